What follows belongs to an exercise in optimizing a design on an open flow for small area, a short achievable clock period and few clock cycles per item; a production flow would make more cautious choices.
RTL that was checked went through simulation tests only; none was proved equivalent to the original.
The runs stand in the order in which they began. Some may have run side by side, so a run need not build on the results above it, and the first need not be the original design.
The series may have gaps, and a smaller design here may also do less where the tests do not look.
Function not checked in runs 1, 2, 7 and 10: the RTL went through the layout flow alone.
Power is estimated from default activity; no workload was simulated.

**run.sh**
```bash
#!/bin/bash
# synth_recipe.tcl (not shown) runs the flow's synth.tcl, then flattens the netlist and writes it again
# the make line also repeats each setting of config.mk as NAME=value (left out here)
make -C /OpenROAD-flow-scripts/flow DESIGN_CONFIG=/design/flow/config.mk WORK_HOME=/design/flow/orfs CLKGATE_MAP_FILE= SYNTH_SCRIPT=/design/flow/synth_recipe.tcl finish
```
**config.mk**
```make
export PLATFORM = sky130hd
export DESIGN_NAME = simd_alu_pipe
export DESIGN_NICKNAME = simd_alu_pipe
export VERILOG_FILES = /design/flow/design.v
export SDC_FILE = /design/flow/constraint.sdc
export NUM_CORES = 4
export LEC_CHECK = 0
export CAP_MARGIN = 20
export CORE_MARGIN = 2
export CORE_UTILIZATION = 40
export SLEW_MARGIN = 20
```
**constraint.sdc**
```tcl
create_clock -name core_clock -period 11.0 [get_ports {clk}]
set_input_delay 2.2000 -clock core_clock [delete_from_list [all_inputs] [get_ports {clk}]]
set_output_delay 2.2000 -clock core_clock [all_outputs]
set_load 0.01 [all_outputs]
```
**design.v**
```verilog
module simd_lane_adder (
  input  logic [63:0] a,
  input  logic [63:0] b,
  input  logic [1:0]  mode,
  input  logic [3:0]  op,
  output logic [63:0] res,
  output logic [3:0]  eq,
  output logic [3:0]  slt,
  output logic [3:0]  ult
);
  localparam int Q = 16;
  logic m2, m4;
  assign m2 = (mode == 2'd1);
  assign m4 = (mode == 2'd2);
  logic [2:0] brk;
  assign brk = {m4, m2 | m4, m4};
  function automatic logic [1:0] top_of(input logic m2f, input logic m4f, input int q);
    if (m4f)      top_of = 2'(q);
    else if (m2f) top_of = {q[1], 1'b1};
    else          top_of = 2'd3;
  endfunction
  logic [63:0] x;
  assign x = a ^ b;
  logic [3:0] ltq, eqq, lt_c, eq_c, slt_c, amsb, bmsb;
  for (genvar q = 0; q < 4; q++) begin : g_cmpq
    assign ltq[q]  = a[q*Q +: Q] < b[q*Q +: Q];
    assign eqq[q]  = ~|x[q*Q +: Q];
    assign amsb[q] = a[q*Q+Q-1];
    assign bmsb[q] = b[q*Q+Q-1];
    if (q == 0) begin : g_c0
      assign lt_c[q] = ltq[q];
      assign eq_c[q] = eqq[q];
    end else begin : g_cn
      assign lt_c[q] = ltq[q] | (eqq[q] & ~brk[q-1] & lt_c[q-1]);
      assign eq_c[q] = eqq[q] & (brk[q-1] | eq_c[q-1]);
    end
    assign slt_c[q] = (amsb[q] ^ bmsb[q]) ? amsb[q] : lt_c[q];
  end
  assign eq  = m4 ? eq_c  : m2 ? {2'b00, eq_c[3],  eq_c[1]}  : {3'b000, eq_c[3]};
  assign ult = m4 ? lt_c  : m2 ? {2'b00, lt_c[3],  lt_c[1]}  : {3'b000, lt_c[3]};
  assign slt = m4 ? slt_c : m2 ? {2'b00, slt_c[3], slt_c[1]} : {3'b000, slt_c[3]};
  logic        sub;
  logic [63:0] bx;
  assign sub = op[0];    
  assign bx  = b ^ {64{sub}};
  logic [67:0] sa, sb, ss;
  assign sa = {1'b0, a[63:48], brk[2] ? sub : 1'b1, a[47:32], brk[1] ? sub : 1'b1,
               a[31:16], brk[0] ? sub : 1'b1, a[15:0]};
  assign sb = {1'b0, bx[63:48], brk[2] & sub, bx[47:32], brk[1] & sub,
               bx[31:16], brk[0] & sub, bx[15:0]};
  assign ss = sa + sb + {67'd0, sub};
  logic [63:0] sum;
  logic [3:0]  co, ov;
  assign sum = {ss[66:51], ss[49:34], ss[32:17], ss[15:0]};
  assign co  = {ss[67], ss[50] ^ ~brk[2], ss[33] ^ ~brk[1], ss[16] ^ ~brk[0]};
  for (genvar q = 0; q < 4; q++) begin : g_ov
    assign ov[q] = (amsb[q] == bx[q*Q+Q-1]) & (sum[q*Q+Q-1] != amsb[q]);
  end
  logic        left, arith;
  assign left  = (op == 4'd5);
  assign arith = (op == 4'd7);
  function automatic logic [63:0] rev64(input logic [63:0] v);
    for (int i = 0; i < 64; i++) rev64[i] = v[63-i];
  endfunction
  logic [5:0] amt [4];
  for (genvar q = 0; q < 4; q++) begin : g_amt
    localparam int QR = 3 - q;           
    localparam int HN = q / 2;           
    localparam int HR = 1 - q / 2;       
    logic [5:0] an, ar;
    assign an = m4 ? {2'b00, b[q*Q +: 4]}  : m2 ? {1'b0, b[HN*32 +: 5]} : b[5:0];
    assign ar = m4 ? {2'b00, b[QR*Q +: 4]} : m2 ? {1'b0, b[HR*32 +: 5]} : b[5:0];
    assign amt[q] = left ? ar : an;
  end
  logic [3:0] fill;
  for (genvar q = 0; q < 4; q++) begin : g_fill
    assign fill[q] = arith & (m4 ? amsb[q] : m2 ? amsb[q | 1] : amsb[3]);
  end
  logic [63:0] st [7];
  assign st[0] = left ? rev64(a) : a;
  for (genvar k = 0; k < 6; k++) begin : g_stage
    localparam int D = 1 << k;
    for (genvar i = 0; i < 64; i++) begin : g_bit
      localparam int QI = i / Q;
      localparam int QS = (i + D) / Q;
      logic src;
      if (i + D > 63) begin : g_out
        assign src = fill[QI];
      end else if (QS == QI) begin : g_in
        assign src = st[k][i+D];
      end else if (k == 5) begin : g_k5
        assign src = st[k][i+D];
      end else if (k == 4) begin : g_k4
        if (QI == 1) begin : g_q1
          assign src = m2 ? fill[QI] : st[k][i+D];
        end else begin : g_qo
          assign src = st[k][i+D];
        end
      end else begin : g_lo
        assign src = brk[QI] ? fill[QI] : st[k][i+D];
      end
      assign st[k+1][i] = amt[QI][k] ? src : st[k][i];
    end
  end
  logic [63:0] shr, shl;
  assign shr = st[6];
  assign shl = rev64(st[6]);
  for (genvar q = 0; q < 4; q++) begin : g_res
    logic [1:0]   t;
    logic         is_top, l_ov, l_co, l_slt, l_ult, pick_a, s_msb;
    logic [Q-1:0] aq, bq, sq, sat, rq;
    assign t      = top_of(m2, m4, q);
    assign is_top = (t == 2'(q));
    assign aq     = a[q*Q +: Q];
    assign bq     = b[q*Q +: Q];
    assign sq     = sum[q*Q +: Q];
    assign l_ov   = ov[t];
    assign l_co   = co[t];
    assign l_slt  = slt_c[t];
    assign l_ult  = lt_c[t];
    assign s_msb  = amsb[t];
    assign sat    = is_top ? {s_msb, {(Q-1){~s_msb}}} : {Q{~s_msb}};
    assign pick_a = (op[1] ? l_ult : l_slt) ^ op[0];
    always_comb begin
      case (op)
        4'd0, 4'd1:   rq = sq;
        4'd2:         rq = aq & bq;
        4'd3:         rq = aq | bq;
        4'd4:         rq = x[q*Q +: Q];
        4'd5:         rq = shl[q*Q +: Q];
        4'd6, 4'd7:   rq = shr[q*Q +: Q];
        4'd8, 4'd9:   rq = l_ov ? sat : sq;
        4'd10:        rq = l_co ? '1 : sq;
        4'd11:        rq = l_co ? sq : '0;
        default:      rq = pick_a ? aq : bq;
      endcase
    end
    assign res[q*Q +: Q] = rq;
  end
endmodule
module simd_alu_pipe #(
  parameter int unsigned WIDTH     = 64,
  parameter int unsigned LANES_MAX = 4
) (
  input  logic             clk,
  input  logic             rst,
  input  logic             in_valid,
  output logic             in_ready,
  input  logic [WIDTH-1:0] a,
  input  logic [WIDTH-1:0] b,
  input  logic [1:0]       lane_mode,
  input  logic [3:0]       op,
  output logic             out_valid,
  input  logic             out_ready,
  output logic [WIDTH-1:0] result,
  output logic [LANES_MAX-1:0] eq,
  output logic [LANES_MAX-1:0] slt,
  output logic [LANES_MAX-1:0] ult
);
  logic [63:0] res_d;
  logic [3:0]  eq_d, slt_d, ult_d;
  simd_lane_adder u_dp (
    .a(a), .b(b), .mode(lane_mode), .op(op),
    .res(res_d), .eq(eq_d), .slt(slt_d), .ult(ult_d)
  );
  logic v;
  assign in_ready  = ~v | out_ready;
  assign out_valid = v;
  always_ff @(posedge clk or posedge rst) begin
    if (rst) v <= 1'b0;
    else if (in_ready) v <= in_valid;
  end
  always_ff @(posedge clk) begin
    if (in_ready) begin
      result <= res_d;
      eq     <= eq_d;
      slt    <= slt_d;
      ult    <= ult_d;
    end
  end
endmodule
```
==> results of run 1 <==
[power groups by stage]
stage	sequential [uW]	combinational [uW]	clock, uW
2_1_floorplan	447	1010	0
3_3_place_gp	426	1860	0
4_1_cts	419	1870	316
3_5_place_dp	424	1860	0
5_1_grt	422	2030	319
6_report	419	2000	314
[flip-flops by register name, indices dropped and copies added (netlist names)]
signal,flops
eq,4
slt,4
v,1
ult,4
result,64
[metal layers]
layer	up-vias	GRT usage, %	share of wire [%]
li1	11800	-	-
met1	13900	61.3	38
met2	2506	68.4	40
met3	552	21.1	16
met4	16	23.7	6.1
met5	-	0	0.12
[worst max-delay path: stages]
cell             delay (ps)
clkdlybuf4s50_1        1080
clkinv_1                880
ha_1                    690
nor4_1                  560
and3b_1                 290
nand3_1                 190
nor4_2                  890
nor3_1                  100
a211oi_1               1020
nor2_2                  240
xnor2_4                 800
mux2i_1                 260
a221oi_1                380
nand3_1                 160
[final cells by class]
type / count / share of cell area, %
multi-input combinational: 2590 / 72.4
timing repair buffer: 314 / 11.3
sequential: 77 / 9.03
tap: 748 / 3.66
inverter: 174 / 2.56
clock buffer: 11 / 0.911
clock inverter: 4 / 0.103
antenna: 7 / 0.0686
[cell usage after synthesis, types with 42 or more instances]
library cell  count
a21o_1           50
clkbuf_1        167
o21ai_0         232
edfxtp_1         76
inv_1           170
a22oi_1          51
nand3_1          93
xor2_1           85
a211oi_1         58
ha_1            257
nor2_1          217
mux2i_1         148
a221oi_1         51
nor3_1           58
xnor2_1          42
a31oi_1          55
nand2_1         264
o211ai_1         75
a21oi_1         252
[cell families (layout without fill, tap and decap cells)]
| family | Yosys count | count (layout) | synth area share [%] |
|---|---|---|---|
| AOI/OAI and AO/OA | 1166 | 1166 | 35.7 |
| buffers and inverters | 400 | 503 | 7.01 |
| adders and majority gates | 258 | 258 | 14.6 |
| other | 0 | 7 | 0 |
| DFF | 77 | 77 | 10.4 |
| muxes | 176 | 176 | 8.31 |
| and+or+nand+nor | 861 | 861 | 18.7 |
| xor gates and xnor gates | 129 | 129 | 5.26 |
[worst paths after layout]
path / slack (ps) / end / cells after the start / start
setup / recovery: 1330 / result[42] / 14 / a[47]
hold / removal: 740 / v / 2 / v
setup reg to reg: 8690 / result[0] / 3 / v
hold reg to reg: 740 / v / 2 / v
max in group asynchronous: 8980 / v / 2 / rst
min in group asynchronous: 1930 / v / 2 / rst
[per-stage QoR]
step	hold slack [ps]	utilization, %	setup WS [ps]
2_1_floorplan	1930	-	3890
3_3_place_gp	706	45.9	1510
3_5_place_dp	731	45.9	1580
4_1_cts	740	46.4	1990
5_1_grt	769	46.4	1550
6_report	745	46.4	1330
[cells in the final DEF, fill, tap and decap left out, types with 23 or more instances in the layout]
cell type / n
nand3_1: 92
a31oi_1: 55
o2111ai_1: 24
ha_1: 256
mux2_2: 23
inv_1: 170
nor2b_1: 29
a211oi_1: 58
o22ai_1: 24
clkdlybuf4s50_1: 213
nand4_1: 32
mux2i_1: 147
nor2_1: 216
a221oi_1: 50
a21oi_1: 251
o21ai_0: 228
a211o_1: 26
o221ai_1: 41
a21o_1: 50
and2_1: 23
edfxtp_1: 76
xor2_1: 84
nor3_1: 55
buf_4: 100
nand2_1: 264
a22oi_1: 51
o31ai_1: 30
o211ai_1: 75
xnor2_1: 41
==> impl_metrics.tcl, run 1 <==
set metrics [dict create \
    multi_input_area_um2 18500 \
    worst_ep_arrival_time_ps 9770 \
    outcome "finished clean" \
    switchingPower_uw 1520 \
    drt_iter0_markers 5244 \
    htreeDepth 3 \
    dieArea_um2 57400 \
    io_buffers 215 \
    routedWlPerCell_um 36.5 \
    cellLeakagePower_uw 0.0108 \
    cts_setup_buffers 0 \
    fin_crit_sh_pct 87.9 \
    synth_top_area_share_pct 14.5 \
    gp_congestion 1.13 \
    postRouteAntennaNets 0 \
    place_area_um2 25300 \
    grt_pass1_wl_um 197000 \
    fmax_mhz 103 \
    layout.nets 3562 \
    clock-sinks 77 \
    final_hold_viol_count 0 \
    startpoint_type "input pin" \
    cts_buffers 9 \
    hpwl_um 112000 \
    finalMaxSlewViolations 0 \
    tightest_slew_ps 1300 \
    fin_skew_ps 29.7 \
    clk_pin_slew_ps 70 \
    synthFlopType "edfxtp_1" \
    areaGrowthSynthToFinish_pct 15.1 \
    hp-class "reg2reg" \
    drive_above_1_share_pct 6.50 \
    crit_type "in2reg" \
    yosys_warnings 4 \
    cts_tree "built" \
    yosys-top-cells-area "ha_1 (14%), edfxtp_1 (10%), mux2i_1 (6.7%)" \
    drcViolationCount 0 \
    fin_area_um2 25500 \
    syn_area_um2 22200 \
    clock_latency_ps 430 \
    die_x_um 240 \
    synth.avg_cell_area_um2 7.24 \
    antenna_found_initial 12 \
    timing.setup.tns_ps 0 \
    critPathMaxFanout 16 \
    syn_inst 3067 \
    root_buffer "clkbuf_16" \
    ys_seq_elements 77 \
    synth-seq-area-share_pct 10.4 \
    power_uw 2730 \
    place_inst 3903 \
    die_h_um 240 \
    cp-end-kind "flip-flop" \
    cts_resized 0 \
    p_seq_share_pct 15.3 \
    yosysUniqueCellTypes 93 \
    wl_um 143000 \
    grt_usage_pct 48.1 \
    swShare_pct 55.8 \
    p_clk_share_pct 11.5 \
    nFillCells 5604 \
    postSynth.asyncResetShare_pct 1.30 \
    powerDensity_nw_per_um2 107 \
    ff_latch_area_um2 2310 \
    grt_pass1_vias 26400 \
    comb_power_share_pct 73.1 \
    relSlewSlack_pct 12.5 \
    rows 86 \
    synth_edf_count 76 \
    rsz0062_at_grt "false" \
    grt_max_degree 62 \
    gr-total-overflow 0 \
    vias_per_cell 7.35 \
    ctsHoldBuffers 0 \
    peakVddDrop_v 0.0000902 \
    clock_path_buffers 2 \
    io_pins 216 \
    syn_nets 3463 \
    internal_power_uw 1210 \
    firstDrtPassIters 10 \
    cap_viol_max_count 0 \
    yosysTopAreaCell "ha_1" \
    start_util_pct 40.4 \
    vias 28900 \
    required_ps 11100 \
    fin_cells 3925 \
    coreArea_um2 55000 \
    setup_violations 0 \
    period_minus_slack_ps 9670 \
]
==> run 2, diff against run 1 <==
==> design.v (replaced) <==
module simd_cmp16 (
  input  logic [15:0] a,
  input  logic [15:0] b,
  input  logic [15:0] x,
  output logic        lt,
  output logic        eq
);
  logic [15:0] l0, e0;
  logic [7:0]  l1, e1;
  logic [3:0]  l2, e2;
  logic [1:0]  l3, e3;
  assign l0 = ~a & b;
  assign e0 = ~x;
  for (genvar i = 0; i < 8; i++) begin : g1
    assign l1[i] = l0[2*i+1] | (e0[2*i+1] & l0[2*i]);
    assign e1[i] = e0[2*i+1] & e0[2*i];
  end
  for (genvar i = 0; i < 4; i++) begin : g2
    assign l2[i] = l1[2*i+1] | (e1[2*i+1] & l1[2*i]);
    assign e2[i] = e1[2*i+1] & e1[2*i];
  end
  for (genvar i = 0; i < 2; i++) begin : g3
    assign l3[i] = l2[2*i+1] | (e2[2*i+1] & l2[2*i]);
    assign e3[i] = e2[2*i+1] & e2[2*i];
  end
  assign lt = l3[1] | (e3[1] & l3[0]);
  assign eq = e3[1] & e3[0];
endmodule
module simd_add (
  input  logic [63:0] a, input logic [63:0] bx, input logic sub, input logic [2:0] brk,
  output logic [63:0] sum, output logic [3:0] co);
  logic [63:0] p, g;
  assign p = a ^ bx;
  assign g = a & bx;
  logic [15:0] G [4][5];
  logic [15:0] P [4][5];
  logic [3:0] gq, pq, cin;
  for (genvar q = 0; q < 4; q++) begin : gq_
    assign G[q][0] = g[q*16 +: 16];
    assign P[q][0] = p[q*16 +: 16];
    for (genvar l = 0; l < 4; l++) begin : gl
      for (genvar i = 0; i < 16; i++) begin : gi
        if (i >= (1 << l)) begin : gc
          assign G[q][l+1][i] = G[q][l][i] | (P[q][l][i] & G[q][l][i-(1<<l)]);
          assign P[q][l+1][i] = P[q][l][i] & P[q][l][i-(1<<l)];
        end else begin : gp
          assign G[q][l+1][i] = G[q][l][i];
          assign P[q][l+1][i] = P[q][l][i];
        end
      end
    end
    assign gq[q] = G[q][4][15];
    assign pq[q] = P[q][4][15];
    logic [15:0] c;
    assign c = {G[q][4][14:0] | (P[q][4][14:0] & {15{cin[q]}}), cin[q]};
    assign sum[q*16 +: 16] = p[q*16 +: 16] ^ c;
    assign co[q] = gq[q] | (pq[q] & cin[q]);
  end
  assign cin[0] = sub;
  assign cin[1] = brk[0] ? sub : co[0];
  assign cin[2] = brk[1] ? sub : co[1];
  assign cin[3] = brk[2] ? sub : co[2];
endmodule
module simd_shr (
  input  logic [63:0] d,
  input  logic [5:0]  amt0, amt1, amt2, amt3,
  input  logic [3:0]  fill,
  input  logic [2:0]  brk,
  input  logic        m2,
  output logic [63:0] q
);
  localparam int Q = 16;
  logic [5:0] amt [4];
  assign amt[0] = amt0;
  assign amt[1] = amt1;
  assign amt[2] = amt2;
  assign amt[3] = amt3;
  logic [63:0] st [7];
  assign st[0] = d;
  for (genvar k = 0; k < 6; k++) begin : g_stage
    localparam int D = 1 << k;
    for (genvar i = 0; i < 64; i++) begin : g_bit
      localparam int QI = i / Q;
      localparam int QS = (i + D) / Q;
      logic src;
      if (i + D > 63) begin : g_out
        assign src = fill[QI];
      end else if (QS == QI) begin : g_in
        assign src = st[k][i+D];
      end else if (k == 5) begin : g_k5
        assign src = st[k][i+D];
      end else if (k == 4) begin : g_k4
        if (QI == 1) begin : g_q1
          assign src = m2 ? fill[QI] : st[k][i+D];
        end else begin : g_qo
          assign src = st[k][i+D];
        end
      end else begin : g_lo
        assign src = brk[QI] ? fill[QI] : st[k][i+D];
      end
      assign st[k+1][i] = amt[QI][k] ? src : st[k][i];
    end
  end
  assign q = st[6];
endmodule
module simd_lane_adder (
  input  logic [63:0] a,
  input  logic [63:0] b,
  input  logic [1:0]  mode,
  input  logic [3:0]  op,
  input  logic        hold,
  input  logic [63:0] hq,
  output logic [63:0] res,
  output logic [3:0]  eq,
  output logic [3:0]  slt,
  output logic [3:0]  ult
);
  localparam int Q = 16;
  logic m2, m4;
  assign m2 = (mode == 2'd1);
  assign m4 = (mode == 2'd2);
  logic [2:0] brk;
  assign brk = {m4, m2 | m4, m4};
  function automatic logic [1:0] top_of(input logic m2f, input logic m4f, input int q);
    if (m4f)      top_of = 2'(q);
    else if (m2f) top_of = {q[1], 1'b1};
    else          top_of = 2'd3;
  endfunction
  logic [63:0] x;
  assign x = a ^ b;
  logic [3:0] ltq, eqq, lt_c, eq_c, slt_c, amsb, bmsb;
  for (genvar q = 0; q < 4; q++) begin : g_cmpq
    simd_cmp16 u_c (.a(a[q*Q +: Q]), .b(b[q*Q +: Q]), .x(x[q*Q +: Q]),
                    .lt(ltq[q]), .eq(eqq[q]));
    assign amsb[q] = a[q*Q+Q-1];
    assign bmsb[q] = b[q*Q+Q-1];
    if (q == 0) begin : g_c0
      assign lt_c[q] = ltq[q];
      assign eq_c[q] = eqq[q];
    end else begin : g_cn
      assign lt_c[q] = ltq[q] | (eqq[q] & ~brk[q-1] & lt_c[q-1]);
      assign eq_c[q] = eqq[q] & (brk[q-1] | eq_c[q-1]);
    end
    assign slt_c[q] = (amsb[q] ^ bmsb[q]) ? amsb[q] : lt_c[q];
  end
  assign eq  = m4 ? eq_c  : m2 ? {2'b00, eq_c[3],  eq_c[1]}  : {3'b000, eq_c[3]};
  assign ult = m4 ? lt_c  : m2 ? {2'b00, lt_c[3],  lt_c[1]}  : {3'b000, lt_c[3]};
  assign slt = m4 ? slt_c : m2 ? {2'b00, slt_c[3], slt_c[1]} : {3'b000, slt_c[3]};
  logic        sub;
  logic [63:0] bx, sum;
  logic [3:0]  co, ov;
  assign sub = op[0];    
  assign bx  = b ^ {64{sub}};
  simd_add u_add (.a(a), .bx(bx), .sub(sub), .brk(brk), .sum(sum), .co(co));
  for (genvar q = 0; q < 4; q++) begin : g_ov
    assign ov[q] = (amsb[q] == bx[q*Q+Q-1]) & (sum[q*Q+Q-1] != amsb[q]);
  end
  logic        left, arith;
  assign left  = (op == 4'd5);
  assign arith = (op == 4'd7);
  function automatic logic [63:0] rev64(input logic [63:0] v);
    for (int i = 0; i < 64; i++) rev64[i] = v[63-i];
  endfunction
  logic [5:0] amt [4];
  for (genvar q = 0; q < 4; q++) begin : g_amt
    localparam int QR = 3 - q;           
    localparam int HN = q / 2;           
    localparam int HR = 1 - q / 2;       
    logic [5:0] an, ar;
    assign an = m4 ? {2'b00, b[q*Q +: 4]}  : m2 ? {1'b0, b[HN*32 +: 5]} : b[5:0];
    assign ar = m4 ? {2'b00, b[QR*Q +: 4]} : m2 ? {1'b0, b[HR*32 +: 5]} : b[5:0];
    assign amt[q] = left ? ar : an;
  end
  logic [3:0] fill;
  for (genvar q = 0; q < 4; q++) begin : g_fill
    assign fill[q] = arith & (m4 ? amsb[q] : m2 ? amsb[q | 1] : amsb[3]);
  end
  logic [63:0] shr;
  simd_shr u_shr (.d(left ? rev64(a) : a), .amt0(amt[0]), .amt1(amt[1]), .amt2(amt[2]),
                  .amt3(amt[3]), .fill(fill), .brk(brk), .m2(m2), .q(shr));
  logic is_as, is_and, is_or, is_xor, is_sll, is_shr, is_sats, is_addsu, is_subsu, is_mm;
  assign is_as    = (op[3:1] == 3'b000);
  assign is_and   = (op == 4'd2);
  assign is_or    = (op == 4'd3);
  assign is_xor   = (op == 4'd4);
  assign is_sll   = (op == 4'd5);
  assign is_shr   = (op[3:1] == 3'b011);
  assign is_sats  = (op[3:1] == 3'b100);
  assign is_addsu = (op == 4'd10);
  assign is_subsu = (op == 4'd11);
  assign is_mm    = (op[3:2] == 2'b11);
  for (genvar q = 0; q < 4; q++) begin : g_res
    logic [1:0]   t;
    logic         is_top, l_ov, l_co, pick_a, s_msb;
    logic         c_n, c_10, c_01, c_s, c_r, c_l, c_k, c_kt;
    logic [Q-1:0] aq, bq, sq, rq, lq, kq;
    assign t      = top_of(m2, m4, q);
    assign is_top = (t == 2'(q));
    assign aq     = a[q*Q +: Q];
    assign bq     = b[q*Q +: Q];
    assign sq     = sum[q*Q +: Q];
    assign l_ov   = ov[t];
    assign l_co   = co[t];
    assign s_msb  = amsb[t];
    assign pick_a = (op[1] ? lt_c[t] : slt_c[t]) ^ op[0];
    assign c_n  = ~hold & (is_and | is_or | is_mm);
    assign c_10 = ~hold & (is_or | is_xor | (is_mm & pick_a));
    assign c_01 = ~hold & (is_or | is_xor | (is_mm & ~pick_a));
    assign c_s  = ~hold & (is_as | (is_sats & ~l_ov) | (is_addsu & ~l_co) | (is_subsu & l_co));
    assign c_r  = ~hold & is_shr;
    assign c_l  = ~hold & is_sll;
    assign c_k  = ~hold & ((is_sats & l_ov & ~s_msb) | (is_addsu & l_co));
    assign c_kt = ~hold & ((is_sats & l_ov & (is_top ? s_msb : ~s_msb)) | (is_addsu & l_co));
    assign kq = {c_kt, {(Q-1){c_k}}};
    for (genvar i = 0; i < Q; i++) begin : g_bit
      assign rq[i] = (aq[i] & bq[i] & c_n) | (aq[i] & ~bq[i] & c_10) | (~aq[i] & bq[i] & c_01)
                   | (sq[i] & c_s) | (shr[q*Q+i] & c_r) | (shr[63-(q*Q+i)] & c_l)
                   | kq[i] | (hq[q*Q+i] & hold);
    end
    assign res[q*Q +: Q] = rq;
  end
endmodule
module simd_alu_pipe #(
  parameter int unsigned WIDTH     = 64,
  parameter int unsigned LANES_MAX = 4
) (
  input  logic             clk,
  input  logic             rst,
  input  logic             in_valid,
  output logic             in_ready,
  input  logic [WIDTH-1:0] a,
  input  logic [WIDTH-1:0] b,
  input  logic [1:0]       lane_mode,
  input  logic [3:0]       op,
  output logic             out_valid,
  input  logic             out_ready,
  output logic [WIDTH-1:0] result,
  output logic [LANES_MAX-1:0] eq,
  output logic [LANES_MAX-1:0] slt,
  output logic [LANES_MAX-1:0] ult
);
  logic        v;
  logic [63:0] res_d;
  logic [3:0]  eq_d, slt_d, ult_d;
  assign in_ready  = ~v | out_ready;
  assign out_valid = v;
  simd_lane_adder u_dp (
    .a(a), .b(b), .mode(lane_mode), .op(op), .hold(~in_ready), .hq(result),
    .res(res_d), .eq(eq_d), .slt(slt_d), .ult(ult_d)
  );
  always_ff @(posedge clk or posedge rst) begin
    if (rst) v <= 1'b0;
    else if (in_ready) v <= in_valid;
  end
  always_ff @(posedge clk) begin
    result <= res_d;
    if (in_ready) begin
      eq  <= eq_d;
      slt <= slt_d;
      ult <= ult_d;
    end
  end
endmodule
--- a/config.mk
+++ b/config.mk
@@ -6,6 +6,7 @@
 export NUM_CORES = 4
 export LEC_CHECK = 0
+export ABC_AREA = 1
 export CAP_MARGIN = 20
 export CORE_MARGIN = 2
-export CORE_UTILIZATION = 40
+export CORE_UTILIZATION = 25
 export SLEW_MARGIN = 20
==> run 2 against run 1 <==
  * Hold slack worse by 110 ps
  * Synthesized cell count up 6.3%
  * Clock power up 11%
  * Critical endpoint is now result[44]
==> impl_metrics.tcl, run 2 <==
set metrics [dict create \
    clk_pin_slew_ps 70 \
    synth_compound_area_share_pct 19.5 \
    relSlewSlack_pct 31.1 \
    syn_nets 3660 \
    vias_per_cell 5.28 \
    rsz0062_at_grt "false" \
    path_cells "buf_4, inv_4, nor2_4, nand2_4, inv_4, nand2_1, nand2_1, o21ai_0, o21ai_1, nand2_1, a21oi_1, o21ai_1, nand2_1, o21ai_1, o21ai_0, nor2_1, nor3_1, nand3_1" \
    postRouteAntennaNets 0 \
    dieArea_um2 77900 \
    wl_met1_um 40800 \
    postSynth.asyncResetShare_pct 1.30 \
    cts_setup_buffers 0 \
    synth_edf_count 12 \
    cap_viol_max_count 0 \
    yosysUniqueCellTypes 60 \
    p_clk_share_pct 15.1 \
    required_ps 11240 \
    place_inst 4312 \
    synth_top_area_share_pct 18.9 \
    ys_seq_elements 77 \
    grt_max_degree 89 \
    routedWlPerCell_um 22.2 \
    top_layer_used "met4" \
    coreArea_um2 74700 \
    synth-seq-area-share_pct 8.81 \
    fin_crit_sh_pct 64.2 \
    synth_xor_area_share_pct 5.83 \
    drt_iter0_markers 2622 \
    fmax_mhz 142 \
    internal_power_uw 1090 \
    gr-total-overflow 0 \
    final_hold_viol_count 0 \
    p_seq_share_pct 18.3 \
    root_buffer "clkbuf_16" \
    crit_type "in2reg" \
    largest_reg_flops 64 \
    grt_pass1_vias 21300 \
    period_minus_slack_ps 7060 \
    slowest_delay_ps 640 \
    fin_skew_ps 12.5 \
    worst_ep_arrival_time_ps 7300 \
    htreeDepth 3 \
    hp-class "reg2reg" \
    yosys.area_share.simple_pct 37.4 \
    synth_adder_area_share_pct 17.4 \
    synthTopCellsByCount "nand2_1 (954), nand3_1 (382), inv_1 (291)" \
    clock_path_buffers 2 \
    final_cell_mix "nand2_1 (953), nand3_1 (382), inv_1 (290), ha_1 (258), o21ai_1 (225)" \
    synth.avg_cell_area_um2 5.81 \
    layout.nets 3755 \
    ctsHoldBuffers 0 \
    syn_area_um2 18900 \
    critPathMaxFanout 88 \
    outcome "finished clean" \
    yosys_warnings 10 \
    multi_input_area_um2 15300 \
    cts_resized 0 \
    crit_slowest_cell "buf_4" \
    powerDensity_nw_per_um2 106 \
    antenna_found_initial 1 \
    fin_cells 4330 \
    met3WireLength_um 8040 \
    cp-end-kind "flip-flop" \
    areaGrowthSynthToFinish_pct 16.2 \
    die_x_um 279 \
    tightest_slew_ps 1030 \
    switchingPower_uw 1230 \
    nFillCells 8502 \
    synthFlopType "dfxtp_1" \
    vias 22900 \
    drcViolationCount 0 \
    grt_pass1_wl_um 139000 \
    clock-sinks 77 \
    power_uw 2320 \
    met2_length_um 42600 \
    synth.mux.area_fraction_pct 0.317 \
    clock_latency_ps 390 \
    yosys-top-cells-area "nand2_1 (19%), ha_1 (17%), nand3_1 (10%)" \
    peakVddDrop_v 0.0000955 \
    path_common_cell "nand2_1" \
    startpoint_type "input pin" \
    swShare_pct 52.9 \
    gp_congestion 1.01 \
    grt_usage_pct 23.7 \
    mostFrequentLayoutCell "nand2_1" \
    cellLeakagePower_uw 0.0106 \
    drive_above_1_share_pct 3.84 \
    io_pins 216 \
    final_util_pct 29.5 \
    synth_comb_area_leader "simple AND/OR/NAND/NOR gates" \
    comb_power_share_pct 66.7 \
    synth.most_common_cell "nand2_1" \
    ff_latch_area_um2 1670 \
    die_h_um 279 \
    rows 100 \
    io_buffers 215 \
    hpwl_um 78200 \
    yosysTopAreaCell "nand2_1" \
    firstDrtPassIters 6 \
    cts_tree "built" \
    finalMaxSlewViolations 0 \
    wl_um 96100 \
    start_util_pct 25.3 \
    cts_buffers 9 \
    timing.setup.tns_ps 0 \
    syn_inst 3260 \
    regMostFlops "result" \
    setup_violations 0 \
]
==> run 2: worst max-delay path: cells and delay by family <==
kind,cells,cell delay (ps)
compound gates,6,1590
buf+inv,3,1290
simple gates,9,2160
==> run 2: power by group through the flow <==
stage                     logic, uW  registers, uW  clock network (uW)
after floorplan                 881            430                   0
after global placement         1510            431                   0
after detailed placement       1510            430                   0
after CTS                      1510            425                 354
after global routing           1670            429                 366
final                          1550            424                 350
==> run 2: through the flow <==
stage,worst slack [ps],hold WS [ps],area (um^2)
after global placement,3700,613,21600
after floorplan,5070,616,18900
after CTS,4080,638,22000
final,3940,632,22000
after global routing,3560,692,22000
after detailed placement,3680,609,21600
==> run 2: cell type report <==
type	count	share of cell area, %
multi-input cells	2715	69.5
clock inverters	6	0.398
inverters	317	5.44
diodes	1	0.0114
clock buffers	10	1.04
flip-flops and latches	77	7.58
repair buffers	235	10.5
well taps	969	5.51
==> run 2: final timing paths <==
kind | slack, ps | cells past startpoint | startpoint | end
max reg2reg | 7520 | 12 | v | result[2]
max in group asynchronous | 8960 | 2 | rst | v
min reg2reg | 630 | 4 | result[44] | result[44]
min in group asynchronous | 1950 | 2 | rst | v
min | 630 | 4 | result[44] | result[44]
max | 3940 | 18 | op[0] | result[44]
==> run 2: metal layers <==
metal	global-route usage, %	vias up
li1	-	11000
met1	31.7	10600
met2	37.6	1034
met3	3.55	208
met4	10.7	0
met5	0	-
==> run 2: cell families after synthesis <==
family / count (synthesis)
multiplexers: 6
buffers and inverters: 468
XOR/XNOR: 126
AND/OR/NAND/NOR: 1659
AO/OA/AOI/OAI: 662
adder cells (fa/ha/maj): 262
flip-flops: 77
==> run 3, diff against run 2 <==
--- a/design.v
+++ b/design.v
@@ -28,9 +28,8 @@
 endmodule
 module simd_add (
-  input  logic [63:0] a, input logic [63:0] bx, input logic sub, input logic [2:0] brk,
+  input  logic [63:0] a, input logic [63:0] p, input logic sub, input logic [2:0] brk,
   output logic [63:0] sum, output logic [3:0] co);
-  logic [63:0] p, g;
-  assign p = a ^ bx;
-  assign g = a & bx;
+  logic [63:0] g;
+  assign g = a & ~p;
   logic [15:0] G [4][5];
   logic [15:0] P [4][5];
@@ -41,7 +40,8 @@
     for (genvar l = 0; l < 4; l++) begin : gl
       for (genvar i = 0; i < 16; i++) begin : gi
-        if (i >= (1 << l)) begin : gc
-          assign G[q][l+1][i] = G[q][l][i] | (P[q][l][i] & G[q][l][i-(1<<l)]);
-          assign P[q][l+1][i] = P[q][l][i] & P[q][l][i-(1<<l)];
+        if (((i >> l) & 1) == 1) begin : gc
+          localparam int J = ((i >> l) << l) - 1;
+          assign G[q][l+1][i] = G[q][l][i] | (P[q][l][i] & G[q][l][J]);
+          assign P[q][l+1][i] = P[q][l][i] & P[q][l][J];
         end else begin : gp
           assign G[q][l+1][i] = G[q][l][i];
@@ -148,11 +148,10 @@
   assign slt = m4 ? slt_c : m2 ? {2'b00, slt_c[3], slt_c[1]} : {3'b000, slt_c[3]};
   logic        sub;
-  logic [63:0] bx, sum;
+  logic [63:0] sum;
   logic [3:0]  co, ov;
   assign sub = op[0];    
-  assign bx  = b ^ {64{sub}};
-  simd_add u_add (.a(a), .bx(bx), .sub(sub), .brk(brk), .sum(sum), .co(co));
+  simd_add u_add (.a(a), .p(x ^ {64{sub}}), .sub(sub), .brk(brk), .sum(sum), .co(co));
   for (genvar q = 0; q < 4; q++) begin : g_ov
-    assign ov[q] = (amsb[q] == bx[q*Q+Q-1]) & (sum[q*Q+Q-1] != amsb[q]);
+    assign ov[q] = (amsb[q] == (bmsb[q] ^ sub)) & (sum[q*Q+Q-1] != amsb[q]);
   end
   logic        left, arith;
@@ -214,5 +213,5 @@
     assign kq = {c_kt, {(Q-1){c_k}}};
     for (genvar i = 0; i < Q; i++) begin : g_bit
-      assign rq[i] = (aq[i] & bq[i] & c_n) | (aq[i] & ~bq[i] & c_10) | (~aq[i] & bq[i] & c_01)
+      assign rq[i] = ((c_n & aq[i]) & bq[i]) | ((c_10 & aq[i]) & ~bq[i]) | ((c_01 & bq[i]) & ~aq[i])
                    | (sq[i] & c_s) | (shr[q*Q+i] & c_r) | (shr[63-(q*Q+i)] & c_l)
                    | kq[i] | (hq[q*Q+i] & hold);
--- a/config.mk
+++ b/config.mk
@@ -9,4 +9,4 @@
 export CAP_MARGIN = 20
 export CORE_MARGIN = 2
-export CORE_UTILIZATION = 25
+export CORE_UTILIZATION = 40
 export SLEW_MARGIN = 20
==> run 3 against run 2 <==
  * Still clean
  * First-iteration DRC count up 19%
  * Via count is 3.1% lower
  * Synthesized area down 13%
  * Sequential cell count stayed put
  * Hold slack worse by 47 ps
  * Global-route usage rose by 17 points
  * Die area shrank 45%
  * Sequential power is 2% higher
  * Critical path depth grew 1
  * Non-clock buffer count increased by 11
  * Clock skew is 6.8 ps lower
  * Critical endpoint is now result[41]
==> impl_metrics.tcl, run 3 <==
set metrics [dict create \
    final_cell_mix "nand2_1 (794), inv_1 (294), o21ai_0 (289), nor2_1 (274), nand3_1 (253)" \
    path_common_cell "o21ai_1" \
    use_met1_pct 58.4 \
    largest_reg_flops 64 \
    ys_seq_elements 77 \
    cts_buffers 9 \
    required_ps 11230 \
    final_hold_viol_count 0 \
    synth_edf_count 12 \
    start_util_pct 40.4 \
    synth.avg_cell_area_um2 5.47 \
    hpwl_um 72800 \
    die_h_um 207 \
    crit_slowest_cell "a211oi_1" \
    r2r_slack_ps 7510 \
    synth-seq-area-share_pct 10.2 \
    root_buffer "clkbuf_16" \
    ctsHoldBuffers 0 \
    postRouteAntennaNets 0 \
    io_buffers 215 \
    io_pins 216 \
    yosys-top-cells-area "nand2_1 (18%), o21ai_0 (8.9%), dfxtp_1 (7.8%)" \
    gr-total-overflow 0 \
    cp_num_buf_inv 3 \
    powerDensity_nw_per_um2 122 \
    regMostFlops "result" \
    gp_congestion 1.11 \
    yosysTopAreaCell "nand2_1" \
    cts_resized 0 \
    worst_ep_arrival_time_ps 8100 \
    fin_skew_ps 5.76 \
    syn_inst 2997 \
    multi_input_area_um2 12800 \
    syn_area_um2 16400 \
    endpoint "result[41]" \
    synthFlopType "dfxtp_1" \
    place_inst 3624 \
    firstDrtPassIters 6 \
    use_met3_pct 12.7 \
    outcome "finished clean" \
    grt_pass1_vias 20000 \
    critPathMaxFanout 67 \
    dieArea_um2 42600 \
    drt_iter0_markers 3114 \
    hp-class "reg2reg" \
    grt_max_degree 68 \
    relSlewSlack_pct 27.2 \
    yosysUniqueCellTypes 66 \
    grt_busiest_layer "met1" \
    routedWlPerCell_um 24.8 \
    clock_latency_ps 390 \
    peakVddDrop_v 0.0000817 \
    cts_tree "built" \
    synth_top_area_share_pct 18.2 \
    cts_setup_buffers 0 \
    htreeDepth 3 \
    layout.nets 3307 \
    fin_crit_sh_pct 71.6 \
    fmax_mhz 127 \
    wl_um 90300 \
    synth.most_common_cell "nand2_1" \
    vias_per_cell 6.09 \
    drive_above_1_share_pct 4.95 \
    coreArea_um2 40600 \
    crit_type "in2reg" \
    fin_cells 3642 \
    syn_nets 3201 \
    nFillCells 4475 \
    cp_top_family "compound AO/OA/AOI/OAI gates" \
    clock-sinks 77 \
    path_cells "clkdlybuf4s50_1, clkinv_1, nand4_4, buf_4, o21ai_0, o21ai_1, nand2_1, o21ai_1, nand2_1, o21ai_1, o21ai_1, a22oi_1, o21ai_1, o21ai_1, nor2_1, a211oi_1, nand2_1, nor2_1, nand3_1" \
    rsz0062_at_grt "false" \
    period_minus_slack_ps 7870 \
    clock_path_buffers 2 \
    final_util_pct 46.8 \
    synthTopCellsByCount "nand2_1 (794), inv_1 (295), o21ai_0 (291)" \
    min_from "result[38]" \
    met2_usage_pct 58.3 \
    die_x_um 207 \
    cellLeakagePower_uw 0.00903 \
    timing.hold.ws_ps 585 \
    tightest_slew_ps 1090 \
    cp-end-kind "flip-flop" \
    areaGrowthSynthToFinish_pct 16.0 \
    worstSetupStartpoint "op[1]" \
    grt_pass1_wl_um 129000 \
    reg2regPathDepth 10 \
    timing.setup.tns_ps 0 \
    r2r_end "result[41]" \
    setup_violations 0 \
    r2r-start "v" \
    startpoint_type "input pin" \
    finalMaxSlewViolations 0 \
    crit_cells 19 \
    rows 74 \
    cap_viol_max_count 0 \
    slowest_delay_ps 900 \
    grt_usage_pct 41.2 \
    postSynth.asyncResetShare_pct 1.30 \
    ff_latch_area_um2 1670 \
    antenna_found_initial 4 \
    yosys_warnings 10 \
    mostFrequentLayoutCell "nand2_1" \
    vias 22200 \
    clk_pin_slew_ps 70 \
    drcViolationCount 0 \
]
==> run 3: where the power goes <==
part	internal, uW	total, uW	switching, uW
Sequential	355	432	77.4
Clock	200	365	165
Combinational	514	1520	1010
Total	1070	2320	1250
==> run 3: area by class of cell <==
type,instances,area share (%)
multi-input combinational,2449,67.2
sequential,77,8.76
clock buffer,9,1.18
tap,532,3.50
clock inverter,7,0.520
inverter,320,6.33
antenna,2,0.0263
timing repair buffer,246,12.5
==> run 3: per-stage QoR <==
step | power, uW | setup slack, ps | area, um^2
2_1_floorplan | 1280 | 5620 | 16400
3_3_place_gp | 1890 | 2990 | 18700
3_5_place_dp | 1890 | 3050 | 18700
4_1_cts | 2250 | 3450 | 19000
5_1_grt | 2420 | 3040 | 19000
6_report | 2320 | 3130 | 19000
==> run 3: worst min path at each step <==
stage                 end  slack, ps  depth (start not counted)
4_1_cts        result[38]        570                          4
6_report       result[38]        580                          4
3_3_place_gp   result[38]        550                          4
5_1_grt        result[26]        630                          4
2_1_floorplan  result[38]        590                          4
3_5_place_dp   result[38]        560                          4
==> run 3: logic make-up (layout without fill, tap and decap cells) <==
| logic type | Yosys count | in the layout | share of synthesized area [%] |
|---|---|---|---|
| AND/OR/NAND/NOR | 1455 | 1455 | 38.0 |
| AO/OA/AOI/OAI | 808 | 808 | 27.5 |
| buffers and inverters | 471 | 582 | 12.2 |
| XOR/XNOR | 95 | 95 | 5.71 |
| flip-flops | 77 | 77 | 10.2 |
| adder cells (fa/ha/maj) | 66 | 66 | 5.03 |
| multiplexers | 25 | 25 | 1.53 |
| other | 0 | 2 | 0 |
==> run 3: worst reg2reg max path, delay by kind of cell (launching register included) <==
family | cells | cell delay (ps)
and+or+nand+nor | 3 | 240
AOI/OAI and AO/OA | 3 | 910
DFF | 1 | 390
buffers and inverters | 4 | 1870
==> run 3: metal layers <==
metal  vias up  wire [um]
met3       201      11900
met5         -         11
met4         2       3370
met1     10300      38700
li1      10200          -
met2      1428      36200
Testbench counts for the RTL of run 3, summed over its fixed seeds: cycles 16,008, items 16,000.
==> run 4, diff against run 3 <==
--- a/config.mk
+++ b/config.mk
@@ -10,3 +10,4 @@
 export CORE_MARGIN = 2
 export CORE_UTILIZATION = 40
+export SETUP_SLACK_MARGIN = 5
 export SLEW_MARGIN = 20
==> run 4 against run 3 <==
  * Now fails the layout checks on max-capacitance violations, max-slew violations
  * Worst setup slack gained 1800 ps
  * Count of clock-buffer cells in the layout unchanged
  * Via count rose by 3.8%
  * Clock skew shrank 1.6 ps
  * Core utilization grew 5.4 points
  * Fmax rose by 30%
  * Critical path depth down 2
  * Global-route usage up 1.2 points
==> impl_metrics.tcl, run 4 <==
set metrics [dict create \
    htreeDepth 3 \
    final_hold_viol_count 0 \
    cts_tree "built" \
    peakVddDrop_v 0.0000793 \
    r2r-start "v" \
    path_cells "clkdlybuf4s50_1, inv_2, ha_4, buf_4, nor2_4, inv_1, nor2_4, buf_4, inv_1, buf_4, nand2_1, o22ai_4, nor2_1, a211oi_4, nand2_1, nor2_1, nand3_1" \
    clock-sinks 77 \
    cp_num_buf_inv 7 \
    layout.nets 3384 \
    crit_slowest_cell "buf_4" \
    relSlewSlack_pct -9.36 \
    required_ps 11250 \
    grt_usage_pct 42.4 \
    tightest_slew_ps 1640 \
    powerDensity_nw_per_um2 118 \
    comb_power_share_pct 68.1 \
    finalMaxSlewViolations 10 \
    yosys_warnings 10 \
    fmax_mhz 166 \
    yosys-top-cells-area "nand2_1 (18%), o21ai_0 (8.9%), dfxtp_1 (7.8%)" \
    fin_skew_ps 4.15 \
    synthTopCellsByCount "nand2_1 (794), inv_1 (295), o21ai_0 (291)" \
    synth_edf_count 12 \
    syn_inst 2997 \
    grt_pass1_vias 20500 \
    root_buffer "clkbuf_16" \
    grt_pass1_wl_um 133000 \
    hp-class "reg2reg" \
    crit_cells 17 \
    final_cell_mix "nand2_1 (767), inv_1 (282), nor2_1 (259), o21ai_0 (243), nand3_1 (240)" \
    regMostFlops "result" \
    internal_power_uw 1160 \
    crit_type "in2reg" \
    postSynth.asyncResetShare_pct 1.30 \
    p_seq_share_pct 17.4 \
    start_util_pct 40.4 \
    largest_reg_flops 64 \
    cellLeakagePower_uw 0.00997 \
    mostFrequentLayoutCell "nand2_1" \
    worst_ep_arrival_time_ps 6290 \
    postRouteAntennaNets 0 \
    p_clk_share_pct 14.5 \
    syn_area_um2 16400 \
    critPathMaxFanout 43 \
    synth.avg_cell_area_um2 5.47 \
    clk_pin_slew_ps 70 \
    synth_top_area_share_pct 18.2 \
    swShare_pct 53.7 \
    routedWlPerCell_um 25.6 \
    cp-end-kind "flip-flop" \
    hold_depth 4 \
    min_from "result[38]" \
    antenna_found_initial 4 \
    wl_um 95300 \
    io_pins 216 \
    firstDrtPassIters 8 \
    die_x_um 207 \
    rows 74 \
    timing.setup.tns_ps 0 \
    syn_nets 3201 \
    vias 23000 \
    cap_viol_max_count 1 \
    worstSetupStartpoint "lane_mode[1]" \
    rsz0062_at_grt "true" \
    setup_violations 0 \
    fin_crit_sh_pct 54.9 \
    period_minus_slack_ps 6040 \
    fin_cells 3718 \
    place_inst 3624 \
    switchingPower_uw 1340 \
    dieArea_um2 42600 \
    areaGrowthSynthToFinish_pct 29.4 \
    yosysTopAreaCell "nand2_1" \
    outcome "complete, but fails checks" \
    grt_max_degree 69 \
    clock_path_buffers 2 \
    hpwl_um 72800 \
    ys_seq_elements 77 \
    drive_above_1_share_pct 13.0 \
    path_common_cell "buf_4" \
    slowest_delay_ps 610 \
    io_buffers 215 \
    yosysUniqueCellTypes 66 \
    coreArea_um2 40600 \
    vias_per_cell 6.19 \
    clock_latency_ps 390 \
    cts_buffers 9 \
    cp_top_family "buffers and inverters" \
    so.violations "max-capacitance violations, max-slew violations" \
    gr-total-overflow 0 \
    drt_iter0_markers 3461 \
    die_h_um 207 \
    reg2regPathDepth 11 \
    synthFlopType "dfxtp_1" \
    startpoint_type "input pin" \
    synth-seq-area-share_pct 10.2 \
    synth.most_common_cell "nand2_1" \
    drcViolationCount 0 \
    gp_congestion 1.11 \
]
==> run 4: cell counts after synthesis <==
No cell type changed its count.
==> run 4: per-layer routing <==
metal | global-route usage [%] | vias up | share of wire (%)
met2 | 59.8 | 1522 | 40
met3 | 13.7 | 249 | 14
met4 | 14.9 | 8 | 4.1
met1 | 59.7 | 10800 | 41
li1 | - | 10400 | -
met5 | 0 | - | 0.054
==> run 4: power groups by stage <==
stage               Sequential [uW]  Combinational, uW  Clock [uW]
floorplan                       424                858           0
global placement                433               1460           0
detailed placement              431               1460           0
CTS                             428               1540         361
global route                    434               1810         368
finish                          435               1710         364
==> run 4: metrics by stage <==
step           cell area, um^2  setup WS, ps  utilization [%]  hold slack (ps)  power (uW)
4_1_cts                  19900          4920             49.0              573        2330
2_1_floorplan            16400          5620                -              586        1280
3_3_place_gp             18700          2990             46.0              553        1890
3_5_place_dp             18700          3050             46.0              557        1890
6_report                 21200          4960             52.2              583        2500
5_1_grt                  21200          4810             52.2              640        2610
==> run 4: worst paths after layout <==
check                             end  slack [ps]
setup / recovery           result[43]        4960
hold / removal             result[38]         580
setup reg to reg           result[54]        7550
hold reg to reg            result[38]         580
max in group asynchronous           v        8960
min in group asynchronous           v        1940
==> run 4: cell families after synthesis <==
kind of cell | synth area share [%]
XOR/XNOR | 5.71
buffers and inverters | 12.2
flip-flops | 10.2
AND/OR/NAND/NOR | 38.0
AO/OA/AOI/OAI | 27.5
multiplexers | 1.53
adder cells (fa/ha/maj) | 5.03
==> run 4: layout make-up <==
type                    count  area [um^2]
fillers                  4279        19400
multi-input cells        2458        14200
repair buffers            311         3130
flip-flops and latches     77         1670
inverters                 320         1250
well taps                 532          666
clock buffers               9          225
clock inverters             7         98.8
repair inverters            3         18.8
diodes                      1         2.50
==> run 4: tightest hold or removal path, cell delays in order (launching register included) <==
cell and delay (ps):
dfxtp_1 330, a211oi_1 80, nand2_1 60, nor2_1 30, nand3_1 50
==> run 4: repair_timing <==
action | 4_1_cts | 5_1_grt
cloned | 6 | 9
hold buffers | 0 | 0
setup endpoints to repair | 65 | 65
pin swaps | 15 | 41
gates resized for setup | 176 | 216
setup buffers | 24 | 38
==> run 5, diff against run 4 <==
--- a/config.mk
+++ b/config.mk
@@ -7,7 +7,7 @@
 export LEC_CHECK = 0
 export ABC_AREA = 1
-export CAP_MARGIN = 20
+export CAP_MARGIN = 40
 export CORE_MARGIN = 2
 export CORE_UTILIZATION = 40
 export SETUP_SLACK_MARGIN = 5
-export SLEW_MARGIN = 20
+export SLEW_MARGIN = 40
==> run 5 against run 4 <==
  * The run now finishes clean
  * Clock power grew 13%
  * Synthesized area is the same
  * Core utilization shrank 0.90 points
  * First-iteration DRC count shrank 2.1%
  * Total power grew 0.31%
  * Cell count shrank 0.40%
  * Critical endpoint is now result[41]
  * Largest cell class unchanged
  * Highest routed layer unchanged
==> impl_metrics.tcl, run 5 <==
set metrics [dict create \
    crit_type "in2reg" \
    hold_end "result[38]" \
    timing.setup.tns_ps 0 \
    fin_crit_sh_pct 54.0 \
    start_util_pct 40.4 \
    ys_seq_elements 77 \
    synth.avg_cell_area_um2 5.47 \
    vias_per_cell 6.15 \
    r2r_slack_ps 7670 \
    yosys-top-cells-area "nand2_1 (18%), o21ai_0 (8.9%), dfxtp_1 (7.8%)" \
    cts_buffers 9 \
    grt_usage_pct 42.6 \
    nFillCells 4279 \
    power_uw 2510 \
    dp_worst_setup_slack_ps 3190 \
    gr-total-overflow 0 \
    firstDrtPassIters 6 \
    r2r-start "v" \
    final_util_pct 51.3 \
    min_from "result[38]" \
    syn_inst 2997 \
    clock-sinks 77 \
    antenna_found_initial 4 \
    outcome "finished clean" \
    worst_ep_arrival_time_ps 6170 \
    finalMaxSlewViolations 0 \
    die_h_um 207 \
    cap_viol_max_count 0 \
    critPathMaxFanout 16 \
    relSlewSlack_pct 41.1 \
    yosysTopAreaCell "nand2_1" \
    io_pins 216 \
    startpoint_type "input pin" \
    synth_top_area_share_pct 18.2 \
    clock_latency_ps 380 \
    place_area_um2 18700 \
    mostFrequentLayoutCell "nand2_1" \
    fmax_mhz 168 \
    syn_nets 3201 \
    grt_pass1_wl_um 134000 \
    layout.nets 3368 \
    cts_tree "built" \
    coreArea_um2 40600 \
    reg2regPathDepth 11 \
    synth-seq-area-share_pct 10.2 \
    synth_edf_count 12 \
    postSynth.asyncResetShare_pct 1.30 \
    hpwl_um 72800 \
    rsz0062_at_grt "true" \
    drive_above_1_share_pct 11.6 \
    routedWlPerCell_um 25.4 \
    drcViolationCount 0 \
    period_minus_slack_ps 5940 \
    largest_reg_flops 64 \
    path_common_cell "nand2_1" \
    worstSetupStartpoint "b[32]" \
    io_buffers 215 \
    yosysUniqueCellTypes 66 \
    final_cell_mix "nand2_1 (773), inv_1 (284), nor2_1 (263), o21ai_0 (256), nand3_1 (248)" \
    htreeDepth 3 \
    ctsHoldBuffers 0 \
    synthTopCellsByCount "nand2_1 (794), inv_1 (295), o21ai_0 (291)" \
    crit_slowest_cell "clkdlybuf4s50_1" \
    postRouteAntennaNets 0 \
    r2r_end "result[4]" \
    powerDensity_nw_per_um2 120 \
    areaGrowthSynthToFinish_pct 27.2 \
    fin_skew_ps 5.11 \
    setup_ws_ps 5060 \
    dieArea_um2 42600 \
    drt_iter0_markers 3390 \
    peakVddDrop_v 0.0000823 \
    wl_um 94200 \
    hold_depth 4 \
    tightest_slew_ps 874 \
    vias 22800 \
    fin_area_um2 20900 \
    required_ps 11240 \
    cellLeakagePower_uw 0.00982 \
    setup_violations 0 \
    grt_max_degree 69 \
    root_buffer "clkbuf_16" \
    rows 74 \
    final_hold_viol_count 0 \
    slowest_delay_ps 690 \
    clk_pin_slew_ps 70 \
    clock_path_buffers 2 \
    synth.most_common_cell "nand2_1" \
    syn_area_um2 16400 \
    gp_congestion 1.11 \
    synthFlopType "dfxtp_1" \
    hp-class "reg2reg" \
    yosys_warnings 10 \
    regMostFlops "result" \
    grt_pass1_vias 20500 \
    die_x_um 207 \
    cp-end-kind "flip-flop" \
]
run 5: cell types whose count changed in the layout (fill, tap and decap cells not counted), sizes merged:
cell / before / now
clkbuf: 11 / 15
diode: 1 / 2
o21ai: 490 / 492
dlymetal6s2s: 25 / 20
clkinvlp: 9 / 5
clkdlybuf4s50: 174 / 177
bufinv: 2 / 4
clkdlybuf4s15: 5 / 4
dlygate4sd2: 9 / 8
nand2: 817 / 815
buf: 95 / 81
run 5: how the worst max path moves through the flow:
stage / end / slack [ps] / depth (start not counted)
2_1_floorplan: result[59] / 5620 / 23
3_3_place_gp: result[41] / 2990 / 18
3_5_place_dp: result[41] / 3190 / 19
4_1_cts: result[43] / 4950 / 24
5_1_grt: result[41] / 4840 / 25
6_report: result[41] / 5060 / 25
run 5: layer usage:
metal | global-route usage [%] | wire length [um]
met3 | 12.6 | 12400
met4 | 14.4 | 3640
met5 | 0 | 13
met1 | 60.5 | 40100
met2 | 60.8 | 38000
run 5: cells by family (layout without fill, tap and decap cells):
family / Yosys count / after routing / synth area share [%]
multiplexers: 25 / 25 / 1.53
AND/OR/NAND/NOR: 1455 / 1460 / 38.0
flip-flops: 77 / 77 / 10.2
XOR/XNOR: 95 / 95 / 5.71
AO/OA/AOI/OAI: 808 / 812 / 27.5
buffers and inverters: 471 / 634 / 12.2
other: 0 / 2 / 0
adder cells (fa/ha/maj): 66 / 66 / 5.03
run 5: timing repair:
| item | CTS | global route |
|---|---|---|
| pin swaps | 13 | 23 |
| setup endpoints to repair | 65 | 65 |
| gates resized for setup | 176 | 142 |
| gates cloned | 8 | 5 |
| setup buffers | 27 | 20 |
run 5: worst max-delay path: cells and delay by family:
family | cells | cell delay, ps
and+or+nand+nor | 10 | 1090
buffers and inverters | 6 | 1320
AOI/OAI and AO/OA | 9 | 1530
run 5: cell type report:
class / count / area [um^2] / share of cell area, %
Antenna cell: 2 / 5.00 / 0.0240
Clock inverter: 7 / 146 / 0.702
Sequential cell: 77 / 1670 / 7.99
Clock buffer: 9 / 225 / 1.08
Timing Repair Buffer: 297 / 3020 / 14.5
Inverter: 320 / 1250 / 6.00
Multi-Input combinational cell: 2458 / 13900 / 66.5
Timing Repair inverter: 1 / 5.00 / 0.0240
Tap cell: 532 / 666 / 3.19
run 5: metrics by stage:
step / hold slack, ps / cells
floorplan: 586 / 2997
global placement: 553 / 3624
detailed placement: 571 / 3624
CTS: 586 / 3675
global route: 634 / 3701
finish: 598 / 3703
run 5: report_power, final:
part           leakage [uW]  total (uW)  internal, uW  switching [uW]
clock              0.000180         411           247             164
sequential         0.000679         433           355            77.8
combinational       0.00897        1670           588            1080
total               0.00982        2510          1190            1320
==> run 6, diff against run 5 <==
==> flow/run.sh (new file) <==
#!/bin/bash
# The standard layout (standard.sh, with the standard synthesis), except
# that the ports are buffered with sky130_fd_sc_hd__buf_1 cells, which timing
# repair may then resize, instead of the cell buffer_ports picks by default.
# make's output goes to make.log here; each ORFS step logs under orfs/logs.
set -euo pipefail
bash standard.sh 'BUFFER_PORTS_ARGS=-buffer_cell sky130_fd_sc_hd__buf_1' finish > make.log 2>&1
==> standard.sh (new file) <==
#!/bin/bash
# synth_recipe.tcl (not shown) runs the flow's synth.tcl, then flattens the netlist and writes it again
# the make line also repeats each setting of config.mk as NAME=value (left out here)
make -C /OpenROAD-flow-scripts/flow DESIGN_CONFIG=/design/flow/config.mk WORK_HOME=/design/flow/orfs CLKGATE_MAP_FILE= SYNTH_SCRIPT=/design/flow/synth_recipe.tcl "${@:-finish}"
removed: run.sh
==> run 6 against run 5 <==
  * Critical endpoint is now result[38]
  * Combinational power decreased by 9%
  * Still clean
  * Fmax increased by 0.29%
  * Sequential power about the same
  * Largest power group unchanged
  * Critical path depth decreased by 7
  * Hold slack got worse by 11 ps
  * Cell count decreased by 0.49%
==> impl_metrics.tcl, run 6 <==
set metrics [dict create \
    outcome "finished clean" \
    mostFrequentLayoutCell "nand2_1" \
    powerDensity_nw_per_um2 121 \
    startpoint_type "input pin" \
    comb_power_share_pct 66.9 \
    nFillCells 4654 \
    swShare_pct 57.3 \
    grt_max_degree 81 \
    fin_area_um2 18700 \
    grt_pass1_vias 19700 \
    vias 22300 \
    yosys_warnings 10 \
    cts_buffers 9 \
    clock-sinks 77 \
    clock_path_buffers 2 \
    switchingPower_uw 1300 \
    fmax_mhz 169 \
    postSynth.asyncResetShare_pct 1.30 \
    internal_power_uw 968 \
    r2r_slack_ps 7280 \
    syn_area_um2 16400 \
    cap_viol_max_count 0 \
    routedWlPerCell_um 24.8 \
    worst_ep_arrival_time_ps 6190 \
    htreeDepth 3 \
    hp-class "reg2reg" \
    p_seq_share_pct 19.2 \
    die_h_um 207 \
    hold_end "result[13]" \
    io_pins 216 \
    hpwl_um 72800 \
    yosysTopAreaCell "nand2_1" \
    clk_pin_slew_ps 80 \
    gp_congestion 1.05 \
    yosys-top-cells-area "nand2_1 (18%), o21ai_0 (8.9%), dfxtp_1 (7.8%)" \
    dieArea_um2 42600 \
    syn_inst 2997 \
    finalMaxSlewViolations 0 \
    final_util_pct 46.1 \
    min_from "result[13]" \
    synth_xor_area_share_pct 5.71 \
    largest_reg_flops 64 \
    regMostFlops "result" \
    synth.avg_cell_area_um2 5.47 \
    postRouteAntennaNets 0 \
    areaGrowthSynthToFinish_pct 14.3 \
    start_util_pct 40.4 \
    crit_type "in2reg" \
    synth.mux.area_fraction_pct 1.53 \
    drt_iter0_markers 2974 \
    r2r-start "v" \
    ctsHoldBuffers 0 \
    synth_compound_area_share_pct 27.5 \
    antenna_found_initial 6 \
    grt_pass1_wl_um 129000 \
    vias_per_cell 6.06 \
    synth_comb_area_leader "simple AND/OR/NAND/NOR gates" \
    final_hold_viol_count 0 \
    p_clk_share_pct 13.9 \
    rsz0062_at_grt "true" \
    crit_slowest_cell "o21ai_1" \
    synth.most_common_cell "nand2_1" \
    die_x_um 207 \
    wl_um 91500 \
    drcViolationCount 0 \
    synth_adder_area_share_pct 5.03 \
    synthFlopType "dfxtp_1" \
    hold_depth 4 \
    io_buffers 215 \
    cts_tree "built" \
    synth-seq-area-share_pct 10.2 \
    fin_cells 3685 \
    timing.setup.tns_ps 0 \
    relSlewSlack_pct 40.3 \
    coreArea_um2 40600 \
    yosysUniqueCellTypes 66 \
    slowest_delay_ps 510 \
    fin_skew_ps 6.33 \
    path_cells "buf_12, buf_8, nand4_4, buf_12, o21ai_1, o21ai_0, o211ai_1, o21ai_0, nand2_1, nand3_1, o21ai_1, o21ai_2, o21ai_2, nor2_1, a211oi_2, nand2_1, nor2_1, nand3_1" \
    synth_top_area_share_pct 18.2 \
    place_inst 3629 \
    required_ps 11270 \
    setup_violations 0 \
    layout.nets 3350 \
    reg2regPathDepth 12 \
    fin_crit_sh_pct 53.8 \
    synthTopCellsByCount "nand2_1 (794), inv_1 (295), o21ai_0 (291)" \
    grt_usage_pct 41.4 \
    root_buffer "clkbuf_16" \
    critPathMaxFanout 80 \
    rows 74 \
    gr-total-overflow 0 \
    synth_edf_count 12 \
    ys_seq_elements 77 \
    place_area_um2 17400 \
    peakVddDrop_v 0.000106 \
    cp-end-kind "flip-flop" \
    final_cell_mix "nand2_1 (783), inv_1 (289), nor2_1 (271), o21ai_0 (253), nand3_1 (252)" \
    drive_above_1_share_pct 9.74 \
    firstDrtPassIters 7 \
    yosys.area_share.simple_pct 38.0 \
    clock_latency_ps 400 \
    tightest_slew_ps 896 \
    cellLeakagePower_uw 0.00886 \
    period_minus_slack_ps 5920 \
    syn_nets 3201 \
    r2r_end "result[46]" \
]
## run 6: power by group through the flow
| stage | combinational (uW) | sequential (uW) | clock [uW] |
|---|---|---|---|
| 6_report | 1520 | 435 | 314 |
| 5_1_grt | 1630 | 433 | 323 |
| 4_1_cts | 1400 | 425 | 313 |
| 3_5_place_dp | 1360 | 428 | 0 |
| 3_3_place_gp | 1360 | 431 | 0 |
| 2_1_floorplan | 858 | 424 | 0 |
## run 6: worst max-delay path by stage
| stage | startpoint | endpoint | depth (start not counted) |
|---|---|---|---|
| after floorplan | a[15] | result[59] | 23 |
| after global placement | lane_mode[1] | result[38] | 19 |
| after detailed placement | lane_mode[1] | result[37] | 22 |
| after CTS | lane_mode[1] | result[29] | 24 |
| after global routing | lane_mode[0] | result[43] | 20 |
| final | op[0] | result[38] | 18 |
## run 6: routing by layer
metal | GRT usage [%] | up-vias | wire [um]
met5 | 0.230 | - | 127
met4 | 13.4 | 6 | 3220
met3 | 12.4 | 201 | 11900
met2 | 58.3 | 1341 | 37000
met1 | 59.4 | 10400 | 39200
li1 | - | 10300 | -
## run 6: critical path: cells and delay by family
kind,cells,cell delay [ps]
AND/OR/NAND/NOR,7,780
buffers and inverters,3,790
AO/OA/AOI/OAI,8,2330
## run 6: what timing repair did
action                     in CTS  in global routing
cloned                          0                  1
setup buffers                  10                 27
pin swaps                       4                 28
setup endpoints to repair      64                 64
resized for setup              74                133
## run 6: kinds of logic (layout without fill, tap and decap cells)
| group | count (synthesis) | after routing |
|---|---|---|
| buf+inv | 471 | 624 |
| mux | 25 | 25 |
| xor+xnor | 95 | 95 |
| compound gates | 808 | 808 |
| other cells | 0 | 2 |
| fa+ha+maj | 66 | 66 |
| flops | 77 | 77 |
| simple gates | 1455 | 1456 |
## run 6: metrics by stage
| stage | power (uW) | hold slack [ps] | setup slack [ps] |
|---|---|---|---|
| final | 2270 | 587 | 5080 |
| after global routing | 2380 | 644 | 4950 |
| after CTS | 2130 | 587 | 5000 |
| after detailed placement | 1790 | 566 | 3610 |
| after global placement | 1790 | 558 | 3590 |
| after floorplan | 1280 | 586 | 5620 |
## run 6: cell type report
cell class | count | area (um^2) | area share (%)
repair buffers | 288 | 1540 | 8.21
flip-flops and latches | 77 | 1670 | 8.89
inverters | 320 | 1220 | 6.53
clock buffers | 12 | 236 | 1.26
well taps | 532 | 666 | 3.55
multi-input cells | 2450 | 13400 | 71.4
clock inverters | 4 | 26.3 | 0.140
diodes | 2 | 5.00 | 0.0267
==> run 7, diff against run 6 <==
--- a/design.v
+++ b/design.v
@@ -161,4 +161,10 @@
     for (int i = 0; i < 64; i++) rev64[i] = v[63-i];
   endfunction
+  logic s1x, s2n, s2r, s4n, s4r;
+  assign s1x = ~m2 & ~m4;
+  assign s2n = m2 & ~left;
+  assign s2r = m2 & left;
+  assign s4n = m4 & ~left;
+  assign s4r = m4 & left;
   logic [5:0] amt [4];
   for (genvar q = 0; q < 4; q++) begin : g_amt
@@ -166,8 +172,14 @@
     localparam int HN = q / 2;           
     localparam int HR = 1 - q / 2;       
-    logic [5:0] an, ar;
-    assign an = m4 ? {2'b00, b[q*Q +: 4]}  : m2 ? {1'b0, b[HN*32 +: 5]} : b[5:0];
-    assign ar = m4 ? {2'b00, b[QR*Q +: 4]} : m2 ? {1'b0, b[HR*32 +: 5]} : b[5:0];
-    assign amt[q] = left ? ar : an;
+    for (genvar k = 0; k < 6; k++) begin : g_k
+      if (k < 4) begin : g_lo
+        assign amt[q][k] = (s1x & b[k]) | (s2n & b[HN*32+k]) | (s2r & b[HR*32+k])
+                         | (s4n & b[q*Q+k]) | (s4r & b[QR*Q+k]);
+      end else if (k == 4) begin : g_4
+        assign amt[q][k] = (s1x & b[k]) | (s2n & b[HN*32+k]) | (s2r & b[HR*32+k]);
+      end else begin : g_5
+        assign amt[q][k] = s1x & b[k];
+      end
+    end
   end
   logic [3:0] fill;
==> run 7 against run 6 <==
  * Sequential cell count is the same
  * Final area rose by 1.9%
  * Sequential share of layout area decreased by 0.17 points
  * Synthesized cell count is 2.7% higher
  * Hold slack better by 6.3 ps
  * Register-to-register slack better by 160 ps
  * Core utilization increased by 0.45 points
  * Non-clock buffer count is 4 lower
  * Die area rose by 1.9%
  * Largest power group unchanged
==> impl_metrics.tcl, run 7 <==
set metrics [dict create \
    outcome "finished clean" \
    yosys-top-cells-area "nand2_1 (20%), o21ai_0 (11%), nand3_1 (10%)" \
    power_uw 2370 \
    final_hold_viol_count 0 \
    relSlewSlack_pct 38.3 \
    io_buffers 215 \
    clock_path_buffers 2 \
    worst_ep_arrival_time_ps 6240 \
    startpoint_type "input pin" \
    drcViolationCount 0 \
    grt_usage_pct 43.2 \
    peakVddDrop_v 0.0000847 \
    tightest_slew_ps 925 \
    grt_max_degree 96 \
    yosys_warnings 10 \
    cap_viol_max_count 0 \
    hold_end "result[47]" \
    multi_input_area_um2 13500 \
    firstDrtPassIters 8 \
    use_met1_pct 51.0 \
    syn_nets 3282 \
    regMostFlops "result" \
    ctsHoldBuffers 0 \
    layout.nets 3442 \
    drive_above_1_share_pct 9.56 \
    crit_type "in2reg" \
    dp_worst_setup_slack_ps 3230 \
    timing.setup.tns_ps 0 \
    reg2regPathDepth 10 \
    r2r_slack_ps 7440 \
    grt_busiest_layer "met2" \
    vias 23000 \
    syn_area_um2 16700 \
    grt_pass1_vias 21300 \
    io_pins 216 \
    mostFrequentLayoutCell "nand2_1" \
    cp-end-kind "flip-flop" \
    cts_tree "built" \
    clock_latency_ps 410 \
    synth.avg_cell_area_um2 5.43 \
    hpwl_um 77400 \
    met2_usage_pct 69.9 \
    start_util_pct 40.8 \
    synth_top_area_share_pct 20.1 \
    rsz0062_at_grt "true" \
    syn_inst 3078 \
    synth.most_common_cell "nand2_1" \
    nFillCells 4697 \
    synth-seq-area-share_pct 9.96 \
    ff_latch_area_um2 1670 \
    final_cell_mix "nand2_1 (872), o21ai_0 (343), nand3_1 (329), inv_1 (308), buf_1 (202)" \
    use_met3_pct 7.46 \
    r2r_end "result[57]" \
    cts_buffers 9 \
    clock-sinks 77 \
    min_from "result[47]" \
    hp-class "reg2reg" \
    areaGrowthSynthToFinish_pct 14.2 \
    htreeDepth 3 \
    setup_violations 0 \
    routedWlPerCell_um 26.1 \
    wl_um 98700 \
    grt_pass1_wl_um 139000 \
    largest_reg_flops 64 \
    fin_crit_sh_pct 53.7 \
    drt_iter0_markers 2631 \
    ys_seq_elements 77 \
    hold_depth 4 \
    postRouteAntennaNets 0 \
    postSynth.asyncResetShare_pct 1.30 \
    rows 74 \
    synth_edf_count 12 \
    dieArea_um2 43500 \
    clk_pin_slew_ps 70 \
    critPathMaxFanout 8 \
    powerDensity_nw_per_um2 124 \
    gp_congestion 1.07 \
    die_h_um 208 \
    gr-total-overflow 0 \
    synthTopCellsByCount "nand2_1 (895), o21ai_0 (368), nand3_1 (335)" \
    required_ps 11340 \
    die_x_um 208 \
    r2r-start "v" \
    cellLeakagePower_uw 0.00933 \
    timing.hold.ws_ps 593 \
    synthFlopType "dfxtp_1" \
    yosysTopAreaCell "nand2_1" \
    antenna_found_initial 6 \
    yosysUniqueCellTypes 68 \
    root_buffer "clkbuf_16" \
    setup_ws_ps 5100 \
    finalMaxSlewViolations 0 \
    period_minus_slack_ps 5900 \
    vias_per_cell 6.10 \
    fin_skew_ps 16.4 \
    fmax_mhz 169 \
    coreArea_um2 41000 \
]
[run 7: changes by cell type in the layout (fill, tap and decap cells not counted), sizes merged, moves of 13 or more]
cell / change
nor2: -81
o21ai: -65
a211oi: -34
inv: +24
nor3: +13
or2: +17
nand3: +83
nand2: +110
nand4: +56
[run 7: kinds of logic (layout without fill, tap and decap cells)]
kind of cell | after synthesis | in the layout | share of synthesized area (%)
buffers and inverters | 490 | 648 | 12.2
other | 0 | 5 | 0
AND/OR/NAND/NOR | 1649 | 1656 | 43.7
adder cells (fa/ha/maj) | 66 | 66 | 4.94
flip-flops | 77 | 77 | 9.96
AO/OA/AOI/OAI | 682 | 682 | 22.0
multiplexers | 16 | 16 | 0.958
XOR/XNOR | 98 | 98 | 6.19
[run 7: repair_timing]
| item | 4_1_cts | 5_1_grt |
|---|---|---|
| setup endpoints to repair | 64 | 64 |
| pin swaps | 5 | 18 |
| setup buffers | 10 | 28 |
| gates resized for setup | 63 | 89 |
| cloned | 3 | 8 |
[run 7: worst max path at each step]
stage / start / to / slack [ps] / cells after the start
2_1_floorplan: out_ready / in_ready / 5720 / 4
3_3_place_gp: op[0] / result[25] / 3310 / 22
3_5_place_dp: op[0] / result[58] / 3230 / 19
4_1_cts: a[15] / result[7] / 4970 / 26
5_1_grt: a[12] / result[34] / 4970 / 31
6_report: a[31] / result[8] / 5100 / 24
[run 7: critical path: stages]
cell and delay, ps:
buf_1 310, clkinv_2 300, ha_4 430, xor2_2 300, inv_1 160, a21oi_1 180, nand3_1 110, a21oi_2 280
nand3_2 150, nand3_1 140, nand2_1 80, nand2_2 90, nand2_4 100, nand2_4 90, nand3_1 100, nand3_2 110
nand2_2 110, nand2_2 100, nand2_4 70, nand2_4 70, nand4_1 100, nand2_2 240, nand2_2 220, nand3_1 190
[run 7: power by group]
group / total [uW] / internal (uW) / switching [uW]
Clock: 390 / 220 / 170
Combinational: 1570 / 465 / 1100
Sequential: 415 / 355 / 60.2
[run 7: layer usage]
| metal | up-vias | part of all wire (%) |
|---|---|---|
| li1 | 10600 | - |
| met1 | 10700 | 38 |
| met2 | 1392 | 44 |
| met3 | 340 | 9.0 |
| met4 | 2 | 9.1 |
| met5 | - | 0.012 |
[run 7: layout make-up]
type,instances,share of cell area (%)
multi-input cells,2518,70.9
flip-flops and latches,77,8.73
clock inverters,4,0.400
repair buffers,284,7.96
well taps,532,3.48
inverters,346,7.00
clock buffers,12,1.40
diodes,5,0.0655
repair inverters,2,0.0655
[run 7: per-stage QoR]
step | cells | utilization (%) | cell area (um^2)
2_1_floorplan | 3078 | - | 16700
3_3_place_gp | 3710 | 43.2 | 17700
3_5_place_dp | 3710 | 43.3 | 17800
4_1_cts | 3739 | 45.1 | 18500
5_1_grt | 3776 | 46.5 | 19100
6_report | 3780 | 46.6 | 19100
==> run 8, diff against run 7 <==
--- a/design.v
+++ b/design.v
@@ -161,10 +161,4 @@
     for (int i = 0; i < 64; i++) rev64[i] = v[63-i];
   endfunction
-  logic s1x, s2n, s2r, s4n, s4r;
-  assign s1x = ~m2 & ~m4;
-  assign s2n = m2 & ~left;
-  assign s2r = m2 & left;
-  assign s4n = m4 & ~left;
-  assign s4r = m4 & left;
   logic [5:0] amt [4];
   for (genvar q = 0; q < 4; q++) begin : g_amt
@@ -172,14 +166,8 @@
     localparam int HN = q / 2;           
     localparam int HR = 1 - q / 2;       
-    for (genvar k = 0; k < 6; k++) begin : g_k
-      if (k < 4) begin : g_lo
-        assign amt[q][k] = (s1x & b[k]) | (s2n & b[HN*32+k]) | (s2r & b[HR*32+k])
-                         | (s4n & b[q*Q+k]) | (s4r & b[QR*Q+k]);
-      end else if (k == 4) begin : g_4
-        assign amt[q][k] = (s1x & b[k]) | (s2n & b[HN*32+k]) | (s2r & b[HR*32+k]);
-      end else begin : g_5
-        assign amt[q][k] = s1x & b[k];
-      end
-    end
+    logic [5:0] an, ar;
+    assign an = m4 ? {2'b00, b[q*Q +: 4]}  : m2 ? {1'b0, b[HN*32 +: 5]} : b[5:0];
+    assign ar = m4 ? {2'b00, b[QR*Q +: 4]} : m2 ? {1'b0, b[HR*32 +: 5]} : b[5:0];
+    assign amt[q] = left ? ar : an;
   end
   logic [3:0] fill;
==> flow/run.sh (replaced) <==
#!/bin/bash
# The standard layout (standard.sh, with the standard synthesis), except
# that the ports are buffered with sky130_fd_sc_hd__buf_1 cells, which timing
# repair may then resize, instead of the cell buffer_ports picks by default,
# and timing repair aims at a setup slack of 5.25 ns.
# make's output goes to make.log here; each ORFS step logs under orfs/logs.
set -euo pipefail
bash standard.sh SETUP_SLACK_MARGIN=5.25 'BUFFER_PORTS_ARGS=-buffer_cell sky130_fd_sc_hd__buf_1' finish > make.log 2>&1
--- a/config.mk
+++ b/config.mk
@@ -10,4 +10,3 @@
 export CORE_MARGIN = 2
 export CORE_UTILIZATION = 40
-export SETUP_SLACK_MARGIN = 5
 export SLEW_MARGIN = 40
==> run 8 against run 7 <==
  * Still clean on timing, DRC and antenna
  * Register-to-register slack got worse by 90 ps
  * Clock skew fell by 6.4 ps
  * Final area rose by 2.2%
  * Core utilization rose by 1.5 points
  * Sequential power rose by 5.3%
  * Clock power fell by 18%
  * Critical path depth fell by 4
  * Global-route usage fell by 1.6 points
  * Synthesized area fell by 1.9%
  * Via count fell by 2.1%
  * Non-clock buffer count rose by 20
  * Routed wire length fell by 5.0%
==> impl_metrics.tcl, run 8 <==
set metrics [dict create \
    rows 74 \
    synthFlopType "dfxtp_1" \
    crit_cells 20 \
    clock_path_buffers 2 \
    synth_edf_count 12 \
    cts_tree "built" \
    vias 22600 \
    wl_um 93800 \
    synthTopCellsByCount "nand2_1 (794), inv_1 (295), o21ai_0 (291)" \
    synth-seq-area-share_pct 10.2 \
    clock_latency_ps 400 \
    regMostFlops "result" \
    layout.nets 3370 \
    cellLeakagePower_uw 0.00914 \
    yosys_warnings 10 \
    synth_top_area_share_pct 18.2 \
    mostFrequentLayoutCell "nand2_1" \
    fin_area_um2 19500 \
    reg2regPathDepth 12 \
    clock-sinks 77 \
    gr-total-overflow 0 \
    largest_reg_flops 64 \
    syn_inst 2997 \
    worst_ep_arrival_time_ps 6000 \
    postRouteAntennaNets 0 \
    required_ps 11290 \
    startpoint_type "input pin" \
    gp_congestion 1.05 \
    hp-class "reg2reg" \
    r2r_slack_ps 7350 \
    grt_max_degree 81 \
    cts_buffers 9 \
    postSynth.asyncResetShare_pct 1.30 \
    yosysTopAreaCell "nand2_1" \
    relSlewSlack_pct 8.39 \
    crit_type "in2reg" \
    slowest_delay_ps 340 \
    start_util_pct 40.4 \
    hpwl_um 72800 \
    powerDensity_nw_per_um2 120 \
    synth.avg_cell_area_um2 5.47 \
    routedWlPerCell_um 25.3 \
    yosysUniqueCellTypes 66 \
    path_cells "buf_1, inv_1, ha_2, buf_12, nor2_4, buf_4, o22ai_4, o21ai_2, o21ai_4, buf_4, mux2i_1, o21ai_0, o21ai_1, o21ai_2, o21ai_4, nor2_1, a211oi_2, nand3_1, a21oi_1, nand2_1" \
    clk_pin_slew_ps 80 \
    crit_slowest_cell "o21ai_4" \
    antenna_found_initial 5 \
    grt_pass1_wl_um 130000 \
    peakVddDrop_v 0.000106 \
    coreArea_um2 40600 \
    cp_num_buf_inv 5 \
    synth.most_common_cell "nand2_1" \
    yosys-top-cells-area "nand2_1 (18%), o21ai_0 (8.9%), dfxtp_1 (7.8%)" \
    ctsHoldBuffers 0 \
    setup_violations 0 \
    die_h_um 207 \
    outcome "finished clean" \
    critPathMaxFanout 13 \
    cp-end-kind "flip-flop" \
    drcViolationCount 0 \
    fin_crit_sh_pct 51.9 \
    cap_viol_max_count 0 \
    firstDrtPassIters 8 \
    r2r_end "result[46]" \
    drive_above_1_share_pct 13.3 \
    drt_iter0_markers 2896 \
    fin_skew_ps 10.0 \
    ys_seq_elements 77 \
    rsz0062_at_grt "true" \
    io_buffers 215 \
    tightest_slew_ps 1370 \
    htreeDepth 3 \
    r2r-start "v" \
    period_minus_slack_ps 5710 \
    dieArea_um2 42600 \
    fmax_mhz 175 \
    timing.setup.tns_ps 0 \
    power_uw 2340 \
    hold_end "result[13]" \
    syn_nets 3201 \
    die_x_um 207 \
    io_pins 216 \
    hold_depth 4 \
    min_from "result[13]" \
    grt_pass1_vias 19900 \
    finalMaxSlewViolations 0 \
    place_area_um2 17400 \
    syn_area_um2 16400 \
    grt_usage_pct 41.6 \
    areaGrowthSynthToFinish_pct 19.0 \
    vias_per_cell 6.09 \
    final_hold_viol_count 0 \
    root_buffer "clkbuf_16" \
    cp_top_family "compound AO/OA/AOI/OAI gates" \
    final_cell_mix "nand2_1 (769), inv_1 (286), nor2_1 (263), nand3_1 (245), o21ai_0 (236)" \
]
[run 8: changes by cell type after synthesis, moves of 34 or more]
cell / change
nand4_1: -57
o21ai_1: +133
a211oi_1: +34
nand2_1: -101
o21ai_0: -77
nand3_1: -82
nor2_1: +82
[run 8: area by class of cell]
| type | instances | area [um^2] |
|---|---|---|
| repair buffers | 304 | 1800 |
| multi-input cells | 2454 | 13900 |
| well taps | 532 | 666 |
| diodes | 1 | 2.50 |
| inverters | 320 | 1240 |
| flip-flops and latches | 77 | 1670 |
| fillers | 4581 | 21100 |
| clock buffers | 12 | 236 |
| clock inverters | 4 | 26.3 |
[run 8: layer usage]
layer	vias to the layer above	global-route usage [%]	routed length (um)
li1	10400	-	-
met1	10600	58.8	39800
met2	1387	58.7	37900
met3	225	13.6	12700
met4	4	13.5	3440
met5	-	0.230	23
[run 8: timing repair]
action | in CTS | in global routing
gates resized for setup | 150 | 198
cloned | 0 | 11
endpoints found under the setup margin | 65 | 65
pin swaps | 15 | 27
setup buffers | 21 | 26
[run 8: kinds of logic (layout without fill, tap and decap cells)]
logic type      count (synthesis)  in the layout  synth area share (%)
compound gates                808            808                  27.5
xor+xnor                       95             95                  5.71
fa+ha+maj                      66             66                  5.03
buf+inv                       471            640                  12.2
flops                          77             77                  10.2
mux                            25             25                  1.53
other cells                     0              1                     0
simple gates                 1455           1460                  38.0
[run 8: worst min-delay path: cells and delay by family (launching register included)]
kind               cells  cell delay, ps
and+or+nand+nor        3             170
DFF                    1             340
AOI/OAI and AO/OA      1              60
[run 8: worst max-delay path by stage]
| stage | from | to | slack [ps] |
|---|---|---|---|
| 2_1_floorplan | a[15] | result[59] | 5620 |
| 6_report | lane_mode[0] | result[57] | 5290 |
| 3_3_place_gp | lane_mode[1] | result[38] | 3590 |
| 3_5_place_dp | lane_mode[1] | result[37] | 3610 |
| 4_1_cts | lane_mode[0] | result[54] | 5230 |
| 5_1_grt | lane_mode[1] | result[37] | 5130 |
[run 8: stage by stage]
step                hold slack, ps  utilization, %  worst slack, ps  std cells
finish                         590            48.0             5290       3704
global placement               558            42.8             3590       3628
global route                   644            48.0             5130       3704
CTS                            587            45.3             5230       3666
floorplan                      586               -             5620       2997
detailed placement             566            42.8             3610       3629
[run 8: power by group]
part	internal [uW]	switching (uW)
clock network	153	165
logic	493	1100
registers	355	82.0
total	1000	1340
Testbench counts for the RTL of run 8, summed over its fixed seeds: cycles 16,008, items 16,000.
==> run 9, diff against run 8 <==
==> flow/run.sh (replaced) <==
#!/bin/bash
# The standard layout (standard.sh, with the standard synthesis), except
# that the ports are buffered with sky130_fd_sc_hd__buf_1 cells, which timing
# repair may then resize, instead of the cell buffer_ports picks by default.
# make's output goes to make.log here; each ORFS step logs under orfs/logs.
set -euo pipefail
bash standard.sh 'BUFFER_PORTS_ARGS=-buffer_cell sky130_fd_sc_hd__buf_1' finish > make.log 2>&1
--- a/config.mk
+++ b/config.mk
@@ -7,6 +7,8 @@
 export LEC_CHECK = 0
 export ABC_AREA = 1
-export CAP_MARGIN = 40
+export CAP_MARGIN = 20
 export CORE_MARGIN = 2
 export CORE_UTILIZATION = 40
-export SLEW_MARGIN = 40
+export CTS_BUF_LIST = sky130_fd_sc_hd__clkbuf_4 sky130_fd_sc_hd__clkbuf_8
+export SETUP_SLACK_MARGIN = 5
+export SLEW_MARGIN = 20
==> run 9 against run 8 <==
  * Worst setup slack worse by 200 ps
  * Global-route usage down 0.28 points
  * Clock power is 23% lower
  * Register-to-register slack lost 230 ps
  * Routed wire length down 3.3%
  * Final area decreased by 5.3%
  * Fmax decreased by 3.5%
==> impl_metrics.tcl, run 9 <==
set metrics [dict create \
    fin_cells 3681 \
    ctsHoldBuffers 0 \
    yosysTopAreaCell "nand2_1" \
    syn_area_um2 16400 \
    cp-end-kind "flip-flop" \
    r2r-start "v" \
    fmax_mhz 169 \
    path_common_cell "o21ai_1" \
    place_inst 3628 \
    slowest_delay_ps 400 \
    areaGrowthSynthToFinish_pct 12.7 \
    grt_pass1_vias 19600 \
    vias_per_cell 6.04 \
    final_cell_mix "nand2_1 (783), inv_1 (290), nor2_1 (270), o21ai_0 (255), nand3_1 (252)" \
    fin_skew_ps 11.2 \
    final_hold_viol_count 0 \
    setup_ws_ps 5090 \
    cap_viol_max_count 0 \
    cts_tree "built" \
    gr-total-overflow 0 \
    postRouteAntennaNets 0 \
    cp_num_buf_inv 4 \
    synth_edf_count 12 \
    comb_power_share_pct 68.8 \
    cellLeakagePower_uw 0.00877 \
    drt_iter0_markers 2955 \
    setup_violations 0 \
    yosysUniqueCellTypes 66 \
    grt_pass1_wl_um 128000 \
    cp_top_family "compound AO/OA/AOI/OAI gates" \
    gp_congestion 1.05 \
    dieArea_um2 42600 \
    layout.nets 3344 \
    tightest_slew_ps 1360 \
    syn_nets 3201 \
    vias 22200 \
    fin_crit_sh_pct 53.7 \
    synthTopCellsByCount "nand2_1 (794), inv_1 (295), o21ai_0 (291)" \
    yosys-top-cells-area "nand2_1 (18%), o21ai_0 (8.9%), dfxtp_1 (7.8%)" \
    hold_depth 4 \
    worst_ep_arrival_time_ps 6270 \
    grt_max_degree 81 \
    synth.avg_cell_area_um2 5.47 \
    wl_um 90700 \
    critPathMaxFanout 49 \
    peakVddDrop_v 0.0000757 \
    powerDensity_nw_per_um2 118 \
    outcome "finished clean" \
    nFillCells 4654 \
    syn_inst 2997 \
    reg2regPathDepth 12 \
    synth_top_area_share_pct 18.2 \
    drive_above_1_share_pct 9.19 \
    start_util_pct 40.4 \
    routedWlPerCell_um 24.6 \
    r2r_slack_ps 7120 \
    die_h_um 207 \
    startpoint_type "input pin" \
    dp_worst_setup_slack_ps 3600 \
    coreArea_um2 40600 \
    switchingPower_uw 1280 \
    p_seq_share_pct 19.9 \
    regMostFlops "result" \
    synthFlopType "dfxtp_1" \
    synth-seq-area-share_pct 10.2 \
    io_pins 216 \
    required_ps 11360 \
    die_x_um 207 \
    hold_end "result[25]" \
    relSlewSlack_pct 9.18 \
    firstDrtPassIters 10 \
    cts_buffers 9 \
    largest_reg_flops 64 \
    finalMaxSlewViolations 0 \
    clock_latency_ps 450 \
    clock-sinks 77 \
    min_from "result[25]" \
    yosys_warnings 10 \
    io_buffers 215 \
    swShare_pct 58.8 \
    drcViolationCount 0 \
    rsz0062_at_grt "false" \
    antenna_found_initial 6 \
    clk_pin_slew_ps 100 \
    internal_power_uw 897 \
    path_cells "buf_1, inv_1, ha_1, buf_12, nor2_1, o22ai_1, o21ai_1, o21ai_4, buf_4, nand2_1, o21ai_1, o21ai_1, a22oi_2, o21ai_1, o21ai_2, nor2_1, a211oi_2, nand3_1, a21oi_1, nand2_1" \
    postSynth.asyncResetShare_pct 1.30 \
    r2r_end "result[55]" \
    grt_usage_pct 41.3 \
    synth.most_common_cell "nand2_1" \
    htreeDepth 3 \
    crit_slowest_cell "a211oi_2" \
    clock_path_buffers 2 \
    rows 74 \
    p_clk_share_pct 11.3 \
    timing.setup.tns_ps 0 \
    ys_seq_elements 77 \
    hpwl_um 72700 \
    mostFrequentLayoutCell "nand2_1" \
    root_buffer "clkbuf_8" \
    period_minus_slack_ps 5910 \
    crit_type "in2reg" \
    hp-class "reg2reg" \
]
## run 9: cell counts after synthesis
No cell type changed its count.
## run 9: what timing repair did
action,in CTS,in global routing
setup endpoints to repair,64,64
pin swaps,4,18
gates cloned,0,1
setup buffers,16,16
gates resized for setup,64,125
endpoints found under the hold margin,0,0
## run 9: how the worst max path moves through the flow
stage                 startpoint          to  slack, ps  cells past startpoint
floorplan                  a[15]  result[59]       5620                     23
global placement    lane_mode[1]  result[38]       3590                     19
detailed placement  lane_mode[1]  result[38]       3600                     19
CTS                        a[26]  result[57]       5000                     23
global route        lane_mode[0]  result[43]       4960                     18
finish              lane_mode[0]  result[54]       5090                     20
## run 9: per-layer routing
| layer | up-vias | wire, um | track usage (%) |
|---|---|---|---|
| met4 | 2 | 3130 | 13.1 |
| met3 | 192 | 12200 | 13.4 |
| met1 | 10400 | 38700 | 58.2 |
| met2 | 1308 | 36600 | 58.7 |
| met5 | - | 37 | 1.04 |
| li1 | 10300 | - | - |
## run 9: power groups by stage
stage	Clock (uW)	Combinational [uW]	Sequential (uW)
after floorplan	0	858	424
after global placement	0	1360	431
after detailed placement	0	1360	428
after CTS	243	1400	424
after global routing	252	1610	431
final	246	1500	433
## run 9: final cells by class
type	count	area [um^2]	share of cell area (%)
Clock inverter	4	26.3	0.142
Clock buffer	12	153	0.826
Multi-Input combinational cell	2450	13300	71.8
Sequential cell	77	1670	9.01
Timing Repair Buffer	282	1460	7.89
Tap cell	532	666	3.60
Inverter	320	1230	6.65
Antenna cell	4	10.0	0.0541
## run 9: cell families (layout without fill, tap and decap cells)
group           after synthesis  after routing  synth area share [%]
simple gates               1455           1456                  38.0
compound gates              808            808                  27.5
buf+inv                     471            618                  12.2
xor+xnor                     95             95                  5.71
flops                        77             77                  10.2
fa+ha+maj                    66             66                  5.03
mux                          25             25                  1.53
other cells                   0              4                     0
## run 9: worst register-to-register path: cells and delay by family (launching register included)
family,cells,cell delay [ps]
buf+inv,5,2080
simple gates,5,830
compound gates,2,520
flops,1,360
## run 9: per-stage QoR
stage	total power, uW	hold slack [ps]	utilization (%)	instance area, um^2
floorplan	1280	586	-	16400
global placement	1790	558	42.8	17400
detailed placement	1790	558	42.8	17400
CTS	2060	584	44.1	17900
global route	2290	642	45.5	18500
finish	2180	588	45.5	18500
==> run 10, diff against run 9 <==
--- a/design.v
+++ b/design.v
@@ -135,13 +135,15 @@
     assign amsb[q] = a[q*Q+Q-1];
     assign bmsb[q] = b[q*Q+Q-1];
-    if (q == 0) begin : g_c0
-      assign lt_c[q] = ltq[q];
-      assign eq_c[q] = eqq[q];
-    end else begin : g_cn
-      assign lt_c[q] = ltq[q] | (eqq[q] & ~brk[q-1] & lt_c[q-1]);
-      assign eq_c[q] = eqq[q] & (brk[q-1] | eq_c[q-1]);
-    end
     assign slt_c[q] = (amsb[q] ^ bmsb[q]) ? amsb[q] : lt_c[q];
   end
+  logic lt_h0, eq_h0, lt_h1, eq_h1, lt_f, eq_f;
+  assign lt_h0 = ltq[1] | (eqq[1] & ltq[0]);
+  assign eq_h0 = eqq[1] & eqq[0];
+  assign lt_h1 = ltq[3] | (eqq[3] & ltq[2]);
+  assign eq_h1 = eqq[3] & eqq[2];
+  assign lt_f  = lt_h1 | (eq_h1 & lt_h0);
+  assign eq_f  = eq_h1 & eq_h0;
+  assign lt_c = {m4 ? ltq[3] : m2 ? lt_h1 : lt_f, ltq[2], m4 ? ltq[1] : lt_h0, ltq[0]};
+  assign eq_c = {m4 ? eqq[3] : m2 ? eq_h1 : eq_f, eqq[2], m4 ? eqq[1] : eq_h0, eqq[0]};
   assign eq  = m4 ? eq_c  : m2 ? {2'b00, eq_c[3],  eq_c[1]}  : {3'b000, eq_c[3]};
   assign ult = m4 ? lt_c  : m2 ? {2'b00, lt_c[3],  lt_c[1]}  : {3'b000, lt_c[3]};
@@ -161,4 +163,10 @@
     for (int i = 0; i < 64; i++) rev64[i] = v[63-i];
   endfunction
+  logic s1x, s2n, s2r, s4n, s4r;
+  assign s1x = ~m2 & ~m4;
+  assign s2n = m2 & ~left;
+  assign s2r = m2 & left;
+  assign s4n = m4 & ~left;
+  assign s4r = m4 & left;
   logic [5:0] amt [4];
   for (genvar q = 0; q < 4; q++) begin : g_amt
@@ -166,8 +174,14 @@
     localparam int HN = q / 2;           
     localparam int HR = 1 - q / 2;       
-    logic [5:0] an, ar;
-    assign an = m4 ? {2'b00, b[q*Q +: 4]}  : m2 ? {1'b0, b[HN*32 +: 5]} : b[5:0];
-    assign ar = m4 ? {2'b00, b[QR*Q +: 4]} : m2 ? {1'b0, b[HR*32 +: 5]} : b[5:0];
-    assign amt[q] = left ? ar : an;
+    for (genvar k = 0; k < 6; k++) begin : g_k
+      if (k < 4) begin : g_lo
+        assign amt[q][k] = (s1x & b[k]) | (s2n & b[HN*32+k]) | (s2r & b[HR*32+k])
+                         | (s4n & b[q*Q+k]) | (s4r & b[QR*Q+k]);
+      end else if (k == 4) begin : g_4
+        assign amt[q][k] = (s1x & b[k]) | (s2n & b[HN*32+k]) | (s2r & b[HR*32+k]);
+      end else begin : g_5
+        assign amt[q][k] = s1x & b[k];
+      end
+    end
   end
   logic [3:0] fill;
==> run 10 against run 9 <==
  * Global-route usage is 3.4 points lower
  * Sequential cell count unchanged
  * Fmax down 0.43%
  * Die area grew 1.8%
  * Via count up 1.3%
  * Highest routed layer unchanged
==> impl_metrics.tcl, run 10 <==
set metrics [dict create \
    outcome "finished clean" \
    synthFlopType "dfxtp_1" \
    cp_num_buf_inv 6 \
    largest_reg_flops 64 \
    start_util_pct 40.7 \
    yosysTopAreaCell "nand2_1" \
    final_util_pct 45.4 \
    nFillCells 4728 \
    grt_pass1_wl_um 124000 \
    synth-seq-area-share_pct 9.98 \
    hp-class "reg2reg" \
    worstSetupStartpoint "op[0]" \
    routedWlPerCell_um 22.6 \
    die_x_um 208 \
    rows 74 \
    cp-end-kind "flip-flop" \
    gp_congestion 1.07 \
    io_buffers 215 \
    clock-sinks 77 \
    clk_pin_slew_ps 100 \
    powerDensity_nw_per_um2 119 \
    relSlewSlack_pct 33.9 \
    drive_above_1_share_pct 7.91 \
    endpoint "result[12]" \
    vias 22500 \
    startpoint_type "input pin" \
    cts_tree "built" \
    drt_iter0_markers 3325 \
    syn_area_um2 16700 \
    yosys_warnings 10 \
    r2r_slack_ps 7740 \
    fin_crit_sh_pct 54.0 \
    setup_violations 0 \
    synth_edf_count 12 \
    path_common_cell "nand2_1" \
    syn_nets 3340 \
    mostFrequentLayoutCell "nand2_1" \
    timing.setup.tns_ps 0 \
    slowest_delay_ps 540 \
    reg2regPathDepth 9 \
    dieArea_um2 43400 \
    required_ps 11400 \
    period_minus_slack_ps 5940 \
    path_cells "clkbuf_16, inv_4, nor2_4, nand2_8, nand2_1, inv_1, a221oi_2, inv_1, nor3_4, buf_4, clkinvlp_4, nand2_1, o21ai_0, nand2_1, nand2_1, nand2_1, nand2_1, o21ai_0, a21oi_1, nand2_1, nor2_1, nand3_1" \
    regMostFlops "result" \
    fmax_mhz 168 \
    rsz0062_at_grt "true" \
    antenna_found_initial 1 \
    grt_pass1_vias 19700 \
    fin_area_um2 18600 \
    die_h_um 208 \
    synthTopCellsByCount "nand2_1 (906), o21ai_0 (425), nand3_1 (343)" \
    firstDrtPassIters 8 \
    layout.nets 3474 \
    yosys-top-cells-area "nand2_1 (20%), o21ai_0 (13%), nand3_1 (10%)" \
    gr-total-overflow 0 \
    postRouteAntennaNets 0 \
    areaGrowthSynthToFinish_pct 11.6 \
    clock_path_buffers 2 \
    wl_um 86000 \
    crit_slowest_cell "o21ai_0" \
    yosysUniqueCellTypes 61 \
    final_cell_mix "nand2_1 (892), o21ai_0 (414), nand3_1 (338), inv_1 (312), nor2_1 (238)" \
    fin_skew_ps 14.3 \
    synth_top_area_share_pct 20.4 \
    r2r_end "result[52]" \
    tightest_slew_ps 981 \
    postSynth.asyncResetShare_pct 1.30 \
    worst_ep_arrival_time_ps 6330 \
    io_pins 216 \
    grt_max_degree 63 \
    r2r-start "v" \
    synth.most_common_cell "nand2_1" \
    ys_seq_elements 77 \
    vias_per_cell 5.91 \
    hpwl_um 67800 \
    finalMaxSlewViolations 0 \
    htreeDepth 3 \
    place_area_um2 17700 \
    peakVddDrop_v 0.0000738 \
    cp_top_family "simple AND/OR/NAND/NOR gates" \
    crit_type "in2reg" \
    cap_viol_max_count 0 \
    coreArea_um2 41000 \
    final_hold_viol_count 0 \
    syn_inst 3136 \
    drcViolationCount 0 \
    cellLeakagePower_uw 0.00915 \
    critPathMaxFanout 41 \
    grt_usage_pct 37.9 \
    crit_cells 22 \
    synth.avg_cell_area_um2 5.32 \
    root_buffer "clkbuf_8" \
    cts_buffers 9 \
    clock_latency_ps 450 \
]
[run 10: repair_timing]
action | 4_1_cts | 5_1_grt
setup buffers | 8 | 21
gates cloned | 2 | 4
setup endpoints to repair | 64 | 64
gates resized for setup | 47 | 77
hold buffers | 0 | 0
pin swaps | 3 | 11
[run 10: worst min-delay path: cells and delay by family (launching register included)]
kind | cells | cell delay [ps]
and+or+nand+nor | 4 | 220
DFF | 1 | 340
[run 10: logic make-up after synthesis]
family	share of synthesized area, %
buffers and inverters	12.1
multiplexers	0.480
AND/OR/NAND/NOR	42.9
adder cells (fa/ha/maj)	4.95
flip-flops	9.98
AO/OA/AOI/OAI	23.4
XOR/XNOR	6.22
[run 10: layout make-up]
type / instances / area [um^2] / area share, %
inverter: 336 / 1310 / 7.01
timing repair buffer: 274 / 1320 / 7.08
timing repair inverter: 3 / 22.5 / 0.121
multi-input combinational: 2569 / 13400 / 72.0
clock inverter: 5 / 81.3 / 0.436
clock buffer: 11 / 151 / 0.812
antenna: 1 / 2.50 / 0.0134
tap: 532 / 666 / 3.57
sequential: 77 / 1670 / 8.94
[run 10: where the power goes]
| part | switching [uW] | leakage [uW] | internal (uW) |
|---|---|---|---|
| logic | 1040 | 0.00836 | 448 |
| clock network | 151 | 0.000112 | 140 |
| registers | 69.9 | 0.000679 | 355 |
[run 10: worst min path at each step]
stage | from | end | depth (start not counted)
after floorplan | result[53] | result[53] | 4
after global placement | result[57] | result[57] | 4
after detailed placement | result[57] | result[57] | 4
after CTS | result[57] | result[57] | 4
after global routing | result[57] | result[57] | 4
final | result[57] | result[57] | 4
[run 10: routing by layer]
| layer | up-vias | routed length [um] | GRT usage, % |
|---|---|---|---|
| li1 | 10700 | - | - |
| met1 | 10200 | 35600 | 53.1 |
| met2 | 1448 | 35500 | 55.0 |
| met3 | 199 | 11200 | 9.54 |
| met4 | 2 | 3770 | 15.1 |
| met5 | - | 13 | 0 |
[run 10: per-stage QoR]
stage / hold slack (ps) / setup WS (ps) / std cells / power, uW
global route: 653 / 4900 / 3807 / 2340
finish: 597 / 5060 / 3808 / 2210
global placement: 573 / 3180 / 3756 / 1810
floorplan: 595 / 5580 / 3136 / 1330
CTS: 589 / 5010 / 3782 / 2110
detailed placement: 563 / 3170 / 3756 / 1810
==> run 11, diff against run 10 <==
--- a/design.v
+++ b/design.v
@@ -135,15 +135,13 @@
     assign amsb[q] = a[q*Q+Q-1];
     assign bmsb[q] = b[q*Q+Q-1];
+    if (q == 0) begin : g_c0
+      assign lt_c[q] = ltq[q];
+      assign eq_c[q] = eqq[q];
+    end else begin : g_cn
+      assign lt_c[q] = ltq[q] | (eqq[q] & ~brk[q-1] & lt_c[q-1]);
+      assign eq_c[q] = eqq[q] & (brk[q-1] | eq_c[q-1]);
+    end
     assign slt_c[q] = (amsb[q] ^ bmsb[q]) ? amsb[q] : lt_c[q];
   end
-  logic lt_h0, eq_h0, lt_h1, eq_h1, lt_f, eq_f;
-  assign lt_h0 = ltq[1] | (eqq[1] & ltq[0]);
-  assign eq_h0 = eqq[1] & eqq[0];
-  assign lt_h1 = ltq[3] | (eqq[3] & ltq[2]);
-  assign eq_h1 = eqq[3] & eqq[2];
-  assign lt_f  = lt_h1 | (eq_h1 & lt_h0);
-  assign eq_f  = eq_h1 & eq_h0;
-  assign lt_c = {m4 ? ltq[3] : m2 ? lt_h1 : lt_f, ltq[2], m4 ? ltq[1] : lt_h0, ltq[0]};
-  assign eq_c = {m4 ? eqq[3] : m2 ? eq_h1 : eq_f, eqq[2], m4 ? eqq[1] : eq_h0, eqq[0]};
   assign eq  = m4 ? eq_c  : m2 ? {2'b00, eq_c[3],  eq_c[1]}  : {3'b000, eq_c[3]};
   assign ult = m4 ? lt_c  : m2 ? {2'b00, lt_c[3],  lt_c[1]}  : {3'b000, lt_c[3]};
@@ -163,10 +161,4 @@
     for (int i = 0; i < 64; i++) rev64[i] = v[63-i];
   endfunction
-  logic s1x, s2n, s2r, s4n, s4r;
-  assign s1x = ~m2 & ~m4;
-  assign s2n = m2 & ~left;
-  assign s2r = m2 & left;
-  assign s4n = m4 & ~left;
-  assign s4r = m4 & left;
   logic [5:0] amt [4];
   for (genvar q = 0; q < 4; q++) begin : g_amt
@@ -174,14 +166,8 @@
     localparam int HN = q / 2;           
     localparam int HR = 1 - q / 2;       
-    for (genvar k = 0; k < 6; k++) begin : g_k
-      if (k < 4) begin : g_lo
-        assign amt[q][k] = (s1x & b[k]) | (s2n & b[HN*32+k]) | (s2r & b[HR*32+k])
-                         | (s4n & b[q*Q+k]) | (s4r & b[QR*Q+k]);
-      end else if (k == 4) begin : g_4
-        assign amt[q][k] = (s1x & b[k]) | (s2n & b[HN*32+k]) | (s2r & b[HR*32+k]);
-      end else begin : g_5
-        assign amt[q][k] = s1x & b[k];
-      end
-    end
+    logic [5:0] an, ar;
+    assign an = m4 ? {2'b00, b[q*Q +: 4]}  : m2 ? {1'b0, b[HN*32 +: 5]} : b[5:0];
+    assign ar = m4 ? {2'b00, b[QR*Q +: 4]} : m2 ? {1'b0, b[HR*32 +: 5]} : b[5:0];
+    assign amt[q] = left ? ar : an;
   end
   logic [3:0] fill;
--- a/config.mk
+++ b/config.mk
@@ -11,4 +11,5 @@
 export CORE_UTILIZATION = 40
 export CTS_BUF_LIST = sky130_fd_sc_hd__clkbuf_4 sky130_fd_sc_hd__clkbuf_8
+export PLACE_DENSITY = 0.7
 export SETUP_SLACK_MARGIN = 5
 export SLEW_MARGIN = 20
==> run 11 against run 10 <==
  * Still clean
  * Sequential cell count is the same
  * Worst setup slack better by 8.7 ps
  * Synthesized area decreased by 1.8%
  * Highest routed layer is now met4
==> impl_metrics.tcl, run 11 <==
set metrics [dict create \
    switchingPower_uw 1180 \
    antenna_found_initial 0 \
    timing.setup.tns_ps 0 \
    finalMaxSlewViolations 0 \
    yosysUniqueCellTypes 66 \
    yosys-top-cells-area "nand2_1 (18%), o21ai_0 (8.9%), dfxtp_1 (7.8%)" \
    outcome "finished clean" \
    vias_per_cell 5.92 \
    rsz0062_at_grt "true" \
    peakVddDrop_v 0.0000552 \
    die_h_um 207 \
    dieArea_um2 42600 \
    antenna_cells 0 \
    wl_um 79000 \
    period_minus_slack_ps 5930 \
    place_inst 3624 \
    startpoint_type "input pin" \
    synth.avg_cell_area_um2 5.47 \
    synth-seq-area-share_pct 10.2 \
    largest_reg_flops 64 \
    p_seq_share_pct 20.8 \
    crit_slowest_cell "o21ai_1" \
    firstDrtPassIters 8 \
    yosys_warnings 10 \
    clk_pin_slew_ps 120 \
    synth_top_area_share_pct 18.2 \
    path_common_cell "o21ai_0" \
    path_cells "buf_1, inv_1, ha_1, buf_12, inv_1, clkbuf_8, o211ai_1, buf_4, nand2_1, o21ai_2, buf_6, o21ai_0, nand2_1, o21ai_1, o21ai_0, o21ai_1, o21ai_0, o21ai_0, o21ai_1, nor2_1, nor2_1, nand2_1, nor2_1, nand3_1" \
    syn_inst 2997 \
    swShare_pct 57.1 \
    syn_area_um2 16400 \
    nFillCells 4496 \
    synth_edf_count 12 \
    relSlewSlack_pct 38.8 \
    grt_usage_pct 35.4 \
    hpwl_um 62500 \
    htreeDepth 3 \
    layout.nets 3332 \
    cts_buffers 9 \
    postRouteAntennaNets 0 \
    yosysTopAreaCell "nand2_1" \
    mostFrequentLayoutCell "nand2_1" \
    internal_power_uw 889 \
    cts_tree "built" \
    clock_path_buffers 2 \
    drcViolationCount 0 \
    fin_cells 3665 \
    postSynth.asyncResetShare_pct 1.30 \
    synth.most_common_cell "nand2_1" \
    dp_worst_setup_slack_ps 3800 \
    ctsHoldBuffers 0 \
    start_util_pct 40.4 \
    tightest_slew_ps 911 \
    synthFlopType "dfxtp_1" \
    routedWlPerCell_um 21.6 \
    comb_power_share_pct 67.0 \
    root_buffer "clkbuf_8" \
    ys_seq_elements 77 \
    powerDensity_nw_per_um2 114 \
    gr-total-overflow 0 \
    p_clk_share_pct 12.2 \
    cp-end-kind "flip-flop" \
    required_ps 11290 \
    grt_pass1_vias 18900 \
    setup_ws_ps 5070 \
    vias 21700 \
    critPathMaxFanout 49 \
    setup_violations 0 \
    io_buffers 215 \
    final_hold_viol_count 0 \
    hp-class "reg2reg" \
    grt_pass1_wl_um 113000 \
    slowest_delay_ps 510 \
    fin_crit_sh_pct 53.9 \
    areaGrowthSynthToFinish_pct 10.8 \
    fin_skew_ps 24.6 \
    fmax_mhz 169 \
    clock_latency_ps 430 \
    coreArea_um2 40600 \
    clock-sinks 77 \
    final_cell_mix "nand2_1 (785), inv_1 (290), o21ai_0 (274), nor2_1 (271), nand3_1 (253)" \
    io_pins 216 \
    drt_iter0_markers 3404 \
    crit_type "in2reg" \
    gp_congestion 1.08 \
    die_x_um 207 \
    worst_ep_arrival_time_ps 6220 \
    cap_viol_max_count 0 \
    synthTopCellsByCount "nand2_1 (794), inv_1 (295), o21ai_0 (291)" \
    regMostFlops "result" \
    grt_max_degree 72 \
    drive_above_1_share_pct 7.37 \
    syn_nets 3201 \
    rows 74 \
    cellLeakagePower_uw 0.00865 \
]
run 11: cell types whose count changed after synthesis, moves of 19 or more:
cell | before | now
nand3_1 | 343 | 253
nor2_1 | 245 | 276
nand4_1 | 49 | 23
a211oi_1 | 1 | 37
clkbuf_1 | 104 | 75
o21ai_1 | 23 | 187
a21oi_1 | 180 | 160
or2_2 | 33 | 14
o21ai_0 | 425 | 291
nand2_1 | 906 | 794
inv_1 | 326 | 295
run 11: cell families after synthesis:
family,after synthesis,share of synthesized area (%)
AOI/OAI and AO/OA,808,27.5
xor gates and xnor gates,95,5.71
adders and majority gates,66,5.03
buffers and inverters,471,12.2
DFF,77,10.2
muxes,25,1.53
and+or+nand+nor,1455,38.0
run 11: per-stage QoR:
step / util [%] / hold slack, ps / power, uW / instance area, um^2
4_1_cts: 43.6 / 595 / 1970 / 17700
2_1_floorplan: - / 586 / 1280 / 16400
3_3_place_gp: 42.7 / 565 / 1720 / 17300
5_1_grt: 44.7 / 643 / 2190 / 18200
6_report: 44.7 / 612 / 2070 / 18200
3_5_place_dp: 42.7 / 566 / 1710 / 17300
run 11: layout make-up:
cell class | instances | area (um^2) | area share, %
Tap cell | 532 | 666 | 3.66
Sequential cell | 77 | 1670 | 9.17
Clock inverter | 6 | 62.6 | 0.344
Inverter | 320 | 1230 | 6.78
Clock buffer | 10 | 131 | 0.723
Timing Repair Buffer | 270 | 1320 | 7.28
Multi-Input combinational cell | 2450 | 13100 | 72.0
run 11: worst max-delay path, delay by kind of cell:
| family | cells | cell delay [ps] |
|---|---|---|
| AO/OA/AOI/OAI | 9 | 1890 |
| buffers and inverters | 7 | 1160 |
| AND/OR/NAND/NOR | 7 | 710 |
| adder cells (fa/ha/maj) | 1 | 190 |
run 11: per-layer routing:
| layer | GRT usage [%] | wire length (um) | up-vias |
|---|---|---|---|
| met4 | 18.1 | 4650 | 0 |
| li1 | - | - | 10300 |
| met3 | 8.78 | 10000 | 262 |
| met1 | 48.1 | 31800 | 9687 |
| met5 | 0 | 0 | - |
| met2 | 51.3 | 32500 | 1427 |
run 11: final timing paths:
| check | startpoint | end | slack (ps) | cells past startpoint |
|---|---|---|---|---|
| worst max-delay path | lane_mode[0] | result[36] | 5070 | 24 |
| worst min-delay path | result[26] | result[26] | 610 | 4 |
| worst max register to register | v | result[36] | 7320 | 12 |
| worst min register to register | result[26] | result[26] | 610 | 4 |
| max in group asynchronous | rst | v | 9370 | 2 |
| min in group asynchronous | rst | v | 1540 | 2 |
run 11: power by group through the flow:
stage	Clock, uW	Combinational, uW	Sequential [uW]
after floorplan	0	858	424
after global placement	0	1280	431
after detailed placement	0	1290	428
after CTS	248	1300	423
after global routing	258	1500	428
final	252	1390	431
run 11: repair_timing:
| action | in CTS | in global routing |
|---|---|---|
| setup buffers | 7 | 17 |
| gates resized for setup | 29 | 87 |
| gates cloned | 0 | 1 |
| pin swaps | 3 | 4 |
| endpoints found under the setup margin | 65 | 65 |
Testbench counts for the RTL of run 11, summed over its fixed seeds: cycles 16,008, items 16,000.
==> run 12, diff against run 11 <==
--- a/config.mk
+++ b/config.mk
@@ -10,6 +10,6 @@
 export CORE_MARGIN = 2
 export CORE_UTILIZATION = 40
-export CTS_BUF_LIST = sky130_fd_sc_hd__clkbuf_4 sky130_fd_sc_hd__clkbuf_8
-export PLACE_DENSITY = 0.7
+export CTS_BUF_LIST = sky130_fd_sc_hd__clkbuf_8
+export PLACE_DENSITY = 0.8
 export SETUP_SLACK_MARGIN = 5
 export SLEW_MARGIN = 20
==> run 12 against run 11 <==
  * Still clean on timing, DRC and antenna
  * Count of clock-buffer cells in the layout rose by 1
  * Hold slack got worse by 14 ps
  * Register-to-register slack barely moved
  * Routed wire length fell by 0.53%
  * Critical path depth fell by 4
  * First-iteration DRC count rose by 3.3%
  * Core utilization rose by 0.44 points
  * Sequential power barely moved
==> impl_metrics.tcl, run 12 <==
set metrics [dict create \
    fin_cells 3671 \
    fin_area_um2 18400 \
    cellLeakagePower_uw 0.00873 \
    postSynth.asyncResetShare_pct 1.30 \
    relSlewSlack_pct 27.3 \
    crit_type "in2reg" \
    critPathMaxFanout 34 \
    clock-sinks 77 \
    rsz0062_at_grt "true" \
    fin_skew_ps 27.4 \
    htreeDepth 3 \
    wl_um 78600 \
    gp_congestion 1.07 \
    syn_nets 3201 \
    fin_crit_sh_pct 54.2 \
    worst_ep_arrival_time_ps 6290 \
    regMostFlops "result" \
    antenna_found_initial 1 \
    io_buffers 215 \
    peakVddDrop_v 0.0000753 \
    layout.nets 3337 \
    start_util_pct 40.4 \
    synthFlopType "dfxtp_1" \
    rows 74 \
    grt_max_degree 80 \
    largest_reg_flops 64 \
    firstDrtPassIters 9 \
    cp_top_family "buffers and inverters" \
    synth.mux.area_fraction_pct 1.53 \
    cp-end-kind "flip-flop" \
    slowest_delay_ps 370 \
    die_h_um 207 \
    path_common_cell "nor2_1" \
    dieArea_um2 42600 \
    synthTopCellsByCount "nand2_1 (794), inv_1 (295), o21ai_0 (291)" \
    outcome "finished clean" \
    final_cell_mix "nand2_1 (783), inv_1 (291), nor2_1 (273), o21ai_0 (267), nand3_1 (253)" \
    required_ps 11330 \
    crit_slowest_cell "buf_4" \
    vias 22300 \
    root_buffer "clkbuf_8" \
    ctsHoldBuffers 0 \
    ys_seq_elements 77 \
    yosys-top-cells-area "nand2_1 (18%), o21ai_0 (8.9%), dfxtp_1 (7.8%)" \
    final_hold_viol_count 0 \
    mostFrequentLayoutCell "nand2_1" \
    yosys_warnings 10 \
    grt_pass1_wl_um 112000 \
    grt_usage_pct 34.9 \
    place_area_um2 17300 \
    nFillCells 4383 \
    grt_pass1_vias 19100 \
    cts_buffers 9 \
    setup_violations 0 \
    hp-class "reg2reg" \
    synth.avg_cell_area_um2 5.47 \
    powerDensity_nw_per_um2 117 \
    timing.setup.tns_ps 0 \
    areaGrowthSynthToFinish_pct 11.9 \
    tightest_slew_ps 1090 \
    yosysUniqueCellTypes 66 \
    synth_comb_area_leader "simple AND/OR/NAND/NOR gates" \
    synth.most_common_cell "nand2_1" \
    cts_tree "built" \
    synth-seq-area-share_pct 10.2 \
    synth_top_area_share_pct 18.2 \
    postRouteAntennaNets 0 \
    yosysTopAreaCell "nand2_1" \
    period_minus_slack_ps 5960 \
    finalMaxSlewViolations 0 \
    die_x_um 207 \
    path_cells "buf_1, inv_1, ha_2, buf_12, nor2_1, inv_1, o22ai_1, nand2_1, o21ai_2, buf_4, clkinvlp_4, nor2_1, inv_1, o21ai_1, a22o_1, nor2_1, a211oi_2, nand2_1, nor2_1, nand3_1" \
    routedWlPerCell_um 21.4 \
    clk_pin_slew_ps 110 \
    io_pins 216 \
    drcViolationCount 0 \
    vias_per_cell 6.06 \
    place_inst 3618 \
    setup_ws_ps 5040 \
    fmax_mhz 168 \
    drive_above_1_share_pct 8.03 \
    clock_path_buffers 2 \
    syn_area_um2 16400 \
    hpwl_um 60700 \
    dp_worst_setup_slack_ps 3490 \
    yosys.area_share.simple_pct 38.0 \
    clock_latency_ps 460 \
    cp_num_buf_inv 7 \
    synth_adder_area_share_pct 5.03 \
    cap_viol_max_count 0 \
    drt_iter0_markers 3518 \
    synth_xor_area_share_pct 5.71 \
    gr-total-overflow 0 \
    synth_edf_count 12 \
    syn_inst 2997 \
    coreArea_um2 40600 \
    synth_compound_area_share_pct 27.5 \
    final_util_pct 45.2 \
    startpoint_type "input pin" \
]
-- run 12: logic make-up after synthesis --
group	count (synthesis)
DFF	77
and+or+nand+nor	1455
buffers and inverters	471
adders and majority gates	66
muxes	25
AOI/OAI and AO/OA	808
xor gates and xnor gates	95
-- run 12: layer usage --
metal  track usage, %  vias to the layer above  part of all wire [%]
met5                0                        -                     0
met4             23.9                        0                   7.8
met3             9.15                      375                    14
met2             50.0                     1676                    40
met1             45.5                     9878                    38
li1                 -                    10300                     -
-- run 12: what timing repair did --
item                       4_1_cts  5_1_grt
cloned                           1        4
setup buffers                    2       29
setup endpoints to repair       64       64
resized for setup               38       99
pin swaps                        3       10
-- run 12: path summary, 6_finish.rpt --
path | startpoint | endpoint | slack (ps) | depth (start not counted)
max in group asynchronous | rst | v | 9390 | 2
worst min register to register | result[12] | result[12] | 600 | 4
min in group asynchronous | rst | v | 1520 | 2
worst max register to register | v | result[45] | 7320 | 11
worst min-delay path | result[12] | result[12] | 600 | 4
worst max-delay path | lane_mode[0] | result[38] | 5040 | 20
-- run 12: stage by stage --
stage / hold WS, ps / total power, uW
2_1_floorplan: 586 / 1280
3_3_place_gp: 565 / 1700
3_5_place_dp: 559 / 1700
4_1_cts: 590 / 2020
5_1_grt: 628 / 2250
6_report: 598 / 2150
-- run 12: area by class of cell --
class | count | area, um^2 | share of cell area (%)
multi-input cells | 2453 | 13200 | 71.7
flip-flops and latches | 77 | 1670 | 9.08
repair buffers | 272 | 1380 | 7.49
inverters | 320 | 1230 | 6.69
well taps | 532 | 666 | 3.63
clock buffers | 11 | 151 | 0.825
clock inverters | 5 | 98.8 | 0.538
diodes | 1 | 2.50 | 0.0136
-- run 12: tightest hold or removal path: stages, from the launching register on --
cell	delay (ps)
dfxtp_1	350
a21oi_1	70
nand2_1	60
nor2_1	40
nand3_1	60
-- run 12: where the power goes --
part	internal, uW	switching [uW]	leakage (uW)
registers	355	78.4	0.000679
logic	433	970	0.00792
clock network	162	147	0.000131

[separate check: timing with driven ports]
Ports are ideal in the flow. The routed layouts listed here were re-timed in OpenROAD.
Step 1: set_driving_cell puts a clkbuf_16 on clk and a buf_2 on each other input, an assumption about the parent block.
Step 2, shift: input delay + t, output delay - t, t = (earliest + latest rising clock arrival at the registers) / 2. This alone moves slack from input paths to output paths.
Three values: ideal, step 1, step 2; two values: the first two.
run	t, ns	setup WS [ns]	hold slack, ns	latest minus earliest clock arrival (ns)
run 1	0.471	1.329 / 1.368 / 0.898	0.745 / 0.745 / 0.745	0.033 / 0.033
run 2	0.442	3.939 / 3.970 / 3.528	0.632 / 0.632 / 0.632	0.014 / 0.014
run 3	0.438	3.128 / 3.140 / 2.702	0.585 / 0.585 / 0.585	0.006 / 0.006
run 4	0.437	4.959 / 4.991 / 4.554	0.583 / 0.583 / 0.583	0.009 / 0.008
run 5	0.432	5.063 / 5.052 / 4.660	0.598 / 0.598 / 0.598	0.007 / 0.007
run 6	0.449	5.080 / 5.066 / 4.618	0.587 / 0.587 / 0.587	0.008 / 0.007
run 7	0.457	5.096 / 5.064 / 4.607	0.593 / 0.593 / 0.593	0.020 / 0.020
run 8	0.451	5.295 / 5.296 / 4.846	0.590 / 0.590 / 0.590	0.010 / 0.011
run 9	0.502	5.090 / 5.121 / 4.619	0.588 / 0.588 / 0.588	0.019 / 0.019
run 10	0.499	5.065 / 5.060 / 4.561	0.597 / 0.597 / 0.597	0.017 / 0.016
run 11	0.470	5.074 / 5.099 / 4.629	0.612 / 0.612 / 0.612	0.025 / 0.025
run 12	0.499	5.039 / 5.056 / 4.557	0.598 / 0.598 / 0.598	0.032 / 0.032
For run 10, which loses most, drivers alone change the setup slack by -0.005 ns; drivers and shift together by -0.504 ns.
